Background: an optimization exercise with open tools, aiming at small area, a short achievable clock period and few clock cycles per item. Do not read the settings as production practice. The RTL was checked by simulation tests, not by an equivalence proof against the original design. Runs are listed by start time; runs that overlapped did not see each other's results, and the first one shown may already differ from the original design. Not every run is shown, and edits may drop behaviour that the tests do not exercise. Power and IR drop assume default switching activity.

<file path="design/flow/run.sh">
#!/bin/bash
# synth_recipe.tcl (not shown) runs the flow's synth.tcl, then flattens the netlist and writes it again
# the make line also repeats each setting of config.mk as NAME=value (left out here)
make -C /OpenROAD-flow-scripts/flow DESIGN_CONFIG=/design/flow/config.mk WORK_HOME=/design/flow/orfs CLKGATE_MAP_FILE= SYNTH_SCRIPT=/design/flow/synth_recipe.tcl finish
</file>
<file path="design/flow/config.mk">
export PLATFORM = sky130hd
export DESIGN_NAME = dcache_ctrl
export DESIGN_NICKNAME = dcache_ctrl
export VERILOG_FILES = /design/flow/design.v
export SDC_FILE = /design/flow/constraint.sdc
export NUM_CORES = 4
export LEC_CHECK = 0
export CAP_MARGIN = 20
export CORE_MARGIN = 2
export CORE_UTILIZATION = 45
export PLACE_DENSITY = 0.6
export SLEW_MARGIN = 20
</file>
<file path="design/flow/constraint.sdc">
create_clock -name core_clock -period 10.0 [get_ports {clk_i}]
set_input_delay 2.0000 -clock core_clock [delete_from_list [all_inputs] [get_ports {clk_i}]]
set_output_delay 2.0000 -clock core_clock [all_outputs]
set_load 0.01 [all_outputs]
</file>
<file path="design/flow/design.v">
`timescale 1ns/1ps
module dcache_ctrl #(
  parameter int INDEX_BITS = 4
) (
  input  logic         clk_i,
  input  logic         rst_i,
  input  logic         cpu_req_i,
  input  logic         cpu_we_i,
  input  logic [31:0]  cpu_addr_i,
  input  logic [31:0]  cpu_data_i,
  output logic [31:0]  cpu_data_o,
  output logic         cpu_stall_o,
  output logic         mem_enable_o,
  output logic         mem_write_o,
  output logic [31:0]  mem_addr_o,
  output logic [255:0] mem_data_o,
  input  logic [255:0] mem_data_i,
  input  logic         mem_ack_i
);
  localparam int LINES = 2 ** INDEX_BITS;
  localparam int TAG_W = 27 - INDEX_BITS;
  typedef enum logic [1:0] {IDLE, WRITEBACK, ALLOCATE} state_t;
  state_t state_q, state_d;
  logic [LINES-1:0] valid_q, dirty_q;
  logic [TAG_W-1:0] tag_q  [LINES];
  logic [255:0]     data_q [LINES];
  logic [INDEX_BITS-1:0] idx;
  logic [TAG_W-1:0]      req_tag;
  logic [2:0]            word;
  logic                  hit;
  logic                  idle_hit;
  logic                  refill_done;
  logic [1:0]            unused_byte_offset;
  assign unused_byte_offset = cpu_addr_i[1:0];
  assign word    = cpu_addr_i[4:2];
  assign idx     = cpu_addr_i[4+INDEX_BITS:5];
  assign req_tag = cpu_addr_i[31:5+INDEX_BITS];
  assign hit         = cpu_req_i & valid_q[idx] & (tag_q[idx] == req_tag);
  assign idle_hit    = (state_q == IDLE) & hit;
  assign refill_done = (state_q == ALLOCATE) & mem_ack_i;
  assign cpu_stall_o = cpu_req_i & ~idle_hit;
  always_ff @(posedge clk_i or posedge rst_i) begin
    if (rst_i) state_q <= IDLE;
    else       state_q <= state_d;
  end
  always_comb begin
    state_d      = state_q;
    mem_enable_o = 1'b0;
    mem_write_o  = 1'b0;
    mem_addr_o   = '0;
    mem_data_o   = '0;
    cpu_data_o   = '0;
    unique case (state_q)
      IDLE: begin
        if (hit && !cpu_we_i) cpu_data_o = data_q[idx][{word, 5'b0} +: 32];
        if (cpu_req_i && !hit)
          state_d = (valid_q[idx] && dirty_q[idx]) ? WRITEBACK : ALLOCATE;
      end
      WRITEBACK: begin
        mem_enable_o = 1'b1;
        mem_write_o  = 1'b1;
        mem_addr_o   = {tag_q[idx], idx, 5'b0};
        mem_data_o   = data_q[idx];
        if (mem_ack_i) state_d = ALLOCATE;
      end
      ALLOCATE: begin
        mem_enable_o = 1'b1;
        mem_addr_o   = {req_tag, idx, 5'b0};
        if (mem_ack_i) state_d = IDLE;
      end
      default: state_d = IDLE;
    endcase
  end
  always_ff @(posedge clk_i or posedge rst_i) begin
    if (rst_i) begin
      valid_q <= '0;
      dirty_q <= '0;
    end else if (refill_done) begin
      valid_q[idx] <= 1'b1;
      dirty_q[idx] <= 1'b0;
    end else if (idle_hit && cpu_we_i) begin
      dirty_q[idx] <= 1'b1;
    end
  end
  always_ff @(posedge clk_i) begin
    if (refill_done) begin
      data_q[idx] <= mem_data_i;
      tag_q[idx]  <= req_tag;
    end else if (idle_hit && cpu_we_i) begin
      data_q[idx][{word, 5'b0} +: 32] <= cpu_data_i;
    end
  end
endmodule
</file>
==> results of run 1 <==
-- metal layers --
metal / track usage / up-vias
met1: 0.364 / 48900
met5: 0 / -
met3: 0.0480 / 901
met4: 0.151 / 14
met2: 0.426 / 5141
li1: - / 35000
-- path summary, 6_finish.rpt --
| check | from | endpoint | slack, ns |
|---|---|---|---|
| worst max-delay path | cpu_addr_i[5] | cpu_data_o[25] | 0.59 |
| worst min-delay path | valid_q[5]$_DFFE_PP0P_ | valid_q[5]$_DFFE_PP0P_ | 0.47 |
| worst max register to register | tag_q[7][19]$_DFFE_PP_ | data_q[10][163]$_DFFE_PP_ | 4.67 |
| worst min register to register | valid_q[5]$_DFFE_PP0P_ | valid_q[5]$_DFFE_PP0P_ | 0.47 |
| max in group asynchronous | rst_i | asynchronous set/reset pin | 7.96 |
| min in group asynchronous | rst_i | valid_q[8]$_DFFE_PP0P_ | 1.67 |
-- flip-flops by register name, summed over array words and instances (netlist names), named ones only --
signal / cells
data_q: 4096
state_q: 2
tag_q: 368
valid_q: 16
-- stage by stage --
step / hold WS [ns] / util / setup slack, ns / std cells / total power [W]
floorplan: 0.423 / - / 2.53 / 7666 / 0.0232
global placement: 0.444 / 0.489 / 0.799 / 13400 / 0.0248
detailed placement: 0.443 / 0.490 / 0.648 / 13400 / 0.0249
CTS: 0.466 / 0.525 / 0.646 / 14200 / 0.0410
global route: 0.478 / 0.526 / 0.340 / 14300 / 0.0419
finish: 0.470 / 0.527 / 0.586 / 14400 / 0.0409
-- worst reg2reg max path, delay by kind of cell (launching register included) --
family                 cells  cell delay [ns]
AO/OA/AOI/OAI              4             2.02
XOR/XNOR                   1             0.30
buffers and inverters      3             1.25
flip-flops                 1             0.36
multiplexers               1             0.50
AND/OR/NAND/NOR            2             0.53
-- placed cells by master, fill, tap and decap left out, drive strengths merged, types with 5 or more instances in the layout --
cell type	count
a32oi	7
mux4	1408
inv	33
clkbuf	558
xor2	11
and2	267
nand2	71
o21ai	21
nor2	55
a21oi	147
dfrtp	34
mux2i	116
nand3	21
a21boi	9
a31o	6
ha	8
nor2b	20
or2	5
nor3	56
a21o	8
nor4	6
a31oi	9
edfxtp	4464
clkdlybuf4s50	600
xnor2	13
buf	355
nand4	21
diode	163
o22ai	17
a41oi	16
clkinvlp	11
clkinv	198
nand2b	6
conb	5
mux2	281
a22oi	35
bufinv	34
-- power by group --
part | internal (W) | switching (W)
clock network | 0.00919 | 0.00714
logic | 0.00116 | 0.00217
registers | 0.0211 | 0.0000837
total | 0.0315 | 0.00940
-- layout make-up --
type                            count  area [µm²]  area share
Sequential cell                  4498      135000       0.648
Multi-Input combinational cell   2686       42900       0.206
Clock buffer                      558       11800      0.0565
Timing Repair Buffer              955        9220      0.0443
Tap cell                         5242        6560      0.0315
Clock inverter                    259        2300      0.0111
Antenna cell                      163         408     0.00196
Inverter                           17        71.3    0.000343
-- cell families (layout without fill, tap and decap cells) --
group / Yosys count / count (layout)
compound gates: 306 / 306
other cells: 1 / 168
fa+ha+maj: 8 / 8
simple gates: 538 / 538
buf+inv: 482 / 1789
flops: 4498 / 4498
mux: 1805 / 1805
xor+xnor: 24 / 24
==> summary.md, run 1 <==
| Metric | Value |
|---|---|
| Outcome | no timing/DRC/antenna violations |
| Synth cell count leaders | edfxtp_1, mux4_2, clkbuf_1, mux2_2, and2_1 |
| Post-CTS setup buffer count | 0 |
| Crit share post-route | 0.941 |
| Starting DRT DRC Count | 12600 |
| Setup Skew | approximately 0.037 ns |
| Flops & latches, synth | 4498 |
| Async set-or-reset flop fraction in the synthesized netlist | 0.00756 |
| Post-synthesis xor/xnor area fraction | 0.00118 |
| Metal2 WL | 264000 µm |
| IO Port Bufs | 640 |
| CP Max Fanout | 114 |
| Placed inst area | 194000 µm² |
| Cell count of the worst reg-to-reg path | 11 |
| Synth area leader | edfxtp_1 |
| Max-slew violation count | 0 |
| DRT Wirelength | 550000 µm |
| RSZ-0062 raised after global routing | no |
| Final-report hold violation count | 0 |
| WP buf/inv | 4 |
| Row Count | 231 |
| Main combinational cell family by area after synthesis | multiplexers |
| Post-synth top area share | 0.752 |
| Syn Area/Cell | ~23 µm² |
| Static leakage | 64.5 nW |
| Tightest Pin Transition | ~1.2 ns |
| Largest net degree at the start of global routing | 134 |
| Via Count | 90000 |
| WL/cell | ~38 µm |
| Max Used Layer | met5 |
| Fraction of final layout cells sized beyond drive strength 1 | 0.314 |
| Slowest cell on crit path | a2111oi_0 |
| Total GRT Usage | 0.272 |
| Wire length on met1 | 202000 µm |
| Global-route wire length before repair | 742000 µm |
| Crit. End Element | output port |
| CP cell instances | buf_16, buf_12, mux4_2, xnor2_1, a21oi_1, a2111oi_0, o211a_1, and2_1, nand4_1, buf_4, nor3_1, clkdlybuf4s50_1 |
| WHS Path Cells | 1 |
| Crit path DAT | roughly 7.4 ns |
| Adder-cell share of the synthesized area | 0.000562 |
| Most common cell in the netlist | edfxtp_1 |
| Clock slew at reported path FFs | 0.06 ns |
| Ranking of synthesized cells by area | edfxtp_1, mux4_2, mux2_2 |
| WP depth | 12 |
| Worst rel slew slack | 0.173 |
| Compound-Gate Fraction of Synth Area | 0.0109 |
| Placer Congestion | a little over 0.9 |
| Clock sink count | 4498 |
| Simple-gate portion of the synthesized area | 0.0167 |
| Mapped Area | 178000 µm² |
| Final setup vio count | 0 |
| Crit path required time | 8.00 ns |
| Hold WC Path Type | reg -> reg |
| Worst Setup Start Kind | primary input |
| Synth Instances | 7662 |
| Max-cap violations | 0 |
| Filler cells | 30200 |
| Vias in the first global route | 87500 |
| Seq/Total Area, Yosys | 0.757 |
| Pwr dens | about 200 nW/µm² |
| VDD IR max | 0.181 mV |
| Post-synthesis mux area share | 0.202 |
| Yosys cell types | 61 |
| Later-pin clock latency in the skew report | between 1 and 1.5 ns |
| Synthesis-to-finish area growth | 16.8% |
| Initial core utilization | 0.451 |
| FMAX | 106 MHz |
| Final ANT Viol Nets | 0 |
| CTS max path bufs | 4 |
| CTS Buf Count | 450 |
| Crit-path max cell delay | 0.74 ns |
| Nets | ~8900 |
| Die width | 633 µm |
| # hold bufs at CTS | 0 |
| Initial antenna violation count | 106 |
| Grt ovf | 0 |
| Initial DRT Pass Iterations | 6 |
| H-tree levels | 5 |
| CTS resizes | 0 |
| Yosys warns | 1 |
| Met3 routed WL | 51200 µm |
| CTS tree | done |
| Crit-path leading delay family | buffers and inverters |
| Setup_tns | 0 ns |
| IO Pins | 648 |
| Avg Vias per Cell | 6.26 |
| CTS Root Cell | clkbuf_16 |
| Finished Cell Area | approximately 210000 µm² |
| Drt drc | 0 |
| Core ar. | 395000 µm² |
| Most common flop cell mapped by yosys | edfxtp_1 |
| DPL Wire Length | 350000 µm |
| Setup CP Type | in -> out |
| Final min period | approximately 9.4 ns |
| Die Area | 401000 µm² |
| DIE HEIGHT | 633 µm |
| EDFF count, synth | 4464 |
Testbench counts, summed over its fixed seeds: cycles 118,337, accesses 48,000.
==> run 2: changes to the inputs <==
==> design/flow/design.v (replaced) <==
`timescale 1ns/1ps
module dcache_ctrl #(
  parameter int INDEX_BITS = 4
) (
  input  logic         clk_i,
  input  logic         rst_i,
  input  logic         cpu_req_i,
  input  logic         cpu_we_i,
  input  logic [31:0]  cpu_addr_i,
  input  logic [31:0]  cpu_data_i,
  output logic [31:0]  cpu_data_o,
  output logic         cpu_stall_o,
  output logic         mem_enable_o,
  output logic         mem_write_o,
  output logic [31:0]  mem_addr_o,
  output logic [255:0] mem_data_o,
  input  logic [255:0] mem_data_i,
  input  logic         mem_ack_i
);
  localparam int LINES = 2 ** INDEX_BITS;
  localparam int TAG_W = 27 - INDEX_BITS;
  logic [LINES-1:0] valid_q, dirty_q;
  logic [TAG_W-1:0] tag_q  [LINES];
  logic [255:0]     data_q [LINES];
  logic [INDEX_BITS-1:0] idx;
  logic [TAG_W-1:0]      req_tag;
  logic [2:0]            word;
  logic [1:0]            unused_byte_offset;
  assign unused_byte_offset = cpu_addr_i[1:0];
  assign word    = cpu_addr_i[4:2];
  assign idx     = cpu_addr_i[4+INDEX_BITS:5];
  assign req_tag = cpu_addr_i[31:5+INDEX_BITS];
  logic [LINES-1:0] sel;
  logic [TAG_W-1:0] line_tag;
  logic             hit, victim_dirty, refill;
  always_comb
    for (int l = 0; l < LINES; l++) sel[l] = (idx == l);
  assign line_tag     = tag_q[idx];
  assign hit          = cpu_req_i & valid_q[idx] & (line_tag == req_tag);
  assign victim_dirty = dirty_q[idx];
  assign refill       = mem_ack_i & ~victim_dirty;
  assign cpu_stall_o  = cpu_req_i & ~hit & ~refill;
  assign mem_enable_o = cpu_req_i & ~hit;
  assign mem_write_o  = victim_dirty;
  assign mem_addr_o   = {victim_dirty ? line_tag : req_tag, idx, 5'b0};
  logic [255:0] rd1 [8];
  logic [255:0] rd2 [4];
  logic [255:0] rd3 [2];
  always_comb begin
    for (int i = 0; i < 8; i++) rd1[i] = idx[0] ? data_q[2*i+1] : data_q[2*i];
    for (int i = 0; i < 4; i++) rd2[i] = idx[1] ? rd1[2*i+1] : rd1[2*i];
    for (int i = 0; i < 2; i++) rd3[i] = idx[2] ? rd2[2*i+1] : rd2[2*i];
  end
  assign mem_data_o   = idx[3] ? rd3[1] : rd3[0];
  assign cpu_data_o   = mem_ack_i ? mem_data_i[{word, 5'b0} +: 32] : mem_data_o[{word, 5'b0} +: 32];
  always_ff @(posedge clk_i or posedge rst_i) begin
    if (rst_i) begin
      valid_q <= '0;
      dirty_q <= '0;
    end else begin
      for (int l = 0; l < LINES; l++) begin
        if (sel[l] & mem_ack_i) begin
          valid_q[l] <= 1'b1;
          dirty_q[l] <= ~dirty_q[l] & cpu_we_i;
        end else if (sel[l] & hit & cpu_we_i) begin
          dirty_q[l] <= 1'b1;
        end
      end
    end
  end
  logic [255:0] wdata;
  logic [7:0]   wsel;
  always_comb begin
    for (int w = 0; w < 8; w++) begin
      wsel[w] = cpu_we_i & (word == w);
      wdata[w*32 +: 32] = wsel[w] ? cpu_data_i : mem_data_i[w*32 +: 32];
    end
  end
  always_ff @(posedge clk_i) begin
    for (int l = 0; l < LINES; l++) begin
      if (sel[l] & refill) tag_q[l] <= req_tag;
      for (int w = 0; w < 8; w++)
        if (sel[l] & (refill | (hit & wsel[w])))
          data_q[l][w*32 +: 32] <= wdata[w*32 +: 32];
    end
  end
endmodule
--- a/design/flow/config.mk
+++ b/design/flow/config.mk
@@ -8,5 +8,9 @@
 export CAP_MARGIN = 20
 export CORE_MARGIN = 2
 export CORE_UTILIZATION = 45
+export CTS_CLUSTER_DIAMETER = 100
+export CTS_CLUSTER_SIZE = 30
 export PLACE_DENSITY = 0.6
+export SETUP_SLACK_MARGIN = 4
 export SLEW_MARGIN = 20
+export TNS_END_PERCENT = 0
==> run 2 against run 1 <==
  * Synthesized cell count rose by 2.2%
  * Combinational power rose by 16%
  * Maximum frequency rose by 29%
  * Power fell by 17%
  * Sequential share of layout area rose by 1.0 points
  * Register-to-register slack improved by 0.19 ns
  * Synthesized area rose by 0.13%
  * Sequential power barely moved
  * Non-clock buffer count rose by 331
  * Still clean on timing, DRC and antenna
==> summary.md, run 2 <==
| Metric | Value |
|---|---|
| Tightest Pin Transition | 1.26 ns (was 1.24 ns) |
| Clock sink count | 4496 (was 4498) |
| Core ar. | 395000 µm² (about the same) |
| IO Pins | 648 (unchanged) |
| IO Port Bufs | 640 (unchanged) |
| Final min period | 7.30 ns (was 9.41 ns) |
| CTS Root Cell | clkbuf_16 (unchanged) |
| Switching Power | 0.00811 W (was 0.00940 W) |
| CTS max path bufs | 4 (unchanged) |
| Hold WC Path Type | reg -> reg (unchanged) |
| Starting DRT DRC Count | 15900 (was 12600) |
| Worst rel slew slack | 0.156 (was 0.173) |
| Row Count | 231 (unchanged) |
| Nets | 9147 (was 8941) |
| Clock slew at reported path FFs | 0.12 ns (was 0.06 ns) |
| Initial core utilization | 0.451 (about the same) |
| Die Area | 402000 µm² (was 401000 µm²) |
| Flops & latches, synth | 4496 (was 4498) |
| Yosys cell types | 93 (was 61) |
| Part of the power in registers | 0.620 (was 0.519) |
| Worst Setup Start Kind | primary input (unchanged) |
| Final ANT Viol Nets | 0 (unchanged) |
| Ranking of synthesized cells by area | edfxtp_1, mux4_2, mux2_2 (unchanged) |
| Grt ovf | 0 (unchanged) |
| VDD IR max | 0.155 mV (was 0.181 mV) |
| Internal | 0.0259 W (was 0.0315 W) |
| Fraction of final layout cells sized beyond drive strength 1 | 0.311 (was 0.314) |
| Synth cell count leaders | edfxtp_1, mux4_2, nand2_1, nor2_1, clkbuf_1 (was edfxtp_1, mux4_2, clkbuf_1, mux2_2, and2_1) |
| Drt drc | 0 (unchanged) |
| Final setup vio count | 0 (unchanged) |
| Setup Skew | 0.0867 ns (was 0.0366 ns) |
| H-tree levels | 4 (was 5) |
| Syn Area/Cell | 22.8 µm² (was 23.3 µm²) |
| Via Count | 93500 (was 90000) |
| Synth area leader | edfxtp_1 (unchanged) |
| Mapped Area | 178000 µm² (about the same) |
| Max-cap violations | 0 (unchanged) |
| RSZ-0062 raised after global routing | yes (was no) |
| Most frequent cells in the layout | edfxtp_1, mux4_2, clkdlybuf4s50_1, buf_4, nand2_1 (was edfxtp_1, mux4_2, clkdlybuf4s50_1, clkbuf_16, mux2_2) |
| Synth Instances | 7827 (was 7662) |
| Logic pwr share | 0.114 (was 0.082) |
| DIE HEIGHT | 634 µm (was 633 µm) |
| Clock group share of total power | 0.266 (was 0.400) |
| Largest net degree at the start of global routing | 80 (was 134) |
| Most common flop cell mapped by yosys | edfxtp_1 (unchanged) |
| Total Power | 0.0340 W (was 0.0409 W) |
| Vias in the first global route | 89700 (was 87500) |
| Static leakage | 63.5 nW (was 64.5 nW) |
| Final Util | 0.518 (was 0.527) |
| CP Max Fanout | 11 (was 114) |
| Global-route wire length before repair | 804000 µm (was 742000 µm) |
| Max-slew violation count | 0 (unchanged) |
| Crit path required time | 8.00 ns (about the same) |
| Seq/Total Area, Yosys | 0.756 (was 0.757) |
| Initial antenna violation count | 68 (was 106) |
| Later-pin clock latency in the skew report | 0.98 ns (was 1.01 ns) |
| Avg Vias per Cell | 6.60 (was 6.26) |
| Total GRT Usage | 0.301 (was 0.272) |
| Top flop regs | data_q x4096, tag_q x368 (was data_q x4096, tag_q x368, valid_q x16) |
| Initial DRT Pass Iterations | 8 (was 6) |
| CTS Buf Count | 175 (was 450) |
| DPL Wire Length | 363000 µm (was 350000 µm) |
| FMAX | 137 MHz (was 106 MHz) |
| Pwr dens | 166 nW/µm² (was 196 nW/µm²) |
| Yosys warns | 6 (was 1) |
| Die width | 634 µm (was 633 µm) |
| Crit path DAT | 5.30 ns (was 7.41 ns) |
| Crit. End Element | output port (unchanged) |
| Filler cells | 30500 (was 30200) |
| DRT Wirelength | 611000 µm (was 550000 µm) |
| Max reg flops | 4096 (unchanged) |
| Async set-or-reset flop fraction in the synthesized netlist | 0.00712 (was 0.00756) |
| Crit share post-route | 0.730 (was 0.941) |
| Synthesis-to-finish area growth | 14.8% (was 16.8%) |
| Setup_tns | 0 ns (unchanged) |
| Post-synth top area share | 0.751 (was 0.752) |
| CTS tree | done (unchanged) |
| EDFF count, synth | 4464 (unchanged) |
| Placer Congestion | 0.840 (was 0.912) |
| Outcome | no timing/DRC/antenna violations (unchanged) |
| WL/cell | 43.1 µm (was 38.3 µm) |
| Setup CP Type | in -> out (unchanged) |
| Biggest register | data_q (unchanged) |
| Final-report hold violation count | 0 (unchanged) |
| Switching Share | 0.238 (was 0.230) |
| Most common cell in the netlist | edfxtp_1 (unchanged) |
| Commonest non-fill, non-tap cell in the layout | edfxtp_1 (unchanged) |
run 2: cell types whose count changed after synthesis, sizes merged, moves of 27 or more:
cell / change
nor2: +174
mux2i: -63
a21oi: -87
buf: +87
nor3: -47
and2: -250
clkbuf: -80
a22o: +27
nand2: +286
mux2: -96
nand3b: +39
run 2: power groups by stage:
stage / Combinational (W) / Clock [W] / Sequential, W
final: 0.00388 / 0.00907 / 0.0211
after floorplan: 0.00166 / 0 / 0.0215
after detailed placement: 0.00345 / 0 / 0.0215
after global routing: 0.00395 / 0.00965 / 0.0211
after CTS: 0.00382 / 0.00911 / 0.0211
after global placement: 0.00340 / 0 / 0.0215
run 2: layout make-up:
cell class | instances | area [µm²] | share of cell area
flip-flops and latches | 4496 | 135000 | 0.658
inverters | 27 | 109 | 0.000531
clock buffers | 195 | 4540 | 0.0222
diodes | 61 | 153 | 0.000745
multi-input cells | 2836 | 42900 | 0.209
repair buffers | 1286 | 15400 | 0.0754
clock inverters | 22 | 274 | 0.00134
well taps | 5242 | 6560 | 0.0320
run 2: final timing paths:
check                                       start                  endpoint  slack (ns)  cells after the start
max                                 cpu_addr_i[5]             cpu_data_o[6]        2.70                     10
min                        valid_q[3]$_DFFE_PP0P_    valid_q[3]$_DFFE_PP0P_        0.47                      1
max reg2reg                tag_q[5][17]$_DFFE_PP_  data_q[7][120]$_DFFE_PP_        4.86                     14
min reg2reg                valid_q[3]$_DFFE_PP0P_    valid_q[3]$_DFFE_PP0P_        0.47                      1
max in group asynchronous                   rst_i    dirty_q[4]$_DFFE_PP0P_        8.20                      3
min in group asynchronous                   rst_i    dirty_q[3]$_DFFE_PP0P_        1.44                      3
run 2: routing by layer:
layer  vias up  track usage  share of wire
met5         -            0        0.00042
met1     51200        0.396           0.36
met4        38        0.156          0.061
li1      35200            -              -
met3       912       0.0644           0.11
met2      6109        0.475           0.47
run 2: stage by stage:
step,setup WS [ns],cells,hold slack (ns),cell area [µm²]
finish,2.70,14200,0.474,205000
global route,2.77,14100,0.486,205000
CTS,2.78,14100,0.470,204000
detailed placement,1.33,13600,0.444,194000
global placement,1.41,13600,0.432,194000
floorplan,2.91,7831,0.423,179000
run 2: cells by family (layout without fill, tap and decap cells):
group,after synthesis,in the layout,synth area share
flops,4496,4496,0.756
mux,1664,1664,0.195
simple gates,812,812,0.0215
buf+inv,499,1530,0.0127
compound gates,349,349,0.0152
xor+xnor,6,6,0.000294
other cells,1,66,0.0000210
run 2: worst max-delay path, stage by stage:
cell and delay (ns):
buf_16 0.21, buf_12 0.18, bufbuf_16 0.31, mux4_2 0.50
mux4_2 0.50, mux4_2 0.54, mux2i_2 0.17, buf_4 0.27
a21oi_2 0.20, clkdlybuf4s15_2 0.30
run 2: timing repair:
action / CTS / global route
pin swaps: 24 / 9
setup buffers: 181 / 17
gates resized for setup: 354 / 45
hold buffers: 0 / 0
gates cloned: 85 / 4
endpoints found under the setup margin: 4402 / 2336
Testbench counts for the RTL of run 2, summed over its fixed seeds: cycles 81,298, accesses 48,000.
==> run 3: changes to the inputs <==
--- a/design/flow/config.mk
+++ b/design/flow/config.mk
@@ -7,10 +7,10 @@
 export LEC_CHECK = 0
 export CAP_MARGIN = 20
 export CORE_MARGIN = 2
-export CORE_UTILIZATION = 45
+export CORE_UTILIZATION = 60
 export CTS_CLUSTER_DIAMETER = 100
 export CTS_CLUSTER_SIZE = 30
-export PLACE_DENSITY = 0.6
+export PLACE_DENSITY = 0.72
 export SETUP_SLACK_MARGIN = 4
 export SLEW_MARGIN = 20
 export TNS_END_PERCENT = 0
==> run 3 against run 2 <==
  * First-iteration DRC count increased by 9.9%
  * Non-clock buffer count decreased by 74
  * Die area decreased by 25%
  * Utilization increased by 16 points
  * Global-route usage increased by 7.0 points
  * Sequential cell count unchanged
  * Routed wire length decreased by 8.8%
  * Clock power decreased by 3.9%
  * Via count decreased by 0.42%
==> summary.md, run 3 <==
| Metric | Value |
|---|---|
| Final-report hold violation count | 0 (unchanged) |
| H-tree levels | 4 (unchanged) |
| Synth cell count leaders | edfxtp_1, mux4_2, nand2_1, nor2_1, clkbuf_1 (unchanged) |
| Drt drc | 0 (unchanged) |
| WL/cell | 43.6 µm (was 43.1 µm) |
| Adder-cell share of the synthesized area | 0 (unchanged) |
| Initial DRT Pass Iterations | 6 (was 8) |
| Internal | 0.0258 W (was 0.0259 W) |
| Placer Congestion | 0.876 (was 0.840) |
| Setup_tns | 0 ns (unchanged) |
| R2R Setup Slk | 4.65 ns (was 4.86 ns) |
| Clock slew at reported path FFs | 0.10 ns (was 0.12 ns) |
| Main combinational cell family by area after synthesis | multiplexers (unchanged) |
| Commonest non-fill, non-tap cell in the layout | edfxtp_1 (unchanged) |
| Pre-CTS setup slack | 1.36 ns (was 1.33 ns) |
| Seq/Total Area, Yosys | 0.756 (unchanged) |
| Tightest Pin Transition | 1.25 ns (was 1.26 ns) |
| Fraction of final layout cells sized beyond drive strength 1 | 0.302 (was 0.311) |
| IO Port Bufs | 640 (unchanged) |
| Starting DRT DRC Count | 17500 (was 15900) |
| Switching Power | 0.00776 W (was 0.00811 W) |
| Post-synthesis xor/xnor area fraction | 0.000294 (unchanged) |
| Post-synth top area share | 0.751 (unchanged) |
| Simple-gate portion of the synthesized area | 0.0215 (unchanged) |
| VDD IR max | 0.198 mV (was 0.155 mV) |
| DIE HEIGHT | 549 µm (was 634 µm) |
| Initial antenna violation count | 69 (was 68) |
| Outcome | no timing/DRC/antenna violations (unchanged) |
| RSZ-0062 raised after global routing | yes (unchanged) |
| Most common flop cell mapped by yosys | edfxtp_1 (unchanged) |
| CTS Root Cell | clkbuf_16 (unchanged) |
| DRT Wirelength | 557000 µm (was 611000 µm) |
| Most common cell in the netlist | edfxtp_1 (unchanged) |
| Post-synthesis mux area share | 0.195 (unchanged) |
| Logic pwr share | 0.111 (was 0.114) |
| Mapped Area | 178000 µm² (unchanged) |
| Setup CP Type | in -> out (unchanged) |
| EDFF count, synth | 4464 (unchanged) |
| Yosys warns | 6 (unchanged) |
| Grt ovf | 0 (unchanged) |
| Synth Instances | 7827 (unchanged) |
| Nets | 9071 (was 9147) |
| Compound-Gate Fraction of Synth Area | 0.0152 (unchanged) |
| CTS Buf Count | 173 (was 175) |
| Final min period | 7.39 ns (was 7.30 ns) |
| Crit. End Element | output port (unchanged) |
| Largest net degree at the start of global routing | 66 (was 80) |
| Final Util | 0.678 (was 0.518) |
| Max-slew violation count | 0 (unchanged) |
| CTS max path bufs | 4 (unchanged) |
| Switching Share | 0.232 (was 0.238) |
| Avg Vias per Cell | 7.29 (was 6.60) |
| Final ANT Viol Nets | 0 (unchanged) |
| Row Count | 200 (was 231) |
| Core ar. | 296000 µm² (was 395000 µm²) |
| WHS Path Cells | 1 (unchanged) |
| Initial core utilization | 0.602 (was 0.451) |
| Crit path required time | 8.00 ns (about the same) |
| Part of the power in registers | 0.629 (was 0.620) |
| IO Pins | 648 (unchanged) |
| CP Max Fanout | 7 (was 11) |
| Worst rel slew slack | 0.166 (was 0.156) |
| Via Count | 93100 (was 93500) |
| Crit path DAT | 5.39 ns (was 5.30 ns) |
| RR Endpoint | data_q[2][216]$_DFFE_PP_ (was data_q[7][120]$_DFFE_PP_) |
| Setup Skew | 0.0407 ns (was 0.0867 ns) |
| Yosys cell types | 93 (unchanged) |
| Most frequent cells in the layout | edfxtp_1, mux4_2, clkdlybuf4s50_1, buf_4, nand2_1 (unchanged) |
| Max-cap violations | 0 (unchanged) |
| FMAX | 135 MHz (was 137 MHz) |
| Reg-to-reg startpoint | tag_q[9][13]$_DFFE_PP_ (was tag_q[5][17]$_DFFE_PP_) |
| Ranking of synthesized cells by area | edfxtp_1, mux4_2, mux2_2 (unchanged) |
| Global-route wire length before repair | 751000 µm (was 804000 µm) |
| Hold Path Origin | valid_q[1]$_DFFE_PP0P_ (was valid_q[3]$_DFFE_PP0P_) |
| Worst setup margin | 2.61 ns (was 2.70 ns) |
| Hold Path End | valid_q[1]$_DFFE_PP0P_ (was valid_q[3]$_DFFE_PP0P_) |
| Total GRT Usage | 0.371 (was 0.301) |
| Vias in the first global route | 89700 (about the same) |
| Worst Setup Start Kind | primary input (unchanged) |
| Dpl cells | 12300 (was 13600) |
| Clock sink count | 4496 (unchanged) |
| Final Instance Count excl. Fillers | 12800 (was 14200) |
| Final setup vio count | 0 (unchanged) |
| Top flop regs | data_q x4096, tag_q x368 (unchanged) |
| Crit share post-route | 0.739 (was 0.730) |
| Pwr dens | 167 nW/µm² (was 166 nW/µm²) |
| Synth area leader | edfxtp_1 (unchanged) |
| Die Area | 302000 µm² (was 402000 µm²) |
| Synthesis-to-finish area growth | 12.6% (was 14.8%) |
| Clock group share of total power | 0.260 (was 0.266) |
| Later-pin clock latency in the skew report | 0.95 ns (was 0.98 ns) |
| Static leakage | 62.5 nW (was 63.5 nW) |
| CTS tree | done (unchanged) |
| Cell count of the worst reg-to-reg path | 11 (was 14) |
| Syn Area/Cell | 22.8 µm² (unchanged) |
| Async set-or-reset flop fraction in the synthesized netlist | 0.00712 (unchanged) |
| Max reg flops | 4096 (unchanged) |
| Biggest register | data_q (unchanged) |
| Hold WC Path Type | reg -> reg (unchanged) |
| Flops & latches, synth | 4496 (unchanged) |
| Die width | 549 µm (was 634 µm) |
| DPL Wire Length | 342000 µm (was 363000 µm) |
## run 3: cell counts after synthesis
No cell type changed its count.
## run 3: kinds of logic (layout without fill, tap and decap cells)
logic type             Yosys count  count (layout)
XOR/XNOR                         6               6
AND/OR/NAND/NOR                812             812
flip-flops                    4496            4496
other                            1              65
buffers and inverters          499            1437
multiplexers                  1664            1664
AO/OA/AOI/OAI                  349             349
## run 3: worst max-delay path by stage
stage                        from             end  cells after the start
floorplan           cpu_addr_i[6]     cpu_stall_o                     15
global placement    cpu_addr_i[5]  cpu_data_o[22]                     10
detailed placement  cpu_addr_i[5]  cpu_data_o[15]                     10
CTS                 cpu_addr_i[5]  cpu_data_o[26]                     11
global route        cpu_addr_i[5]  cpu_data_o[19]                     13
finish              cpu_addr_i[5]  cpu_data_o[26]                     11
## run 3: area by class of cell
class	instances	area [µm²]
Tap cell	3939	4930
Fill cell	18100	95300
Clock inverter	13	130
Inverter	27	106
Antenna cell	60	150
Sequential cell	4496	135000
Clock buffer	185	4480
Timing Repair Buffer	1212	13600
Multi-Input combinational cell	2836	42800
## run 3: per-stage QoR
stage / total power, W / hold slack [ns] / instance area (µm²)
2_1_floorplan: 0.0232 / 0.423 / 179000
3_3_place_gp: 0.0248 / 0.434 / 192000
3_5_place_dp: 0.0249 / 0.440 / 192000
4_1_cts: 0.0334 / 0.467 / 201000
5_1_grt: 0.0341 / 0.481 / 201000
6_report: 0.0335 / 0.462 / 201000
## run 3: power groups by stage
| stage | clock network [W] | logic, W | registers [W] |
|---|---|---|---|
| after floorplan | 0 | 0.00166 | 0.0215 |
| after global placement | 0 | 0.00331 | 0.0215 |
| after detailed placement | 0 | 0.00336 | 0.0215 |
| after CTS | 0.00870 | 0.00364 | 0.0211 |
| after global routing | 0.00926 | 0.00377 | 0.0211 |
| final | 0.00872 | 0.00372 | 0.0211 |
## run 3: routing by layer
layer	global-route usage	part of all wire
met5	0	0.00046
met1	0.484	0.32
met4	0.232	0.076
met3	0.106	0.14
met2	0.560	0.46
## run 3: critical path, cell delays in order
cell and delay, ns:
buf_16 0.18, buf_16 0.20, buf_12 0.13, buf_16 0.13
buf_6 0.11, mux4_2 0.50, mux4_2 0.61, mux4_2 0.60
mux2i_4 0.65, a21oi_2 0.09, buf_2 0.17
## run 3: what timing repair did
action,4_1_cts,5_1_grt
setup endpoints to repair,4410,3504
pin swaps,12,3
hold buffers,0,0
gates resized for setup,332,7
setup buffers,138,6
gates cloned,56,0
==> run 4: changes to the inputs <==
==> design/flow/flow/run.sh (new file) <==
#!/bin/bash
# The standard ORFS layout (standard.sh, with its standard synthesis), except that the
# input and output ports are buffered with buf_2 instead of the default delay-buffer cell.
# Every ORFS step writes its full log under orfs/logs/; make's own output goes to make_finish.log.
set -euo pipefail
export BUFFER_PORTS_ARGS="-buffer_cell sky130_fd_sc_hd__buf_2"
bash standard.sh finish > make_finish.log 2>&1
==> design/flow/standard.sh (new file) <==
#!/bin/bash
# synth_recipe.tcl (not shown) runs the flow's synth.tcl, then flattens the netlist and writes it again
# the make line also repeats each setting of config.mk as NAME=value (left out here)
make -C /OpenROAD-flow-scripts/flow DESIGN_CONFIG=/design/flow/config.mk WORK_HOME=/design/flow/orfs CLKGATE_MAP_FILE= SYNTH_SCRIPT=/design/flow/synth_recipe.tcl "${@:-finish}"
--- a/design/flow/config.mk
+++ b/design/flow/config.mk
@@ -7,10 +7,10 @@
 export LEC_CHECK = 0
 export CAP_MARGIN = 20
 export CORE_MARGIN = 2
-export CORE_UTILIZATION = 60
-export CTS_CLUSTER_DIAMETER = 100
-export CTS_CLUSTER_SIZE = 30
-export PLACE_DENSITY = 0.72
+export CORE_UTILIZATION = 45
+export CTS_CLUSTER_DIAMETER = 80
+export CTS_CLUSTER_SIZE = 24
+export PLACE_DENSITY = 0.6
 export SETUP_SLACK_MARGIN = 4
 export SLEW_MARGIN = 20
 export TNS_END_PERCENT = 0
removed: design/flow/run.sh
==> run 4 against run 3 <==
  * First-iteration DRC count fell by 15%
  * Count of clock-buffer cells in the layout is 61 higher
  * Routed wire length rose by 8.8%
  * Register-to-register slack better by 0.12 ns
  * Via count down 0.56%
  * Setup slack gained 0.069 ns
  * Still clean on timing, DRC and antenna
  * Clock skew is 0.067 ns higher
==> summary.md, run 4 <==
| Metric | Value |
|---|---|
| Max-cap violations | 0 (unchanged) |
| WL/cell | 43.0 µm (was 43.6 µm) |
| Internal | 0.0264 W (was 0.0258 W) |
| DPL Wire Length | 364000 µm (was 342000 µm) |
| Reg-to-reg startpoint | tag_q[9][1]$_DFFE_PP_ (was tag_q[9][13]$_DFFE_PP_) |
| Final-report hold violation count | 0 (unchanged) |
| Clock slew at reported path FFs | 0.10 ns (about the same) |
| DIE HEIGHT | 634 µm (was 549 µm) |
| Synth Instances | 7827 (unchanged) |
| Max-slew violation count | 0 (unchanged) |
| Seq/Total Area, Yosys | 0.756 (unchanged) |
| Yosys warns | 6 (unchanged) |
| Most common flop cell mapped by yosys | edfxtp_1 (unchanged) |
| Initial DRT Pass Iterations | 6 (unchanged) |
| Flops & latches, synth | 4496 (unchanged) |
| Part of the power in registers | 0.608 (was 0.629) |
| CTS Buf Count | 219 (was 173) |
| EDFF count, synth | 4464 (unchanged) |
| IO Pins | 648 (unchanged) |
| Setup CP Type | in -> out (unchanged) |
| Filler cells | 31100 (was 18100) |
| Final min period | 7.32 ns (was 7.39 ns) |
| FMAX | 137 MHz (was 135 MHz) |
| Clock group share of total power | 0.291 (was 0.260) |
| Vias in the first global route | 88600 (was 89700) |
| Final ANT Viol Nets | 0 (unchanged) |
| H-tree levels | 4 (unchanged) |
| DRT Wirelength | 606000 µm (was 557000 µm) |
| RSZ-0062 raised after global routing | yes (unchanged) |
| CP startpoint | cpu_addr_i[5] (unchanged) |
| Max reg flops | 4096 (unchanged) |
| Metal2 WL | 289000 µm (was 259000 µm) |
| Grt ovf | 0 (unchanged) |
| Total GRT Usage | 0.298 (was 0.371) |
| Most common cell in the netlist | edfxtp_1 (unchanged) |
| Die Area | 402000 µm² (was 302000 µm²) |
| Tightest Pin Transition | 1.17 ns (was 1.25 ns) |
| Commonest non-fill, non-tap cell in the layout | edfxtp_1 (unchanged) |
| Clock sink count | 4496 (unchanged) |
| Wire length on met1 | 220000 µm (was 180000 µm) |
| Hold WC Path Type | reg -> reg (unchanged) |
| Post-synth top area share | 0.751 (unchanged) |
| Avg Vias per Cell | 6.57 (was 7.29) |
| Total Power | 0.0347 W (was 0.0335 W) |
| Max Used Layer | met5 (unchanged) |
| Via Count | 92600 (was 93100) |
| Biggest register | data_q (unchanged) |
| CTS Root Cell | clkbuf_16 (unchanged) |
| Hold Path Origin | valid_q[11]$_DFFE_PP0P_ (was valid_q[1]$_DFFE_PP0P_) |
| Yosys cell types | 93 (unchanged) |
| Crit share post-route | 0.732 (was 0.739) |
| Crit. End Element | output port (unchanged) |
| Outcome | no timing/DRC/antenna violations (unchanged) |
| Switching Share | 0.240 (was 0.232) |
| Die width | 634 µm (was 549 µm) |
| Largest net degree at the start of global routing | 74 (was 66) |
| Synth area leader | edfxtp_1 (unchanged) |
| Setup_tns | 0 ns (unchanged) |
| Switching Power | 0.00831 W (was 0.00776 W) |
| Crit path required time | 8.00 ns (about the same) |
| Async set-or-reset flop fraction in the synthesized netlist | 0.00712 (unchanged) |
| Final setup vio count | 0 (unchanged) |
| CTS tree | done (unchanged) |
| Initial antenna violation count | 83 (was 69) |
| Ranking of synthesized cells by area | edfxtp_1, mux4_2, mux2_2 (unchanged) |
| Logic pwr share | 0.101 (was 0.111) |
| IO Port Bufs | 640 (unchanged) |
| CP Max Fanout | 8 (was 7) |
| Nets | 9014 (was 9071) |
| Starting DRT DRC Count | 14900 (was 17500) |
| Top flop regs | data_q x4096, tag_q x368 (unchanged) |
| Synth cell count leaders | edfxtp_1, mux4_2, nand2_1, nor2_1, clkbuf_1 (unchanged) |
| Row Count | 231 (was 200) |
| Syn Area/Cell | 22.8 µm² (unchanged) |
| Most frequent cells in the layout | edfxtp_1, mux4_2, buf_2, nand2_1, buf_4 (was edfxtp_1, mux4_2, clkdlybuf4s50_1, buf_4, nand2_1) |
| Worst Setup Start Kind | primary input (unchanged) |
| Synthesis-to-finish area growth | 12.4% (was 12.6%) |
| Setup Skew | 0.108 ns (was 0.0407 ns) |
| Met3 routed WL | 61600 µm (was 75400 µm) |
| CTS max path bufs | 4 (unchanged) |
| Crit path DAT | 5.32 ns (was 5.39 ns) |
| Drt drc | 0 (unchanged) |
| Initial core utilization | 0.451 (was 0.602) |
| Fraction of final layout cells sized beyond drive strength 1 | 0.368 (was 0.302) |
| Placer Congestion | 0.838 (was 0.876) |
| Worst rel slew slack | 0.220 (was 0.166) |
| VDD IR max | 0.145 mV (was 0.198 mV) |
| Later-pin clock latency in the skew report | 1.04 ns (was 0.95 ns) |
| Global-route wire length before repair | 799000 µm (was 751000 µm) |
| Static leakage | 62.8 nW (was 62.5 nW) |
| Core ar. | 395000 µm² (was 296000 µm²) |
| Pwr dens | 173 nW/µm² (was 167 nW/µm²) |
| Mapped Area | 178000 µm² (unchanged) |
==> run 4: cell types whose count changed in the layout (fill, tap and decap cells not counted), sizes merged, moves of 6 or more <==
cell,previous run,this run
clkdlybuf4s50,595,0
inv,36,42
clkdlybuf4s15,14,0
clkbuf,185,253
buf,563,1071
clkinv,3,24
diode,60,99
==> run 4: area by class of cell <==
| class | count | area [µm²] | area share |
|---|---|---|---|
| Tap cell | 5242 | 6560 | 0.0327 |
| Multi-Input combinational cell | 2836 | 42700 | 0.213 |
| Sequential cell | 4496 | 135000 | 0.672 |
| Timing Repair Buffer | 1109 | 10000 | 0.0500 |
| Clock inverter | 44 | 468 | 0.00233 |
| Clock buffer | 246 | 5650 | 0.0281 |
| Antenna cell | 99 | 248 | 0.00124 |
| Inverter | 27 | 109 | 0.000543 |
==> run 4: timing repair <==
item                                   4_1_cts  5_1_grt
gates cloned                                57        6
gates resized for setup                    177       37
pin swaps                                    7        4
setup endpoints to repair                 4410     2498
hold buffers                                 0        0
setup buffers                               50       29
endpoints found under the hold margin        0        0
==> run 4: final timing paths <==
kind                                        endpoint  slack, ns  cells after the start
setup / recovery                       cpu_data_o[9]       2.68                      8
hold / removal               valid_q[11]$_DFFE_PP0P_       0.46                      1
setup reg to reg           data_q[15][233]$_DFFE_PP_       4.77                     12
hold reg to reg              valid_q[11]$_DFFE_PP0P_       0.46                      1
max in group asynchronous    dirty_q[10]$_DFFE_PP0P_       8.56                      3
min in group asynchronous    dirty_q[13]$_DFFE_PP0P_       1.10                      3
==> run 4: metrics by stage <==
step | hold WS (ns) | util | worst slack (ns) | std cells | area (µm²)
2_1_floorplan | 0.423 | - | 2.91 | 7831 | 179000
3_3_place_gp | 0.433 | 0.482 | 1.22 | 13600 | 190000
3_5_place_dp | 0.440 | 0.482 | 1.26 | 13600 | 191000
4_1_cts | 0.462 | 0.505 | 2.74 | 14000 | 200000
5_1_grt | 0.480 | 0.507 | 2.68 | 14000 | 200000
6_report | 0.462 | 0.507 | 2.68 | 14100 | 201000
==> run 4: power by group through the flow <==
stage,sequential (W),combinational [W],clock [W]
after floorplan,0.0215,0.00166,0
after global placement,0.0215,0.00318,0
after detailed placement,0.0215,0.00323,0
after CTS,0.0211,0.00345,0.0102
after global routing,0.0211,0.00359,0.0107
final,0.0211,0.00352,0.0101
==> run 4: per-layer routing <==
metal / vias up / GRT usage
li1: 35000 / -
met1: 51000 / 0.392
met2: 5612 / 0.473
met3: 950 / 0.0647
met4: 44 / 0.149
met5: - / 0
==> run 4: kinds of logic (layout without fill, tap and decap cells) <==
kind of cell / Yosys count / count (layout) / share of synthesized area
compound gates: 349 / 349 / 0.0152
buf+inv: 499 / 1426 / 0.0127
simple gates: 812 / 812 / 0.0215
xor+xnor: 6 / 6 / 0.000294
flops: 4496 / 4496 / 0.756
other cells: 1 / 104 / 0.0000210
mux: 1664 / 1664 / 0.195
==> run 4: worst max-delay path, cell delays in order <==
cell	delay (ns)
buf_16	0.19
buf_16	0.20
buf_16	0.18
mux4_2	0.53
mux4_2	0.55
mux4_2	0.73
mux4_2	0.67
buf_2	0.19
==> run 5: changes to the inputs <==
==> design/flow/flow/run.sh (replaced) <==
#!/bin/bash
# The standard ORFS layout (standard.sh, with its standard synthesis), except that:
#  - the input and output ports are buffered with buf_2 instead of the default delay-buffer cell;
#  - the resizer may size a cell to any drive strength, not only to cells of the same width
#    (MATCH_CELL_FOOTPRINT=0).
# Every ORFS step writes its full log under orfs/logs/; make's own output goes to make_finish.log.
set -euo pipefail
export BUFFER_PORTS_ARGS="-buffer_cell sky130_fd_sc_hd__buf_2"
bash standard.sh MATCH_CELL_FOOTPRINT=0 finish > make_finish.log 2>&1
==> run 5 against run 4 <==
  * Clock skew fell by 0.038 ns
  * Routed wire length fell by 1.8%
  * Register-to-register slack improved by 0.11 ns
  * Non-clock buffer count fell by 49
  * Largest power group unchanged
  * Sequential share of layout area rose by 0.31 points
  * Sequential cell count did not move
  * Worst hold slack improved by 0.0034 ns
  * Maximum frequency fell by 1.2%
  * Power fell by 0.25%
  * Still clean on timing, DRC and antenna
  * First-iteration DRC count fell by 4.5%
  * Count of clock-buffer cells in the layout rose by 7
  * Critical endpoint is now cpu_data_o[7]
  * Synthesized cell count did not move
==> summary.md, run 5 <==
| Metric | Value |
|---|---|
| Outcome | no timing/DRC/antenna violations (unchanged) |
| CTS Root Cell | clkbuf_16 (unchanged) |
| Crit-path leading delay family | buffers and inverters (was multiplexers) |
| Avg Vias per Cell | 6.51 (was 6.57) |
| Syn Area/Cell | 22.8 µm² (unchanged) |
| Synth Instances | 7827 (unchanged) |
| CP Max Fanout | 23 (was 8) |
| Die Area | 402000 µm² (unchanged) |
| Global-route wire length before repair | 785000 µm (was 799000 µm) |
| Part of the power in registers | 0.610 (was 0.608) |
| Final min period | 7.41 ns (was 7.32 ns) |
| Setup Skew | 0.0693 ns (was 0.108 ns) |
| Switching Share | 0.237 (was 0.240) |
| CTS Buf Count | 218 (was 219) |
| Core ar. | 395000 µm² (unchanged) |
| Flops & latches, synth | 4496 (unchanged) |
| Drt drc | 0 (unchanged) |
| H-tree levels | 4 (unchanged) |
| Final-report hold violation count | 0 (unchanged) |
| Nets | 8964 (was 9014) |
| Initial antenna violation count | 92 (was 83) |
| Logic pwr share | 0.098 (was 0.101) |
| Biggest register | data_q (unchanged) |
| Final ANT Viol Nets | 0 (unchanged) |
| Placer Congestion | 0.855 (was 0.838) |
| Seq/Total Area, Yosys | 0.756 (unchanged) |
| Via Count | 91600 (was 92600) |
| Static leakage | 62.2 nW (was 62.8 nW) |
| Max-slew violation count | 0 (unchanged) |
| Placed inst area | 191000 µm² (about the same) |
| CP cell instances | buf_16, buf_4, buf_4, mux4_2, mux4_2, mux2i_1, buf_4, a21oi_1, buf_2 (was buf_16, buf_16, buf_16, mux4_2, mux4_2, mux4_2, mux4_2, buf_2) |
| CTS max path bufs | 4 (unchanged) |
| Total GRT Usage | 0.293 (was 0.298) |
| Grt ovf | 0 (unchanged) |
| Commonest non-fill, non-tap cell in the layout | edfxtp_1 (unchanged) |
| Final Instance Count excl. Fillers | 14100 (about the same) |
| Worst rel slew slack | 0.229 (was 0.220) |
| CTS tree | done (unchanged) |
| Hold WC Path Type | reg -> reg (unchanged) |
| Synth cell count leaders | edfxtp_1, mux4_2, nand2_1, nor2_1, clkbuf_1 (unchanged) |
| Most common flop cell mapped by yosys | edfxtp_1 (unchanged) |
| Most frequent cells in the layout | edfxtp_1, mux4_2, buf_2, nand2_1, clkbuf_16 (was edfxtp_1, mux4_2, buf_2, nand2_1, buf_4) |
| Crit. End Element | output port (unchanged) |
| Async set-or-reset flop fraction in the synthesized netlist | 0.00712 (unchanged) |
| Clock sink count | 4496 (unchanged) |
| Yosys cell types | 93 (unchanged) |
| Slowest cell on crit path | mux4_2 (unchanged) |
| Setup_tns | 0 ns (unchanged) |
| Filler cells | 31100 (about the same) |
| Internal | 0.0264 W (about the same) |
| Later-pin clock latency in the skew report | 0.99 ns (was 1.04 ns) |
| Switching Power | 0.00821 W (was 0.00831 W) |
| Most common cell in the netlist | edfxtp_1 (unchanged) |
| Tightest Pin Transition | 1.16 ns (was 1.17 ns) |
| WL/cell | 42.4 µm (was 43.0 µm) |
| Post-synth top area share | 0.751 (unchanged) |
| IO Port Bufs | 640 (unchanged) |
| Row Count | 231 (unchanged) |
| Crit path top cell by count | buf_4 (was mux4_2) |
| Worst Setup Start Kind | primary input (unchanged) |
| Starting DRT DRC Count | 14200 (was 14900) |
| Dpl cells | 13600 (unchanged) |
| Clock group share of total power | 0.292 (was 0.291) |
| Crit-path max cell delay | 0.54 ns (was 0.73 ns) |
| WP buf/inv | 5 (was 4) |
| Final setup vio count | 0 (unchanged) |
| DPL Wire Length | 365000 µm (was 364000 µm) |
| Max-cap violations | 0 (unchanged) |
| Vias in the first global route | 88300 (was 88600) |
| Synth area leader | edfxtp_1 (unchanged) |
| Pwr dens | 173 nW/µm² (about the same) |
| Initial DRT Pass Iterations | 10 (was 6) |
| Die width | 634 µm (unchanged) |
| Finished Cell Area | 200000 µm² (was 201000 µm²) |
| Clock slew at reported path FFs | 0.10 ns (about the same) |
| Yosys warns | 6 (unchanged) |
| Max reg flops | 4096 (unchanged) |
| Initial core utilization | 0.451 (unchanged) |
| Largest net degree at the start of global routing | 95 (was 74) |
| Synthesis-to-finish area growth | 11.9% (was 12.4%) |
| RSZ-0062 raised after global routing | yes (unchanged) |
| DRT Wirelength | 595000 µm (was 606000 µm) |
| Crit share post-route | 0.741 (was 0.732) |
| Crit path required time | 8.00 ns (about the same) |
| Ranking of synthesized cells by area | edfxtp_1, mux4_2, mux2_2 (unchanged) |
| VDD IR max | 0.152 mV (was 0.145 mV) |
| EDFF count, synth | 4464 (unchanged) |
| Total Power | 0.0346 W (was 0.0347 W) |
| DIE HEIGHT | 634 µm (unchanged) |
| FMAX | 135 MHz (was 137 MHz) |
| Setup CP Type | in -> out (unchanged) |
| Mapped Area | 178000 µm² (unchanged) |
| IO Pins | 648 (unchanged) |
| Fraction of final layout cells sized beyond drive strength 1 | 0.363 (was 0.368) |
| Final Util | 0.505 (was 0.507) |
| # hold bufs at CTS | 0 (unchanged) |
| Crit path DAT | 5.41 ns (was 5.32 ns) |
| Top flop regs | data_q x4096, tag_q x368 (unchanged) |
## run 5: cell count changes in the layout (fill, tap and decap cells not counted), moves of 6 or more
cell	delta
buf_16	-35
buf_6	+9
inv_12	-6
buf_12	+14
mux2i_1	-7
buf_4	-45
clkbuf_16	+38
a21oi_1	+6
clkbuf_1	+6
mux2i_2	+7
a211oi_1	+6
bufbuf_16	-31
## run 5: layout make-up
type / count / area, µm² / share of cell area
Antenna cell: 97 / 243 / 0.00122
Clock buffer: 253 / 5670 / 0.0284
Clock inverter: 42 / 514 / 0.00258
Inverter: 27 / 109 / 0.000545
Multi-Input combinational cell: 2836 / 42700 / 0.214
Sequential cell: 4496 / 135000 / 0.675
Tap cell: 5242 / 6560 / 0.0328
Timing Repair Buffer: 1060 / 9070 / 0.0454
## run 5: worst reg2reg max path, stage by stage (launching register included)
cell and delay [ns]:
edfxtp_1 0.34, or4bb_1 0.47, a21oi_1 0.20, nor4_2 0.12, and4_1 0.22, a2111o_1 0.30
a2111o_1 0.41, nor4_4 0.36, buf_4 0.17, buf_4 0.37, a31oi_4 0.42, buf_16 0.29
nor2_4 0.46, buf_4 0.59
## run 5: logic make-up after synthesis
| kind of cell | count (synthesis) | share of synthesized area |
|---|---|---|
| flops | 4496 | 0.756 |
| compound gates | 349 | 0.0152 |
| other cells | 1 | 0.0000210 |
| simple gates | 812 | 0.0215 |
| buf+inv | 499 | 0.0127 |
| mux | 1664 | 0.195 |
| xor+xnor | 6 | 0.000294 |
## run 5: stage by stage
step	setup WS, ns	hold slack (ns)
3_5_place_dp	1.46	0.443
5_1_grt	2.63	0.480
3_3_place_gp	1.48	0.433
4_1_cts	2.66	0.465
6_report	2.59	0.465
2_1_floorplan	2.91	0.423
## run 5: repair_timing
item,in CTS,in global routing
setup endpoints to repair,4403,2980
resized for setup,142,27
setup buffers,39,8
pin swaps,9,3
cloned,44,5
## run 5: metal layers
| layer | part of all wire | vias to the layer above | GRT usage |
|---|---|---|---|
| met5 | 0.00059 | - | 0 |
| met4 | 0.063 | 52 | 0.166 |
| met3 | 0.10 | 903 | 0.0706 |
| met2 | 0.48 | 5496 | 0.463 |
| met1 | 0.36 | 50200 | 0.374 |
| li1 | - | 34900 | - |
## run 5: power by group through the flow
stage | logic, W | registers (W) | clock network, W
2_1_floorplan | 0.00166 | 0.0215 | 0
3_3_place_gp | 0.00318 | 0.0215 | 0
3_5_place_dp | 0.00323 | 0.0215 | 0
4_1_cts | 0.00337 | 0.0211 | 0.0102
5_1_grt | 0.00349 | 0.0211 | 0.0108
6_report | 0.00340 | 0.0211 | 0.0101
## run 5: final timing paths
kind                       depth (start not counted)                    start                  endpoint  slack, ns
setup / recovery                                   9            cpu_addr_i[8]             cpu_data_o[7]       2.59
hold / removal                                     1  valid_q[11]$_DFFE_PP0P_   valid_q[11]$_DFFE_PP0P_       0.47
setup reg to reg                                  13   tag_q[1][12]$_DFFE_PP_  data_q[5][139]$_DFFE_PP_       4.88
hold reg to reg                                    1  valid_q[11]$_DFFE_PP0P_   valid_q[11]$_DFFE_PP0P_       0.47
max in group asynchronous                          3                    rst_i   valid_q[10]$_DFFE_PP0P_       8.48
min in group asynchronous                          3                    rst_i    valid_q[0]$_DFFE_PP0P_       1.19
==> run 6: changes to the inputs <==
==> design/flow/flow/run.sh (replaced) <==
#!/bin/bash
# The standard ORFS layout (standard.sh, with its standard synthesis), except that the
# input and output ports are buffered with buf_2 instead of the default delay-buffer cell.
# Every ORFS step writes its full log under orfs/logs/; make's own output goes to make_finish.log.
set -euo pipefail
export BUFFER_PORTS_ARGS="-buffer_cell sky130_fd_sc_hd__buf_2"
bash standard.sh finish > make_finish.log 2>&1
--- a/design/flow/config.mk
+++ b/design/flow/config.mk
@@ -8,8 +8,9 @@
 export CAP_MARGIN = 20
 export CORE_MARGIN = 2
 export CORE_UTILIZATION = 45
-export CTS_CLUSTER_DIAMETER = 80
-export CTS_CLUSTER_SIZE = 24
+export CTS_CLUSTER_DIAMETER = 90
+export CTS_CLUSTER_SIZE = 27
+export GPL_ROUTABILITY_DRIVEN = 0
 export PLACE_DENSITY = 0.6
 export SETUP_SLACK_MARGIN = 4
 export SLEW_MARGIN = 20
==> run 6 against run 5 <==
  * Sequential cell count unchanged
  * Power shrank 1.4%
  * Still clean on timing, DRC and antenna
  * Count of clock-buffer cells in the layout shrank 40
  * Sequential power about the same
  * Global-route usage grew 0.51 points
  * Critical path depth decreased by 1
  * Routed wire length rose by 1.4%
  * Die area unchanged
  * Combinational power rose by 4%
  * Largest power group unchanged
  * Clock skew fell by 0.012 ns
  * Final cell count down 0.19%
  * Worst hold slack got worse by 0.0030 ns
==> summary.md, run 6 <==
| Metric | Value |
|---|---|
| Max-cap violations | 0 (unchanged) |
| Compound-Gate Fraction of Synth Area | 0.0152 (unchanged) |
| Vias in the first global route | 88600 (was 88300) |
| Crit path top cell by count | mux4_2 (was buf_4) |
| Avg Vias per Cell | 6.58 (was 6.51) |
| Crit-path max cell delay | 0.73 ns (was 0.54 ns) |
| Core ar. | 395000 µm² (unchanged) |
| Initial DRT Pass Iterations | 6 (was 10) |
| Slowest cell on crit path | mux4_2 (unchanged) |
| Post-synth top area share | 0.751 (unchanged) |
| CTS Buf Count | 195 (was 218) |
| Outcome | no timing/DRC/antenna violations (unchanged) |
| Commonest non-fill, non-tap cell in the layout | edfxtp_1 (unchanged) |
| Synth cell count leaders | edfxtp_1, mux4_2, nand2_1, nor2_1, clkbuf_1 (unchanged) |
| Most frequent cells in the layout | edfxtp_1, mux4_2, buf_2, nand2_1, buf_4 (was edfxtp_1, mux4_2, buf_2, nand2_1, clkbuf_16) |
| Final setup vio count | 0 (unchanged) |
| Final min period | 7.29 ns (was 7.41 ns) |
| EDFF count, synth | 4464 (unchanged) |
| Total GRT Usage | 0.298 (was 0.293) |
| Later-pin clock latency in the skew report | 1.00 ns (was 0.99 ns) |
| IO Port Bufs | 640 (unchanged) |
| Biggest register | data_q (unchanged) |
| Pwr dens | 171 nW/µm² (was 173 nW/µm²) |
| Syn Area/Cell | 22.8 µm² (unchanged) |
| Mapped Area | 178000 µm² (unchanged) |
| Crit. End Element | output port (unchanged) |
| Clock sink count | 4496 (unchanged) |
| Setup_tns | 0 ns (unchanged) |
| Worst Setup Start Kind | primary input (unchanged) |
| CTS Root Cell | clkbuf_16 (unchanged) |
| Post-synthesis xor/xnor area fraction | 0.000294 (unchanged) |
| Final ANT Viol Nets | 0 (unchanged) |
| Synth area leader | edfxtp_1 (unchanged) |
| Global-route wire length before repair | 798000 µm (was 785000 µm) |
| Top flop regs | data_q x4096, tag_q x368 (unchanged) |
| CP Max Fanout | 8 (was 23) |
| Crit path required time | 8.00 ns (about the same) |
| Seq/Total Area, Yosys | 0.756 (unchanged) |
| Crit-path leading delay family | multiplexers (was buffers and inverters) |
| RSZ-0062 raised after global routing | yes (unchanged) |
| DPL Wire Length | 364000 µm (was 365000 µm) |
| CTS max path bufs | 4 (unchanged) |
| Setup Skew | 0.0578 ns (was 0.0693 ns) |
| Starting DRT DRC Count | 15200 (was 14200) |
| Synth Instances | 7827 (unchanged) |
| Main combinational cell family by area after synthesis | multiplexers (unchanged) |
| Adder-cell share of the synthesized area | 0 (unchanged) |
| Largest net degree at the start of global routing | 74 (was 95) |
| WP buf/inv | 4 (was 5) |
| Max reg flops | 4096 (unchanged) |
| Die width | 634 µm (unchanged) |
| DRT Wirelength | 604000 µm (was 595000 µm) |
| H-tree levels | 4 (unchanged) |
| Drt drc | 0 (unchanged) |
| Crit path DAT | 5.29 ns (was 5.41 ns) |
| Max-slew violation count | 0 (unchanged) |
| FMAX | 137 MHz (was 135 MHz) |
| WL/cell | 43.0 µm (was 42.4 µm) |
| Setup CP Type | in -> out (unchanged) |
| Fraction of final layout cells sized beyond drive strength 1 | 0.366 (was 0.363) |
| Post-synthesis mux area share | 0.195 (unchanged) |
| Filler cells | 31100 (about the same) |
| Grt ovf | 0 (unchanged) |
| Simple-gate portion of the synthesized area | 0.0215 (unchanged) |
| Final-report hold violation count | 0 (unchanged) |
| Most common cell in the netlist | edfxtp_1 (unchanged) |
| Final Util | 0.506 (was 0.505) |
| VDD IR max | 0.141 mV (was 0.152 mV) |
| Via Count | 92200 (was 91600) |
| Yosys warns | 6 (unchanged) |
| Initial core utilization | 0.451 (unchanged) |
| CP cell instances | buf_16, buf_16, buf_16, mux4_2, mux4_2, mux4_2, mux4_2, buf_6 (was buf_16, buf_4, buf_4, mux4_2, mux4_2, mux2i_1, buf_4, a21oi_1, buf_2) |
| Static leakage | 62.4 nW (was 62.2 nW) |
| Row Count | 231 (unchanged) |
| Crit share post-route | 0.729 (was 0.741) |
| Tightest Pin Transition | 1.15 ns (was 1.16 ns) |
| IO Pins | 648 (unchanged) |
| Footprint of the multi-input gates | 42700 µm² (about the same) |
| Hold WC Path Type | reg -> reg (unchanged) |
| Die Area | 402000 µm² (unchanged) |
| Nets | 8981 (was 8964) |
| Async set-or-reset flop fraction in the synthesized netlist | 0.00712 (unchanged) |
| Storage cell area | 135000 µm² (unchanged) |
| Most common flop cell mapped by yosys | edfxtp_1 (unchanged) |
| DIE HEIGHT | 634 µm (unchanged) |
| Clock slew at reported path FFs | 0.09 ns (was 0.10 ns) |
| Synthesis-to-finish area growth | 12.0% (was 11.9%) |
| Ranking of synthesized cells by area | edfxtp_1, mux4_2, mux2_2 (unchanged) |
| Initial antenna violation count | 81 (was 92) |
| Flops & latches, synth | 4496 (unchanged) |
| Worst rel slew slack | 0.236 (was 0.229) |
| CTS tree | done (unchanged) |
| Yosys cell types | 93 (unchanged) |
## run 6: cell types whose count changed in the layout (fill, tap and decap cells not counted), moves of 12 or more
cell,before,now
clkbuf_16,266,198
buf_4,232,267
buf_16,35,73
diode_2,97,85
clkbuf_1,30,15
bufbuf_16,0,33
## run 6: timing repair
item                                     CTS  global route
pin swaps                                  8             4
resized for setup                        203            26
cloned                                    61             1
setup buffers                             59            11
hold buffers                               0             0
endpoints found under the setup margin  4410          2804
## run 6: layer usage
| metal | vias up | share of wire | track usage |
|---|---|---|---|
| li1 | 34900 | - | - |
| met2 | 5841 | 0.48 | 0.476 |
| met5 | - | 0.00055 | 0 |
| met4 | 44 | 0.060 | 0.152 |
| met1 | 50500 | 0.36 | 0.391 |
| met3 | 978 | 0.10 | 0.0607 |
## run 6: layout make-up
type	count	share of cell area
Sequential cell	4496	0.675
Antenna cell	85	0.00106
Timing Repair Buffer	1100	0.0502
Inverter	27	0.000545
Clock inverter	28	0.00196
Tap cell	5242	0.0328
Multi-Input combinational cell	2836	0.214
Clock buffer	213	0.0250
## run 6: kinds of logic (layout without fill, tap and decap cells)
kind of cell              count (synthesis)  after routing
DFF                                    4496           4496
and+or+nand+nor                         812            812
AOI/OAI and AO/OA                       349            349
other                                     1             90
muxes                                  1664           1664
buffers and inverters                   499           1368
xor gates and xnor gates                  6              6
## run 6: worst paths after layout
| path | startpoint | to | slack, ns | depth (start not counted) |
|---|---|---|---|---|
| hold reg to reg | valid_q[10]$_DFFE_PP0P_ | valid_q[10]$_DFFE_PP0P_ | 0.46 | 1 |
| setup reg to reg | tag_q[11][13]$_DFFE_PP_ | data_q[12][241]$_DFFE_PP_ | 4.82 | 11 |
| max in group asynchronous | rst_i | valid_q[8]$_DFFE_PP0P_ | 8.47 | 3 |
| setup / recovery | cpu_addr_i[5] | cpu_data_o[9] | 2.71 | 8 |
| hold / removal | valid_q[10]$_DFFE_PP0P_ | valid_q[10]$_DFFE_PP0P_ | 0.46 | 1 |
| min in group asynchronous | rst_i | dirty_q[15]$_DFFE_PP0P_ | 1.19 | 3 |
## run 6: power by group
group	total [W]	switching (W)	internal, W
registers	0.0211	0.0000525	0.0210
clock network	0.00951	0.00583	0.00368
logic	0.00352	0.00227	0.00125
total	0.0341	0.00816	0.0260
## run 6: metrics by stage
step	area, µm²	instances	hold WS, ns	setup slack, ns	total power (W)
after floorplan	179000	7831	0.423	2.91	0.0232
after global routing	200000	14000	0.480	2.71	0.0348
after CTS	199000	13900	0.464	2.77	0.0342
final	200000	14000	0.462	2.71	0.0341
after detailed placement	191000	13600	0.440	1.26	0.0247
after global placement	190000	13600	0.433	1.22	0.0247
==> run 7: changes to the inputs <==
--- a/design/flow/design.v
+++ b/design/flow/design.v
@@ -43,15 +43,19 @@
   assign mem_enable_o = cpu_req_i & ~hit;
   assign mem_write_o  = victim_dirty;
   assign mem_addr_o   = {victim_dirty ? line_tag : req_tag, idx, 5'b0};
-  logic [255:0] rd1 [8];
-  logic [255:0] rd2 [4];
-  logic [255:0] rd3 [2];
+  logic [127:0] la1 [8], la2 [4], la3 [2];
+  logic [127:0] hb1 [8], hb2 [4], hb3 [2];
   always_comb begin
-    for (int i = 0; i < 8; i++) rd1[i] = idx[0] ? data_q[2*i+1] : data_q[2*i];
-    for (int i = 0; i < 4; i++) rd2[i] = idx[1] ? rd1[2*i+1] : rd1[2*i];
-    for (int i = 0; i < 2; i++) rd3[i] = idx[2] ? rd2[2*i+1] : rd2[2*i];
+    for (int i = 0; i < 8; i++) la1[i] = idx[0] ? data_q[2*i+1][127:0] : data_q[2*i][127:0];
+    for (int i = 0; i < 4; i++) la2[i] = idx[1] ? la1[2*i+1] : la1[2*i];
+    for (int i = 0; i < 2; i++) la3[i] = idx[2] ? la2[2*i+1] : la2[2*i];
+    for (int i = 0; i < 8; i++) hb1[i] = idx[2] ? data_q[4*((2*i+1)%4) + (2*i+1)/4][255:128]
+                                                : data_q[4*((2*i)%4)   + (2*i)/4][255:128];
+    for (int i = 0; i < 4; i++) hb2[i] = idx[3] ? hb1[2*i+1] : hb1[2*i];
+    for (int i = 0; i < 2; i++) hb3[i] = idx[0] ? hb2[2*i+1] : hb2[2*i];
   end
-  assign mem_data_o   = idx[3] ? rd3[1] : rd3[0];
+  assign mem_data_o[127:0]   = idx[3] ? la3[1] : la3[0];
+  assign mem_data_o[255:128] = idx[1] ? hb3[1] : hb3[0];
   assign cpu_data_o   = mem_ack_i ? mem_data_i[{word, 5'b0} +: 32] : mem_data_o[{word, 5'b0} +: 32];
   always_ff @(posedge clk_i or posedge rst_i) begin
     if (rst_i) begin
--- a/design/flow/config.mk
+++ b/design/flow/config.mk
@@ -8,9 +8,8 @@
 export CAP_MARGIN = 20
 export CORE_MARGIN = 2
 export CORE_UTILIZATION = 45
-export CTS_CLUSTER_DIAMETER = 90
-export CTS_CLUSTER_SIZE = 27
-export GPL_ROUTABILITY_DRIVEN = 0
+export CTS_CLUSTER_DIAMETER = 80
+export CTS_CLUSTER_SIZE = 24
 export PLACE_DENSITY = 0.6
 export SETUP_SLACK_MARGIN = 4
 export SLEW_MARGIN = 20
==> run 7 against run 6 <==
  * Still clean
  * Synthesized cell count down 0.55%
  * Routed wire length down 1.3%
  * Final area up 0.29%
  * Count of clock-buffer cells in the layout up 21
  * Critical endpoint unchanged
  * Largest power group unchanged
==> summary.md, run 7 <==
| Metric | Value |
|---|---|
| Placed inst area | 190000 µm² (was 191000 µm²) |
| Initial core utilization | 0.452 (was 0.451) |
| Row Count | 231 (unchanged) |
| Crit. End Element | output port (unchanged) |
| Setup CP Type | in -> out (unchanged) |
| Avg Vias per Cell | 6.60 (was 6.58) |
| Biggest register | data_q (unchanged) |
| Crit path DAT | 5.30 ns (was 5.29 ns) |
| Syn Area/Cell | 22.9 µm² (was 22.8 µm²) |
| Synthesis-to-finish area growth | 12.2% (was 12.0%) |
| WP buf/inv | 4 (unchanged) |
| Vias in the first global route | 88600 (about the same) |
| Finished Cell Area | 200000 µm² (about the same) |
| Mapped Area | 179000 µm² (was 178000 µm²) |
| Commonest non-fill, non-tap cell in the layout | edfxtp_1 (unchanged) |
| Outcome | no timing/DRC/antenna violations (unchanged) |
| Synth cell count leaders | edfxtp_1, mux4_2, nand2_1, mux2_2, clkbuf_1 (was edfxtp_1, mux4_2, nand2_1, nor2_1, clkbuf_1) |
| Final min period | 7.30 ns (was 7.29 ns) |
| EDFF count, synth | 4464 (unchanged) |
| Clock slew at reported path FFs | 0.10 ns (was 0.09 ns) |
| Dpl cells | 13500 (was 13600) |
| CP cell instances | buf_16, buf_16, buf_16, mux4_2, mux4_2, mux4_2, mux4_2, buf_6 (unchanged) |
| VDD IR max | 0.162 mV (was 0.141 mV) |
| CP Max Fanout | 8 (unchanged) |
| Final-report hold violation count | 0 (unchanged) |
| Initial antenna violation count | 132 (was 81) |
| CTS tree | done (unchanged) |
| Clock sink count | 4496 (unchanged) |
| Placer Congestion | 0.858 |
| CTS Buf Count | 216 (was 195) |
| Final setup vio count | 0 (unchanged) |
| Final Util | 0.507 (was 0.506) |
| Top flop regs | data_q x4096, tag_q x368 (unchanged) |
| Static leakage | 62.2 nW (was 62.4 nW) |
| Setup_tns | 0 ns (unchanged) |
| Max-cap violations | 0 (unchanged) |
| Crit share post-route | 0.730 (was 0.729) |
| Setup Skew | 0.0773 ns (was 0.0578 ns) |
| Total GRT Usage | 0.293 (was 0.298) |
| IO Pins | 648 (unchanged) |
| Tightest Pin Transition | 1.17 ns (was 1.15 ns) |
| Worst Setup Start Kind | primary input (unchanged) |
| CTS max path bufs | 4 (unchanged) |
| Async set-or-reset flop fraction in the synthesized netlist | 0.00712 (unchanged) |
| Final Instance Count excl. Fillers | 14000 (about the same) |
| Core ar. | 395000 µm² (unchanged) |
| IO Port Bufs | 640 (unchanged) |
| Via Count | 92600 (was 92200) |
| Most common flop cell mapped by yosys | edfxtp_1 (unchanged) |
| DPL Wire Length | 348000 µm (was 364000 µm) |
| Flops & latches, synth | 4496 (unchanged) |
| Largest net degree at the start of global routing | 66 (was 74) |
| Seq/Total Area, Yosys | 0.755 (was 0.756) |
| Global-route wire length before repair | 787000 µm (was 798000 µm) |
| WHS | 0.467 ns (was 0.462 ns) |
| Max-slew violation count | 0 (unchanged) |
| Yosys warns | 9 (was 6) |
| Die Area | 402000 µm² (about the same) |
| CTS Root Cell | clkbuf_16 (unchanged) |
| DIE HEIGHT | 634 µm (about the same) |
| Most frequent cells in the layout | edfxtp_1, mux4_2, buf_2, nand2_1, buf_4 (unchanged) |
| Slowest cell on crit path | mux4_2 (unchanged) |
| H-tree levels | 4 (unchanged) |
| Initial DRT Pass Iterations | 6 (unchanged) |
| Crit path top cell by count | mux4_2 (unchanged) |
| Yosys cell types | 81 (was 93) |
| Max reg flops | 4096 (unchanged) |
| RSZ-0062 raised after global routing | yes (unchanged) |
| Starting DRT DRC Count | 14900 (was 15200) |
| Crit path required time | 8.00 ns (about the same) |
| Die width | 634 µm (about the same) |
| Ranking of synthesized cells by area | edfxtp_1, mux4_2, mux2_2 (unchanged) |
| Final ANT Viol Nets | 0 (unchanged) |
| WL/cell | 42.5 µm (was 43.0 µm) |
| Synth Instances | 7784 (was 7827) |
| Fraction of final layout cells sized beyond drive strength 1 | 0.372 (was 0.366) |
| Synth area leader | edfxtp_1 (unchanged) |
| DRT Wirelength | 596000 µm (was 604000 µm) |
| Later-pin clock latency in the skew report | 1.02 ns (was 1.00 ns) |
| Nets | 8945 (was 8981) |
| Worst rel slew slack | 0.218 (was 0.236) |
| Crit-path max cell delay | 0.83 ns (was 0.73 ns) |
| Post-synth top area share | 0.750 (was 0.751) |
| Crit-path leading delay family | multiplexers (unchanged) |
| Pwr dens | 173 nW/µm² (was 171 nW/µm²) |
| Hold WC Path Type | reg -> reg (unchanged) |
| Grt ovf | 0 (unchanged) |
| Drt drc | 0 (unchanged) |
| Most common cell in the netlist | edfxtp_1 (unchanged) |
| FMAX | 137 MHz (about the same) |
run 7: changes by cell type after synthesis, moves of 11 or more:
cell,previous run,this run
nor2_1,226,86
nand2_1,355,292
mux2_2,181,203
buf_4,22,34
nand3b_1,40,26
a22o_1,28,15
o31a_1,15,0
nand2b_1,13,27
a21oi_2,0,80
nor2b_1,35,24
o21a_1,0,15
a21oi_1,60,127
run 7: logic make-up (layout without fill, tap and decap cells):
family / Yosys count / after routing / share of synthesized area
flops: 4496 / 4496 / 0.755
other cells: 1 / 126 / 0.0000210
mux: 1690 / 1690 / 0.196
compound gates: 474 / 474 / 0.0187
xor+xnor: 6 / 6 / 0.000294
buf+inv: 504 / 1384 / 0.0128
simple gates: 613 / 613 / 0.0171
run 7: per-stage QoR:
stage / worst slack, ns / total power, W
floorplan: 3.26 / 0.0233
global placement: 1.62 / 0.0248
detailed placement: 1.66 / 0.0248
CTS: 2.78 / 0.0347
global route: 2.76 / 0.0354
finish: 2.70 / 0.0346
run 7: final cells by class:
type,count,area (µm²)
antenna,121,303
clock buffer,234,5540
clock inverter,32,422
fill,31000,195000
inverter,26,151
multi-input combinational,2788,43200
sequential,4496,135000
tap,5242,6560
timing repair buffer,1088,9420
timing repair inverter,4,37.5
run 7: what timing repair did:
action | 4_1_cts | 5_1_grt
gates resized for setup | 196 | 22
pin swaps | 5 | 1
hold buffers | 0 | 0
setup buffers | 55 | 13
gates cloned | 71 | 3
endpoints found under the setup margin | 4410 | 3973
run 7: per-layer routing:
layer	GRT usage	part of all wire	routed length, µm
met1	0.383	0.35	208000
met2	0.455	0.47	279000
met3	0.0837	0.13	75600
met4	0.142	0.055	32700
met5	0	0.00063	378
run 7: path summary, 6_finish.rpt:
kind                                   startpoint                      end  slack, ns  cells past startpoint
max                                 cpu_addr_i[5]            cpu_data_o[9]       2.70                      8
min                        valid_q[9]$_DFFE_PP0P_   valid_q[9]$_DFFE_PP0P_       0.47                      1
max reg2reg                 tag_q[9][5]$_DFFE_PP_  data_q[11][8]$_DFFE_PP_       4.69                     13
min reg2reg                valid_q[9]$_DFFE_PP0P_   valid_q[9]$_DFFE_PP0P_       0.47                      1
max in group asynchronous                   rst_i   valid_q[5]$_DFFE_PP0P_       8.49                      3
min in group asynchronous                   rst_i  dirty_q[14]$_DFFE_PP0P_       1.17                      3
run 7: power by group:
part           internal, W  switching (W)
Combinational      0.00128        0.00228
Clock              0.00406        0.00588
Sequential          0.0211      0.0000724
run 7: worst reg2reg max path, stage by stage (launching register included):
cell,delay [ns]
edfxtp_1,0.38
mux2_2,0.27
a32o_1,0.29
nor4_4,0.31
mux2_2,0.36
a2111oi_1,0.27
and4_1,0.24
and4_4,0.33
buf_4,0.14
buf_4,0.09
buf_4,0.34
nand3_4,0.51
a21oi_4,1.08
buf_4,0.41
Testbench counts for the RTL of run 7, summed over its fixed seeds: cycles 81,298, accesses 48,000.
==> run 8: changes to the inputs <==
--- a/design/flow/design.v
+++ b/design/flow/design.v
@@ -30,13 +30,16 @@
   assign word    = cpu_addr_i[4:2];
   assign idx     = cpu_addr_i[4+INDEX_BITS:5];
   assign req_tag = cpu_addr_i[31:5+INDEX_BITS];
-  logic [LINES-1:0] sel;
+  logic [LINES-1:0] sel, match;
   logic [TAG_W-1:0] line_tag;
   logic             hit, victim_dirty, refill;
   always_comb
-    for (int l = 0; l < LINES; l++) sel[l] = (idx == l);
+    for (int l = 0; l < LINES; l++) begin
+      sel[l]   = (idx == l);
+      match[l] = valid_q[l] & (tag_q[l] == req_tag);
+    end
   assign line_tag     = tag_q[idx];
-  assign hit          = cpu_req_i & valid_q[idx] & (line_tag == req_tag);
+  assign hit          = cpu_req_i & match[idx];
   assign victim_dirty = dirty_q[idx];
   assign refill       = mem_ack_i & ~victim_dirty;
   assign cpu_stall_o  = cpu_req_i & ~hit & ~refill;
--- a/design/flow/config.mk
+++ b/design/flow/config.mk
@@ -8,8 +8,9 @@
 export CAP_MARGIN = 20
 export CORE_MARGIN = 2
 export CORE_UTILIZATION = 45
-export CTS_CLUSTER_DIAMETER = 80
-export CTS_CLUSTER_SIZE = 24
+export CTS_CLUSTER_DIAMETER = 90
+export CTS_CLUSTER_SIZE = 27
+export GPL_ROUTABILITY_DRIVEN = 0
 export PLACE_DENSITY = 0.6
 export SETUP_SLACK_MARGIN = 4
 export SLEW_MARGIN = 20
==> run 8 against run 7 <==
  * Still clean
  * Setup slack got worse by 0.087 ns
  * Synthesized cell count rose by 3.8%
  * Utilization fell by 0.24 points
  * Register-to-register slack improved by 0.02 ns
  * Sequential power barely moved
  * Maximum frequency fell by 1.2%
  * Via count rose by 3.0%
  * Critical path depth rose by 2
  * Critical path type unchanged
  * Largest cell class unchanged
==> summary.md, run 8 <==
| Metric | Value |
|---|---|
| Outcome | no timing/DRC/antenna violations (unchanged) |
| CP Max Fanout | 19 (was 8) |
| Total GRT Usage | 0.303 (was 0.293) |
| Synth area leader | edfxtp_1 (unchanged) |
| Setup CP Type | in -> out (unchanged) |
| Most common flop cell mapped by yosys | edfxtp_1 (unchanged) |
| Switching Power | 0.00857 W (was 0.00823 W) |
| Final ANT Viol Nets | 0 (unchanged) |
| Top flop regs | data_q x4096, tag_q x368 (unchanged) |
| Die width | 637 µm (was 634 µm) |
| Yosys cell types | 47 (was 81) |
| Logic pwr share | 0.112 (was 0.103) |
| # hold bufs at CTS | 0 (unchanged) |
| Clock group share of total power | 0.279 (was 0.287) |
| CTS Root Cell | clkbuf_16 (unchanged) |
| Max-cap violations | 0 (unchanged) |
| Synthesis-to-finish area growth | 11.8% (was 12.2%) |
| Fraction of final layout cells sized beyond drive strength 1 | 0.363 (was 0.372) |
| RR Endpoint | data_q[10][77]$_DFFE_PP_ (was data_q[11][8]$_DFFE_PP_) |
| Worst rel slew slack | 0.0610 (was 0.218) |
| RSZ-0062 raised after global routing | yes (unchanged) |
| IO Port Bufs | 640 (unchanged) |
| Setup Skew | 0.0880 ns (was 0.0773 ns) |
| Row Count | 232 (was 231) |
| WHS | 0.484 ns (was 0.467 ns) |
| Filler cells | 31300 (was 31000) |
| Crit. End Element | output port (unchanged) |
| Grt ovf | 0 (unchanged) |
| Via Count | 95400 (was 92600) |
| M3 GR Usage | 0.0749 (was 0.0837) |
| Initial DRT Pass Iterations | 7 (was 6) |
| Vias in the first global route | 90200 (was 88600) |
| CTS Buf Count | 195 (was 216) |
| Reg-to-reg startpoint | tag_q[11][2]$_DFFE_PP_ (was tag_q[9][5]$_DFFE_PP_) |
| Later-pin clock latency in the skew report | 1.02 ns (about the same) |
| Met1 usage | 0.402 (was 0.383) |
| FMAX | 135 MHz (was 137 MHz) |
| Nets | 9187 (was 8945) |
| Storage cell area | 135000 µm² (unchanged) |
| Synth Instances | 8080 (was 7784) |
| Switching Share | 0.247 (was 0.237) |
| DRT Wirelength | 624000 µm (was 596000 µm) |
| Footprint of the multi-input gates | 44900 µm² (was 43200 µm²) |
| Crit path required time | 8.00 ns (about the same) |
| IO Pins | 648 (unchanged) |
| Hold Path End | valid_q[11]$_DFFE_PP0P_ (was valid_q[9]$_DFFE_PP0P_) |
| Core ar. | 399000 µm² (was 395000 µm²) |
| Max-slew violation count | 0 (unchanged) |
| Crit share post-route | 0.739 (was 0.730) |
| Syn Area/Cell | 22.3 µm² (was 22.9 µm²) |
| Initial antenna violation count | 131 (was 132) |
| Clock slew at reported path FFs | 0.10 ns (about the same) |
| WHS Path Cells | 1 (unchanged) |
| EDFF count, synth | 4464 (unchanged) |
| Part of the power in registers | 0.609 (was 0.611) |
| Final min period | 7.39 ns (was 7.30 ns) |
| Static leakage | 62.1 nW (was 62.2 nW) |
| Commonest non-fill, non-tap cell in the layout | edfxtp_1 (unchanged) |
| Post-synth top area share | 0.744 (was 0.750) |
| Global-route wire length before repair | 825000 µm (was 787000 µm) |
| Dpl cells | 13800 (was 13500) |
| Avg Vias per Cell | 6.66 (was 6.60) |
| Clock sink count | 4496 (unchanged) |
| Final setup vio count | 0 (unchanged) |
| DPL Wire Length | 400000 µm (was 348000 µm) |
| Max reg flops | 4096 (unchanged) |
| Synth cell count leaders | edfxtp_1, mux4_2, mux2_2, clkbuf_1, xnor2_1 (was edfxtp_1, mux4_2, nand2_1, mux2_2, clkbuf_1) |
| Die Area | 406000 µm² (was 402000 µm²) |
| Hold Path Origin | valid_q[11]$_DFFE_PP0P_ (was valid_q[9]$_DFFE_PP0P_) |
| Internal | 0.0262 W (was 0.0264 W) |
| M2 GR Usage | 0.451 (was 0.455) |
| Biggest register | data_q (unchanged) |
| CTS max path bufs | 4 (unchanged) |
| Initial core utilization | 0.452 (about the same) |
| Async set-or-reset flop fraction in the synthesized netlist | 0.00712 (unchanged) |
| Cell count of the worst reg-to-reg path | 12 (was 13) |
| Crit path DAT | 5.39 ns (was 5.30 ns) |
| Hold WC Path Type | reg -> reg (unchanged) |
| Most common cell in the netlist | edfxtp_1 (unchanged) |
| Flops & latches, synth | 4496 (unchanged) |
| GRT busiest layer | met2 (unchanged) |
| Setup_tns | 0 ns (unchanged) |
| Starting DRT DRC Count | 15800 (was 14900) |
| Pwr dens | 172 nW/µm² (was 173 nW/µm²) |
| Yosys warns | 9 (unchanged) |
| Most frequent cells in the layout | edfxtp_1, mux4_2, buf_2, buf_4, mux2_2 (was edfxtp_1, mux4_2, buf_2, nand2_1, buf_4) |
| Seq/Total Area, Yosys | 0.748 (was 0.755) |
| WL/cell | 43.6 µm (was 42.5 µm) |
| Ranking of synthesized cells by area | edfxtp_1, mux4_2, mux2_2 (unchanged) |
| Mapped Area | 180000 µm² (was 179000 µm²) |
| H-tree levels | 4 (unchanged) |
| Final Instance Count excl. Fillers | 14300 (was 14000) |
| R2R Setup Slk | 4.71 ns (was 4.69 ns) |
| Tightest Pin Transition | 1.41 ns (was 1.17 ns) |
| Drt drc | 0 (unchanged) |
| Worst Setup Start Kind | primary input (unchanged) |
| Final-report hold violation count | 0 (unchanged) |
| VDD IR max | 0.139 mV (was 0.162 mV) |
| CTS tree | done (unchanged) |
| DIE HEIGHT | 637 µm (was 634 µm) |
| Largest net degree at the start of global routing | 66 (unchanged) |
## run 8: changes by cell type after synthesis, sizes merged, moves of 30 or more
cell    before   now
xor2         2   152
nor2        87   193
a22o        15    46
clkbuf     197   227
a21oi      207   149
a221oi       9    43
xnor2        4   216
nand4        9    67
nor4        10    52
nand2      293    68
mux4      1428  1336
mux2       203   261
a22oi       32   155
## run 8: worst max-delay path, stage by stage
cell     delay (ns)
buf_6          0.17
buf_4          0.33
nor2_4         1.04
a31o_2         0.29
a21oi_1        0.04
o21ai_0        0.11
buf_4          0.20
a21oi_1        0.08
nor2_1         0.76
buf_2          0.27
## run 8: power by group through the flow
stage	clock network [W]	registers [W]	logic, W
after floorplan	0	0.0216	0.00184
after global placement	0	0.0216	0.00351
after detailed placement	0	0.0216	0.00357
after CTS	0.00974	0.0212	0.00375
after global routing	0.0103	0.0212	0.00393
final	0.00970	0.0212	0.00388
## run 8: worst max path at each step
stage	from	endpoint	slack (ns)	cells after the start
after floorplan	cpu_addr_i[5]	cpu_data_o[4]	3.82	8
after global placement	cpu_addr_i[5]	cpu_data_o[26]	1.46	9
after detailed placement	cpu_addr_i[5]	cpu_data_o[26]	1.49	9
after CTS	cpu_addr_i[5]	cpu_data_o[7]	2.81	9
after global routing	cpu_addr_i[7]	cpu_data_o[25]	2.76	10
final	cpu_addr_i[2]	cpu_data_o[18]	2.61	10
## run 8: logic make-up after synthesis
logic type,synth area share
flops,0.748
mux,0.186
compound gates,0.0209
buf+inv,0.0140
simple gates,0.0130
xor+xnor,0.0179
other cells,0.0000208
## run 8: per-stage QoR
| stage | utilization | setup slack, ns | total power, W | area (µm²) |
|---|---|---|---|---|
| floorplan | - | 3.82 | 0.0234 | 181000 |
| global placement | 0.481 | 1.46 | 0.0251 | 192000 |
| detailed placement | 0.482 | 1.49 | 0.0252 | 192000 |
| CTS | 0.502 | 2.81 | 0.0347 | 201000 |
| global route | 0.504 | 2.76 | 0.0354 | 201000 |
| finish | 0.505 | 2.61 | 0.0347 | 201000 |
## run 8: cell type report
cell class | instances | share of cell area
clock buffer | 211 | 0.0245
clock inverter | 43 | 0.00296
sequential | 4496 | 0.669
timing repair buffer | 1081 | 0.0453
tap | 5265 | 0.0327
antenna | 134 | 0.00166
multi-input combinational | 3061 | 0.223
inverter | 27 | 0.000516
## run 8: timing repair
action | in CTS | in global routing
setup buffers | 48 | 23
pin swaps | 18 | 11
resized for setup | 214 | 33
cloned | 42 | 3
setup endpoints to repair | 3052 | 460
## run 8: metal layers
metal  wire length, µm  vias up  share of wire
li1                  -    35800              -
met1            223000    51700           0.36
met5               284        -        0.00045
met2            282000     6560           0.45
met3             71300     1272           0.11
met4             47800       50          0.077
Testbench counts for the RTL of run 8, summed over its fixed seeds: cycles 81,298, accesses 48,000.
==> run 9: changes to the inputs <==
--- a/design/flow/design.v
+++ b/design/flow/design.v
@@ -30,16 +30,13 @@
   assign word    = cpu_addr_i[4:2];
   assign idx     = cpu_addr_i[4+INDEX_BITS:5];
   assign req_tag = cpu_addr_i[31:5+INDEX_BITS];
-  logic [LINES-1:0] sel, match;
+  logic [LINES-1:0] sel;
   logic [TAG_W-1:0] line_tag;
   logic             hit, victim_dirty, refill;
   always_comb
-    for (int l = 0; l < LINES; l++) begin
-      sel[l]   = (idx == l);
-      match[l] = valid_q[l] & (tag_q[l] == req_tag);
-    end
+    for (int l = 0; l < LINES; l++) sel[l] = (idx == l);
   assign line_tag     = tag_q[idx];
-  assign hit          = cpu_req_i & match[idx];
+  assign hit          = cpu_req_i & valid_q[idx] & (line_tag == req_tag);
   assign victim_dirty = dirty_q[idx];
   assign refill       = mem_ack_i & ~victim_dirty;
   assign cpu_stall_o  = cpu_req_i & ~hit & ~refill;
==> run 9 against run 8 <==
  * Register-to-register slack better by 0.11 ns
  * Combinational power is 8.8% lower
  * Synthesized area is 0.90% lower
  * Critical path depth is 2 lower
  * Critical endpoint is now cpu_data_o[8]
  * Still clean on timing, DRC and antenna
  * Largest power group unchanged
  * Sequential share of layout area is 0.43 points higher
  * Count of clock-buffer cells in the layout is 3 higher
  * Worst hold slack worse by 0.016 ns
  * Setup slack better by 0.031 ns
  * Final cell count is 1.9% lower
  * Die area is 0.89% lower
  * First-iteration DRC count is 5.1% lower
==> summary.md, run 9 <==
| Metric | Value |
|---|---|
| Outcome | no timing/DRC/antenna violations (unchanged) |
| Drt drc | 0 (unchanged) |
| DIE HEIGHT | 634 µm (was 637 µm) |
| Clock sink count | 4496 (unchanged) |
| CP startpoint | cpu_addr_i[5] (was cpu_addr_i[2]) |
| Total GRT Usage | 0.292 (was 0.303) |
| Via Count | 92900 (was 95400) |
| Global-route wire length before repair | 784000 µm (was 825000 µm) |
| Max-slew violation count | 0 (unchanged) |
| Final setup vio count | 0 (unchanged) |
| Pwr dens | 172 nW/µm² (about the same) |
| Grt ovf | 0 (unchanged) |
| Most common cell in the netlist | edfxtp_1 (unchanged) |
| Crit share post-route | 0.736 (was 0.739) |
| RR Endpoint | data_q[9][1]$_DFFE_PP_ (was data_q[10][77]$_DFFE_PP_) |
| Core ar. | 395000 µm² (was 399000 µm²) |
| CTS max path bufs | 4 (unchanged) |
| Fraction of final layout cells sized beyond drive strength 1 | 0.370 (was 0.363) |
| DRT Wirelength | 593000 µm (was 624000 µm) |
| Vias in the first global route | 88300 (was 90200) |
| Hold WC Path Type | reg -> reg (unchanged) |
| Yosys warns | 9 (unchanged) |
| Setup CP Type | in -> out (unchanged) |
| RSZ-0062 raised after global routing | yes (unchanged) |
| CP Max Fanout | 13 (was 19) |
| Clock slew at reported path FFs | 0.10 ns (about the same) |
| IO Port Bufs | 640 (unchanged) |
| Crit path DAT | 5.36 ns (was 5.39 ns) |
| VDD IR max | 0.162 mV (was 0.139 mV) |
| Row Count | 231 (was 232) |
| CP cell instances | buf_16, buf_16, buf_16, mux4_2, mux4_2, mux4_2, mux4_2, buf_2 (was buf_6, buf_4, nor2_4, a31o_2, a21oi_1, o21ai_0, buf_4, a21oi_1, nor2_1, buf_2) |
| Post-synth top area share | 0.750 (was 0.744) |
| Top flop regs | data_q x4096, tag_q x368 (unchanged) |
| R2R Setup Slk | 4.82 ns (was 4.71 ns) |
| Most frequent cells in the layout | edfxtp_1, mux4_2, buf_2, nand2_1, buf_4 (was edfxtp_1, mux4_2, buf_2, buf_4, mux2_2) |
| Ranking of synthesized cells by area | edfxtp_1, mux4_2, mux2_2 (unchanged) |
| Max reg flops | 4096 (unchanged) |
| Synth Instances | 7784 (was 8080) |
| Nets | 8915 (was 9187) |
| Synth area leader | edfxtp_1 (unchanged) |
| Initial DRT Pass Iterations | 8 (was 7) |
| IO Pins | 648 (unchanged) |
| Largest net degree at the start of global routing | 75 (was 66) |
| Crit path required time | 8.00 ns (about the same) |
| Seq/Total Area, Yosys | 0.755 (was 0.748) |
| CTS Buf Count | 196 (was 195) |
| Flops & latches, synth | 4496 (unchanged) |
| Final-report hold violation count | 0 (unchanged) |
| Async set-or-reset flop fraction in the synthesized netlist | 0.00712 (unchanged) |
| WHS Path Cells | 1 (unchanged) |
| FMAX | 136 MHz (was 135 MHz) |
| Crit-path max cell delay | 0.80 ns (was 1.04 ns) |
| WL/cell | 42.2 µm (was 43.6 µm) |
| EDFF count, synth | 4464 (unchanged) |
| Later-pin clock latency in the skew report | 1.00 ns (was 1.02 ns) |
| Cell count of the worst reg-to-reg path | 11 (was 12) |
| Die Area | 402000 µm² (was 406000 µm²) |
| Most common flop cell mapped by yosys | edfxtp_1 (unchanged) |
| H-tree levels | 4 (unchanged) |
| Filler cells | 31000 (was 31300) |
| Final min period | 7.36 ns (was 7.39 ns) |
| # hold bufs at CTS | 0 (unchanged) |
| Slowest cell on crit path | mux4_2 (was nor2_4) |
| Commonest non-fill, non-tap cell in the layout | edfxtp_1 (unchanged) |
| WHS | 0.468 ns (was 0.484 ns) |
| Crit path top cell by count | mux4_2 |
| Worst rel slew slack | 0.210 (was 0.0610) |
| Mapped Area | 179000 µm² (was 180000 µm²) |
| DPL Wire Length | 348000 µm (was 400000 µm) |
| Synthesis-to-finish area growth | 12.1% (was 11.8%) |
| CTS Root Cell | clkbuf_16 (unchanged) |
| Yosys cell types | 81 (was 47) |
| Initial antenna violation count | 132 (was 131) |
| Biggest register | data_q (unchanged) |
| Worst Setup Start Kind | primary input (unchanged) |
| Static leakage | 61.9 nW (was 62.1 nW) |
| CTS tree | done (unchanged) |
| Worst Setup EP | cpu_data_o[8] (was cpu_data_o[18]) |
| Setup Skew | 0.0735 ns (was 0.0880 ns) |
| Tightest Pin Transition | 1.18 ns (was 1.41 ns) |
| Die width | 634 µm (was 637 µm) |
| Syn Area/Cell | 22.9 µm² (was 22.3 µm²) |
| Crit. End Element | output port (unchanged) |
| Synth cell count leaders | edfxtp_1, mux4_2, nand2_1, mux2_2, clkbuf_1 (was edfxtp_1, mux4_2, mux2_2, clkbuf_1, xnor2_1) |
| Starting DRT DRC Count | 15000 (was 15800) |
| Avg Vias per Cell | 6.61 (was 6.66) |
| Initial core utilization | 0.452 (about the same) |
| Setup_tns | 0 ns (unchanged) |
| Max-cap violations | 0 (unchanged) |
| Reg-to-reg startpoint | tag_q[9][5]$_DFFE_PP_ (was tag_q[11][2]$_DFFE_PP_) |
| Final ANT Viol Nets | 0 (unchanged) |
-- run 9: cell count changes in the layout (fill, tap and decap cells not counted), moves of 57 or more --
cell     previous run  this run
nand2_1            49       290
mux4_2           1335      1428
mux2_2            261       203
nor2_1              8        65
a21oi_4            13       130
nand4_1            67         9
xor2_1            152         2
nor2_4            157         3
xnor2_1           215         4
a22oi_1           147        32
-- run 9: final cells by class --
cell class | count | area [µm²] | area share
clock buffers | 214 | 5060 | 0.0253
repair buffers | 1079 | 9370 | 0.0468
repair inverters | 3 | 26.3 | 0.000131
inverters | 26 | 141 | 0.000706
well taps | 5242 | 6560 | 0.0328
flip-flops and latches | 4496 | 135000 | 0.674
multi-input cells | 2788 | 43200 | 0.216
clock inverters | 37 | 526 | 0.00263
diodes | 165 | 413 | 0.00206
-- run 9: power by group --
group          internal (W)  switching (W)  leakage [nW]
clock               0.00381        0.00582          2.72
sequential           0.0211      0.0000725          40.6
combinational       0.00127        0.00227          18.6
total                0.0262        0.00817          61.9
-- run 9: routing by layer --
| layer | up-vias | wire length, µm | track usage |
|---|---|---|---|
| met3 | 971 | 73700 | 0.0824 |
| met4 | 42 | 32600 | 0.144 |
| met5 | - | 274 | 0 |
| met1 | 50500 | 208000 | 0.381 |
| met2 | 6439 | 278000 | 0.452 |
| li1 | 34900 | - | - |
-- run 9: worst max-delay path, delay by kind of cell --
| kind | cells | cell delay, ns |
|---|---|---|
| buf+inv | 4 | 0.74 |
| mux | 4 | 2.47 |
-- run 9: cells by family (layout without fill, tap and decap cells) --
group,count (synthesis),in the layout,share of synthesized area
AO/OA/AOI/OAI,474,474,0.0187
XOR/XNOR,6,6,0.000294
AND/OR/NAND/NOR,613,613,0.0171
other,1,170,0.0000210
flip-flops,4496,4496,0.755
buffers and inverters,504,1359,0.0128
multiplexers,1690,1690,0.196
-- run 9: repair_timing --
| action | in CTS | in global routing |
|---|---|---|
| endpoints found under the setup margin | 4410 | 3986 |
| gates cloned | 69 | 2 |
| setup buffers | 54 | 7 |
| pin swaps | 5 | 8 |
| resized for setup | 191 | 31 |
-- run 9: per-stage QoR --
step | instances | util | power, W | instance area [µm²] | setup slack (ns)
after floorplan | 7788 | - | 0.0233 | 180000 | 3.26
after global placement | 13500 | 0.482 | 0.0248 | 190000 | 1.62
after detailed placement | 13500 | 0.482 | 0.0248 | 190000 | 1.66
after CTS | 13900 | 0.505 | 0.0344 | 199000 | 2.72
after global routing | 14000 | 0.506 | 0.0351 | 200000 | 2.71
final | 14100 | 0.506 | 0.0343 | 200000 | 2.64
-- run 9: worst min-delay path by stage --
stage                       startpoint                 endpoint  slack, ns
3_3_place_gp    valid_q[2]$_DFFE_PP0P_   valid_q[2]$_DFFE_PP0P_       0.43
6_report        valid_q[9]$_DFFE_PP0P_   valid_q[9]$_DFFE_PP0P_       0.47
2_1_floorplan  valid_q[10]$_DFFE_PP0P_  valid_q[10]$_DFFE_PP0P_       0.42
5_1_grt        valid_q[10]$_DFFE_PP0P_  valid_q[10]$_DFFE_PP0P_       0.49
3_5_place_dp   valid_q[12]$_DFFE_PP0P_  valid_q[12]$_DFFE_PP0P_       0.44
4_1_cts         valid_q[4]$_DFFE_PP0P_   valid_q[4]$_DFFE_PP0P_       0.47
Testbench counts for the RTL of run 9, summed over its fixed seeds: cycles 81,298, accesses 48,000.

what the ideal ports hide:
Ports are ideal in the flow. The routed layouts listed here were re-timed in OpenROAD.
Step 1 sets driving cells, clkbuf_16 on the clock port and buf_2 on the other inputs (assumed; they add their load-dependent delay and slew).
Step 2 adds t to the input delays and takes it off the output delays; t is the mean of the earliest and latest rising clock arrival at the registers after step 1. Input paths then give back, and output paths get back, about the clock's delay inside the block.
Three values: ideal ports, drivers, drivers and shift; two values: the first two.
| run | t (ns) | slack for setup (ns) | worst data-port slew with drivers (ns) |
|---|---|---|---|
| run 1 | 1.115 | 0.586 / 0.493 / 0.493 | 0.26 |
| run 2 | 1.061 | 2.701 / 1.869 / 1.869 | 1.07 |
| run 3 | 1.027 | 2.608 / 2.033 / 1.749 | 0.68 |
| run 4 | 1.100 | 2.677 / 2.104 / 1.950 | 0.67 |
| run 5 | 1.091 | 2.591 / 2.154 / 2.149 | 0.51 |
| run 6 | 1.087 | 2.707 / 2.194 / 2.041 | 0.60 |
| run 7 | 1.097 | 2.696 / 2.251 / 1.987 | 0.55 |
| run 8 | 1.093 | 2.609 / 2.123 / 2.123 | 0.60 |
| run 9 | 1.075 | 2.640 / 2.334 / 2.192 | 0.40 |
After both steps every run listed still meets setup and hold. The setup slack of run 3, which loses most, moves by -0.575 ns with the drivers and by -0.859 ns with both steps.
